Background: an optimization exercise with open tools, aiming at small area, a short achievable clock period and few clock cycles per item. Do not read the settings as production practice.
Only simulation tests tie the RTL to the original design; equivalence was not proved.
Order is by start time. A run may have started before the one above it ended, and the first run may already hold edits.
Some runs may be left out. An edit can pass the tests and still lose a function that they never use.

$ cat design/flow/run.sh
#!/bin/bash
# synth_recipe.tcl (not shown) runs the flow's synth.tcl, then flattens the netlist and writes it again
# the make line also repeats each setting of config.mk as NAME=value (left out here)
make -C /OpenROAD-flow-scripts/flow DESIGN_CONFIG=/design/flow/config.mk WORK_HOME=/design/flow/orfs CLKGATE_MAP_FILE= SYNTH_SCRIPT=/design/flow/synth_recipe.tcl finish
$ cat design/flow/config.mk
export PLATFORM = sky130hd
export DESIGN_NAME = mul_unit_top
export DESIGN_NICKNAME = mul_unit_top
export VERILOG_FILES = /design/flow/design.v
export SDC_FILE = /design/flow/constraint.sdc
export NUM_CORES = 4
export LEC_CHECK = 0
export CAP_MARGIN = 20
export CORE_MARGIN = 2
export CORE_UTILIZATION = 40
export SLEW_MARGIN = 20
$ cat design/flow/constraint.sdc
create_clock -name core_clock -period 26.0 [get_ports {clk}]
set_input_delay 5.2000 -clock core_clock [delete_from_list [all_inputs] [get_ports {clk}]]
set_output_delay 5.2000 -clock core_clock [all_outputs]
set_load 0.01 [all_outputs]
$ cat design/flow/design.v
package mult_pkg;
  localparam int OPERAND_W = 32;
  localparam int PRODUCT_W = 2 * OPERAND_W;
  localparam int BASE_W = 4;
  localparam int TAG_W = 8;
  typedef logic [OPERAND_W-1:0] operand_t;
  typedef logic [PRODUCT_W-1:0] product_t;
  typedef logic [TAG_W-1:0]     tag_t;
  typedef struct packed {
    operand_t a;
    operand_t b;
    tag_t     tag;
  } mul_req_t;
  typedef struct packed {
    product_t product;
    tag_t     tag;
  } mul_rsp_t;
endpackage
`timescale 1ns/1ps
module cla_adder
#(
  parameter int W = mult_pkg::OPERAND_W
) (
  input  logic [W-1:0] a,
  input  logic [W-1:0] b,
  input  logic         cin,
  output logic [W-1:0] sum,
  output logic         cout
);
  logic [W-1:0] p;
  logic [W-1:0] g;
  logic [W-1:0] grp_g;
  logic [W-1:0] grp_p;
  logic [W:0]   c;
  assign p = a ^ b;
  assign g = a & b;
  assign grp_g[0] = g[0];
  assign grp_p[0] = p[0];
  for (genvar i = 1; i < W; i++) begin : g_prefix
    assign grp_g[i] = g[i] | (p[i] & grp_g[i-1]);
    assign grp_p[i] = p[i] & grp_p[i-1];
  end
  assign c[0] = cin;
  for (genvar i = 0; i < W; i++) begin : g_carry
    assign c[i+1] = grp_g[i] | (grp_p[i] & cin);
  end
  assign sum  = p ^ c[W-1:0];
  assign cout = c[W];
endmodule
`timescale 1ns/1ps
module mul_base4
(
  input  logic [mult_pkg::BASE_W-1:0]   a,
  input  logic [mult_pkg::BASE_W-1:0]   b,
  output logic [2*mult_pkg::BASE_W-1:0] product
);
  logic [mult_pkg::BASE_W-1:0][mult_pkg::BASE_W-1:0] pp;
  logic [11:0] fs;
  logic [11:0] fc;
  function automatic logic [1:0] full_add(input logic x, input logic y, input logic z);
    full_add = {(x & y) | (z & (x ^ y)), x ^ y ^ z};
  endfunction
  for (genvar i = 0; i < mult_pkg::BASE_W; i++) begin : g_row
    for (genvar j = 0; j < mult_pkg::BASE_W; j++) begin : g_col
      assign pp[i][j] = a[i] & b[j];
    end
  end
  assign {fc[0], fs[0]}   = full_add(pp[1][0], pp[0][1], 1'b0);
  assign {fc[1], fs[1]}   = full_add(pp[2][0], pp[1][1], fc[0]);
  assign {fc[2], fs[2]}   = full_add(fs[1], pp[0][2], 1'b0);
  assign {fc[3], fs[3]}   = full_add(fc[1], fc[2], 1'b0);
  assign {fc[4], fs[4]}   = full_add(fs[3], pp[3][0], pp[2][1]);
  assign {fc[5], fs[5]}   = full_add(fs[4], pp[1][2], pp[0][3]);
  assign {fc[6], fs[6]}   = full_add(fc[3], fc[4], fc[5]);
  assign {fc[7], fs[7]}   = full_add(pp[3][1], pp[2][2], pp[1][3]);
  assign {fc[8], fs[8]}   = full_add(fs[6], fs[7], 1'b0);
  assign {fc[9], fs[9]}   = full_add(fc[8], fc[7], fc[6]);
  assign {fc[10], fs[10]} = full_add(fs[9], pp[3][2], pp[2][3]);
  assign {fc[11], fs[11]} = full_add(fc[9], fc[10], pp[3][3]);
  assign product = {fc[11], fs[11], fs[10], fs[8], fs[5], fs[2], fs[0], pp[0][0]};
endmodule
`timescale 1ns/1ps
module mul_split
#(
  parameter int W = mult_pkg::OPERAND_W
) (
  input  logic [W-1:0]   a,
  input  logic [W-1:0]   b,
  output logic [2*W-1:0] product
);
  logic [W-1:0]   q_ll;
  logic [W-1:0]   q_lh;
  logic [W-1:0]   q_hl;
  logic [W-1:0]   q_hh;
  logic [W-1:0]   cross_sum;
  logic           cross_c;
  logic           mid_c;
  logic [1:0]     fold;
  logic [W/2-1:0] fold_ext;
  if (W / 2 == mult_pkg::BASE_W) begin : g_leaf
    mul_base4 u_ll (
      .a       (a[W/2-1:0]),
      .b       (b[W/2-1:0]),
      .product (q_ll)
    );
    mul_base4 u_lh (
      .a       (a[W/2-1:0]),
      .b       (b[W-1:W/2]),
      .product (q_lh)
    );
    mul_base4 u_hl (
      .a       (a[W-1:W/2]),
      .b       (b[W/2-1:0]),
      .product (q_hl)
    );
    mul_base4 u_hh (
      .a       (a[W-1:W/2]),
      .b       (b[W-1:W/2]),
      .product (q_hh)
    );
  end else begin : g_node
    mul_split #(.W(W / 2)) u_ll (
      .a       (a[W/2-1:0]),
      .b       (b[W/2-1:0]),
      .product (q_ll)
    );
    mul_split #(.W(W / 2)) u_lh (
      .a       (a[W/2-1:0]),
      .b       (b[W-1:W/2]),
      .product (q_lh)
    );
    mul_split #(.W(W / 2)) u_hl (
      .a       (a[W-1:W/2]),
      .b       (b[W/2-1:0]),
      .product (q_hl)
    );
    mul_split #(.W(W / 2)) u_hh (
      .a       (a[W-1:W/2]),
      .b       (b[W-1:W/2]),
      .product (q_hh)
    );
  end
  assign product[W/2-1:0] = q_ll[W/2-1:0];
  cla_adder #(.W(W)) u_add_cross (
    .a    (q_hl),
    .b    (q_lh),
    .cin  (1'b0),
    .sum  (cross_sum),
    .cout (cross_c)
  );
  cla_adder #(.W(W)) u_add_mid (
    .a    (cross_sum),
    .b    ({q_hh[W/2-1:0], q_ll[W-1:W/2]}),
    .cin  (1'b0),
    .sum  (product[W+W/2-1:W/2]),
    .cout (mid_c)
  );
  cla_adder #(.W(2)) u_add_fold (
    .a    ({1'b0, cross_c}),
    .b    ({1'b0, mid_c}),
    .cin  (1'b0),
    .sum  (fold),
    .cout ()
  );
  assign fold_ext = {{(W/2-2){1'b0}}, fold};
  cla_adder #(.W(W / 2)) u_add_high (
    .a    (q_hh[W-1:W/2]),
    .b    (fold_ext),
    .cin  (1'b0),
    .sum  (product[2*W-1:W+W/2]),
    .cout ()
  );
endmodule
`timescale 1ns/1ps
module mul_pipeline
(
  input  logic     clk,
  input  logic     rst_n,
  input  logic     in_valid,
  output logic     in_ready,
  input  mult_pkg::mul_req_t in_req,
  output logic     out_valid,
  input  logic     out_ready,
  output mult_pkg::mul_rsp_t out_rsp,
  output mult_pkg::mul_req_t s1_req,
  input  mult_pkg::product_t s1_product
);
  logic     s1_valid;
  logic     s2_valid;
  mult_pkg::mul_rsp_t s2_rsp;
  logic     advance;
  assign advance  = !s2_valid || out_ready;
  assign in_ready = advance;
  always_ff @(posedge clk or negedge rst_n) begin
    if (!rst_n) begin
      s1_valid <= 1'b0;
      s2_valid <= 1'b0;
    end else if (advance) begin
      s1_valid <= in_valid;
      s2_valid <= s1_valid;
    end
  end
  always_ff @(posedge clk) begin
    if (advance) begin
      s1_req         <= in_req;
      s2_rsp.product <= s1_product;
      s2_rsp.tag     <= s1_req.tag;
    end
  end
  assign out_valid = s2_valid;
  assign out_rsp   = s2_rsp;
endmodule
`timescale 1ns/1ps
module mul_unit
(
  input  logic     clk,
  input  logic     rst_n,
  input  logic     in_valid,
  output logic     in_ready,
  input  mult_pkg::mul_req_t in_req,
  output logic     out_valid,
  input  logic     out_ready,
  output mult_pkg::mul_rsp_t out_rsp
);
  mult_pkg::mul_req_t s1_req;
  mult_pkg::product_t s1_product;
  mul_pipeline u_mul_pipeline (
    .clk        (clk),
    .rst_n      (rst_n),
    .in_valid   (in_valid),
    .in_ready   (in_ready),
    .in_req     (in_req),
    .out_valid  (out_valid),
    .out_ready  (out_ready),
    .out_rsp    (out_rsp),
    .s1_req     (s1_req),
    .s1_product (s1_product)
  );
  mul_split #(.W(mult_pkg::OPERAND_W)) u_mul_split (
    .a       (s1_req.a),
    .b       (s1_req.b),
    .product (s1_product)
  );
endmodule
`timescale 1ns/1ps
module mul_unit_top
(
  input  logic        clk,
  input  logic        rst_n,
  input  logic        in_valid,
  output logic        in_ready,
  input  logic [31:0] in_a,
  input  logic [31:0] in_b,
  input  logic [7:0]  in_tag,
  output logic        out_valid,
  input  logic        out_ready,
  output logic [63:0] out_product,
  output logic [7:0]  out_tag
);
  mult_pkg::mul_req_t in_req;
  mult_pkg::mul_rsp_t out_rsp;
  assign in_req.a   = in_a;
  assign in_req.b   = in_b;
  assign in_req.tag = in_tag;
  mul_unit u_mul_unit (
    .clk       (clk),
    .rst_n     (rst_n),
    .in_valid  (in_valid),
    .in_ready  (in_ready),
    .in_req    (in_req),
    .out_valid (out_valid),
    .out_ready (out_ready),
    .out_rsp   (out_rsp)
  );
  assign out_product = out_rsp.product;
  assign out_tag     = out_rsp.tag;
endmodule
==> flow_summary.yaml, run 1 <==
logic_synthesis:
  synth_most_common_cell: "inv_1"
  synth_area_leaders: "fa_1, ha_1, edfxtp_1"
  yosysTopAreaCellShare_pct: 49.0
  synthTopCellsByCount: "inv_1, fa_1, and2_1, nand2_1, ha_1"
  synthArstFlopShare_pct: 1.37
  synthCells: 3713
  synth_area_leader_cell: "fa_1"
  synth_area_um2: 38400
  synth-edff-count: 144
  ys_dominant_reg_cell: "edfxtp_1"
  syn_avg_cell_area_um2: 10.3
  ys_warn_count: 2
  postSynthRegisterBits: 146
  syn_nets: 5117
  yosys.cell_types.count: 15
  ys_seq_area_share_pct: 11.4
layout:
  finalNetCount: 5162
  fill_cells: 9214
  final_util_pct: 43.8
  area_delta_synth_final_pct: 8.47
  fin_cells: 5039
  layout-drive-gt1-share_pct: 3.08
  fin_area_um2: 41600
global_routing:
  grt_antenna_before_repair: 3
  grt_pass1_wl_mm: 148
  grt_use_total_pct: 19.9
  grt_pass1_vias: 26234
  gr-total-overflow: 0
  grt_max_degree: 83
worst_setup_path:
  cp-end-kind: "flip-flop"
  slowest_delay_ns: 0.54
  crit_slowest_cell: "fa_1"
  cp-startpoint: "u_mul_unit.u_mul_pipeline.s1_req[41]$_DFFE_PP_"
  worstPathArrival_ns: 25.33
  critPathKind: "flip-flop to flip-flop"
  rr_startpoint: "u_mul_unit.u_mul_pipeline.s1_req[41]$_DFFE_PP_"
  rrSetupSlack_ns: 0.93
  ff2ff_path_depth: 88
  cp-start-kind: "flip-flop"
  worstPathRequired_ns: 26.27
  r2r_end: "u_mul_unit.u_mul_pipeline.s2_rsp[71]$_DFFE_PP_"
  path_max_fanout: 3
  critical_path.most_common_cell: "fa_1"
routing:
  vias_per_cell: 4.66
  vias: 23470
  post_drt_wl_per_cell_um: 17.7
  drc: 0
  drtAntennaViolNets: 0
  wirelength_mm: 89.3
  drt_iter0_markers: 1100
  first_pass_iters: 5
floorplanning:
  core_region_area_um2: 95000
  die_w_um: 314
  start_util_pct: 40.4
  pin_count: 150
  die-area_um2: 98500
  die_y_um: 314
  rows: 113
cts:
  numCtsBuffers: 17
  clock_sinks: 146
  clock_path_buffers: 2
  cts_tree: "built"
  cts_max_level: 4
  postCtsHoldBufs: 0
  root_buffer: "clkbuf_16"
  cts.clk_slew.worst_paths_ns: 0.07
  clk_latency_ns: 0.52
placed_design:
  io_buffers: 149
  routabilityCongestion: 0.817
  place_area_um2: 41000
  dp_cells: 5003
  dp_hpwl_mm: 70.7
hold_path:
  hold_start: "u_mul_unit.u_mul_pipeline.s1_req[2]$_DFFE_PP_"
  min_delay_path_depth: 0
  hold_end: "u_mul_unit.u_mul_pipeline.s2_rsp[2]$_DFFE_PP_"
  min_path_type: "flip-flop to flip-flop"
timing:
  tns_ns: 0
  fin_crit_sh_pct: 96.4
  min_period_ns: 25.07
  worst_pin_slew_ns: 0.836
  slew_headroom_pct: 44.2
  fmax_mhz: 39.9
  rsz0062_at_grt: "false"
  fin_skew_ns: 0.0228
  hold_violations: 0
  finalSetupViolCount: 0
  report.final.slew_viol_count: 0
run:
  cap_violations: 0
outcome:
  status: "complete, no violations"
-- through the flow --
step	hold WS, ns	setup slack (ns)
2_1_floorplan	0.400	1.26
3_3_place_gp	0.403	0.445
3_5_place_dp	0.406	0.0617
4_1_cts	0.423	0.182
5_1_grt	0.430	0.0287
6_report	0.421	0.934
-- layout by cell type, fill, tap and decap left out, drive strengths merged --
master	netlist	layout
clkinv	0	3
clkdlybuf4s50	0	149
fa	939	939
clkbuf	52	17
dfrtp	2	2
diode	0	3
nand2b	2	2
xor2	7	7
clkinvlp	0	2
edfxtp	144	144
inv	999	1006
mux2	1	1
xnor2	14	14
buf	140	69
nand2	413	413
ha	389	389
and2	611	611
bufinv	0	3
-- worst max-delay path: cells and delay by family (launching register included) --
| family | cells | cell delay (ns) |
|---|---|---|
| XOR/XNOR | 2 | 0.29 |
| adder cells (fa/ha/maj) | 71 | 23.21 |
| AND/OR/NAND/NOR | 1 | 0.14 |
| buffers and inverters | 14 | 0.84 |
| flip-flops | 1 | 0.38 |
-- sequential cells by signal, summed over array words and instances (netlist names) --
name	count
u_mul_unit.u_mul_pipeline.s1_req	72
u_mul_unit.u_mul_pipeline.s2_rsp	72
u_mul_unit.u_mul_pipeline.s1_valid	1
u_mul_unit.u_mul_pipeline.s2_valid	1
-- cell type report --
class,instances,area (µm²),area share (%)
multi-input combinational,2376,29300,70.3
inverter,999,3750,9.00
tap,1265,1580,3.80
sequential,146,4370,10.5
timing repair buffer,218,2020,4.85
clock buffer,17,425,1.02
clock inverter,15,196,0.472
antenna,3,7.51,0.0180
-- how the worst max path moves through the flow --
stage                                                     end  cells past startpoint
2_1_floorplan  u_mul_unit.u_mul_pipeline.s2_rsp[71]$_DFFE_PP_                     89
3_3_place_gp   u_mul_unit.u_mul_pipeline.s2_rsp[71]$_DFFE_PP_                     88
3_5_place_dp   u_mul_unit.u_mul_pipeline.s2_rsp[71]$_DFFE_PP_                     88
4_1_cts        u_mul_unit.u_mul_pipeline.s2_rsp[71]$_DFFE_PP_                     88
5_1_grt        u_mul_unit.u_mul_pipeline.s2_rsp[71]$_DFFE_PP_                     88
6_report       u_mul_unit.u_mul_pipeline.s2_rsp[71]$_DFFE_PP_                     88
-- cells by family after synthesis --
kind of cell  share of synthesized area, %
fa+ha+maj                             61.6
mux                                 0.0391
flops                                 11.4
buf+inv                               12.4
simple gates                          14.0
xor+xnor                             0.479
-- layer usage --
layer | share of wire, % | GRT usage (%) | routed length [µm]
met2 | 49 | 33.2 | 43600
met3 | 4.2 | 3.17 | 3760
met4 | 3.0 | 6.46 | 2690
met1 | 44 | 26.4 | 39200
met5 | 0 | 0 | 0
-- what timing repair did --
action	4_1_cts	5_1_grt
setup buffers	0	1
gates resized for setup	0	13
endpoints found under the setup margin	0	3
Testbench counts, summed over its fixed seeds: cycles 16,016, items 16,000.
Power of run 1 is left out: the tool's default activity adds up to more than one toggle a clock period on the data nets, which glitch-free logic cannot reach.
## Run 2: large edit since run 1, in outline
design/flow/design.v: 277 -> 2914 lines; modules unchanged: 0
  cla_adder: edited, 30 -> 8 lines
  mul_fa: new, 11 lines
  mul_ha: new, 10 lines
  mul_split: edited, 91 -> 2774 lines, shown in part
  mul_pipeline: edited, 38 -> 73 lines
  mul_unit_top: edited, 32 -> 28 lines
  removed: mul_base4, mul_unit
  code outside the modules changed too, not shown
==> module cla_adder as of run 2 <==
module cla_adder
(
  input  logic [63:0] a,
  input  logic [63:0] b,
  output logic [63:0] sum
);
  assign sum = a + b;
endmodule
==> module mul_fa as of run 2 <==
module mul_fa
(
  input  logic a,
  input  logic b,
  input  logic c,
  output logic s,
  output logic co
);
  assign s  = a ^ b ^ c;
  assign co = (a & b) | (a & c) | (b & c);
endmodule
==> module mul_ha as of run 2 <==
module mul_ha
(
  input  logic a,
  input  logic b,
  output logic s,
  output logic co
);
  assign s  = a ^ b;
  assign co = a & b;
endmodule
==> module mul_split, changes in run 2, first 75 of 2863 lines <==
@@ -1,91 +1,2774 @@
 module mul_split
-#(
-  parameter int W = mult_pkg::OPERAND_W
-) (
-  input  logic [W-1:0]   a,
-  input  logic [W-1:0]   b,
-  output logic [2*W-1:0] product
+(
+  input  logic [31:0] a,
+  input  logic [31:0] b,
+  output logic [63:0] product
 );
-  logic [W-1:0]   q_ll;
-  logic [W-1:0]   q_lh;
-  logic [W-1:0]   q_hl;
-  logic [W-1:0]   q_hh;
-  logic [W-1:0]   cross_sum;
-  logic           cross_c;
-  logic           mid_c;
-  logic [1:0]     fold;
-  logic [W/2-1:0] fold_ext;
-  if (W / 2 == mult_pkg::BASE_W) begin : g_leaf
-    mul_base4 u_ll (
-      .a       (a[W/2-1:0]),
-      .b       (b[W/2-1:0]),
-      .product (q_ll)
-    );
-    mul_base4 u_lh (
-      .a       (a[W/2-1:0]),
-      .b       (b[W-1:W/2]),
-      .product (q_lh)
-    );
-    mul_base4 u_hl (
-      .a       (a[W-1:W/2]),
-      .b       (b[W/2-1:0]),
-      .product (q_hl)
-    );
-    mul_base4 u_hh (
-      .a       (a[W-1:W/2]),
-      .b       (b[W-1:W/2]),
-      .product (q_hh)
-    );
-  end else begin : g_node
-    mul_split #(.W(W / 2)) u_ll (
-      .a       (a[W/2-1:0]),
-      .b       (b[W/2-1:0]),
-      .product (q_ll)
-    );
-    mul_split #(.W(W / 2)) u_lh (
-      .a       (a[W/2-1:0]),
-      .b       (b[W-1:W/2]),
-      .product (q_lh)
-    );
-    mul_split #(.W(W / 2)) u_hl (
-      .a       (a[W-1:W/2]),
-      .b       (b[W/2-1:0]),
-      .product (q_hl)
-    );
-    mul_split #(.W(W / 2)) u_hh (
-      .a       (a[W-1:W/2]),
-      .b       (b[W-1:W/2]),
-      .product (q_hh)
-    );
-  end
-  assign product[W/2-1:0] = q_ll[W/2-1:0];
-  cla_adder #(.W(W)) u_add_cross (
-    .a    (q_hl),
-    .b    (q_lh),
-    .cin  (1'b0),
-    .sum  (cross_sum),
-    .cout (cross_c)
-  );
-  cla_adder #(.W(W)) u_add_mid (
-    .a    (cross_sum),
==> module mul_pipeline as of run 2 <==
module mul_pipeline
(
  input  logic        clk,
  input  logic        rst_n,
  input  logic        in_valid,
  output logic        in_ready,
  input  logic [31:0] in_a,
  input  logic [31:0] in_b,
  input  logic [7:0]  in_tag,
  output logic        out_valid,
  input  logic        out_ready,
  output logic [63:0] out_product,
  output logic [7:0]  out_tag
);
  logic        sk_valid;
  logic [31:0] sk_a, sk_b;
  logic [7:0]  sk_tag;
  logic        s1_valid;
  logic [31:0] s1_a, s1_b;
  logic [7:0]  s1_tag;
  logic        s2_valid;
  logic [63:0] s2_product;
  logic [7:0]  s2_tag;
  logic [63:0] product;
  logic        adv2, adv1, accept;
  assign in_ready = !sk_valid;
  assign accept   = in_valid && !sk_valid;
  assign adv2     = !s2_valid || out_ready;
  assign adv1     = !s1_valid || adv2;
  always_ff @(posedge clk or negedge rst_n) begin
    if (!rst_n) begin
      sk_valid <= 1'b0;
      s1_valid <= 1'b0;
      s2_valid <= 1'b0;
    end else begin
      if (adv1) begin
        s1_valid <= sk_valid || accept;
        sk_valid <= 1'b0;
      end else if (accept) begin
        sk_valid <= 1'b1;
      end
      if (adv2) s2_valid <= s1_valid;
    end
  end
  always_ff @(posedge clk) begin
    if (!sk_valid) begin
      sk_a   <= in_a;
      sk_b   <= in_b;
      sk_tag <= in_tag;
    end
  end
  always_ff @(posedge clk) begin
    if (adv1) begin
      s1_a   <= sk_valid ? sk_a   : in_a;
      s1_b   <= sk_valid ? sk_b   : in_b;
      s1_tag <= sk_valid ? sk_tag : in_tag;
    end
  end
  mul_split u_mul (
    .a       (s1_a),
    .b       (s1_b),
    .product (product)
  );
  always_ff @(posedge clk) begin
    if (adv2) begin
      s2_product <= product;
      s2_tag     <= s1_tag;
    end
  end
  assign out_valid   = s2_valid;
  assign out_product = s2_product;
  assign out_tag     = s2_tag;
endmodule
==> module mul_unit_top as of run 2 <==
module mul_unit_top
(
  input  logic        clk,
  input  logic        rst_n,
  input  logic        in_valid,
  output logic        in_ready,
  input  logic [31:0] in_a,
  input  logic [31:0] in_b,
  input  logic [7:0]  in_tag,
  output logic        out_valid,
  input  logic        out_ready,
  output logic [63:0] out_product,
  output logic [7:0]  out_tag
);
  mul_pipeline u_pipe (
    .clk         (clk),
    .rst_n       (rst_n),
    .in_valid    (in_valid),
    .in_ready    (in_ready),
    .in_a        (in_a),
    .in_b        (in_b),
    .in_tag      (in_tag),
    .out_valid   (out_valid),
    .out_ready   (out_ready),
    .out_product (out_product),
    .out_tag     (out_tag)
  );
endmodule
--- a/design/flow/config.mk
+++ b/design/flow/config.mk
@@ -5,7 +5,9 @@
 export SDC_FILE = /design/flow/constraint.sdc
 export NUM_CORES = 4
 export LEC_CHECK = 0
+export ABC_AREA = 1
+export ABC_CLOCK_PERIOD_IN_PS = 6000
 export CAP_MARGIN = 20
 export CORE_MARGIN = 2
-export CORE_UTILIZATION = 40
+export CORE_UTILIZATION = 50
 export SLEW_MARGIN = 20
==> run 2 against run 1 <==
Count of clock-buffer cells in the layout grew 15. Sequential share of layout area grew 5.7 points. Register-to-register slack gained 17 ns. Flip-flop and latch count grew 73. Cell count shrank 4.6%. Still clean. Area after synthesis shrank 14%. Routed wire length grew 36%. Synthesized cell count grew 6.0%. Highest routed layer unchanged. Clock skew grew 0.0097 ns. Maximum frequency grew to 3.0 times the previous value. Utilization grew 11 points.
==> flow_summary.yaml, run 2 <==
cts:
  clock_path_buffers: 3
  clk_latency_ns: 0.59
  clock_sinks: 219
  cts_tree: "built"
  cts.clk_slew.worst_paths_ns: 0.06
  postCtsHoldBufs: 0
  root_buffer: "clkbuf_16"
  post_cts_resized: 0
  numCtsBuffers: 24
  cts_max_level: 1
  cts_setup_buffers: 0
logic_synthesis:
  yosys.area_share.simple_pct: 10.6
  synthTopCellsByCount: "inv_1, nand2_1, xor2_1, o22ai_1, fa_1"
  synthAdderAreaFrac_pct: 32.5
  postSynthRegisterBits: 219
  ys_warn_count: 1
  synthCells: 3937
  ys_dominant_reg_cell: "edfxtp_1"
  synth-xor-area-share_pct: 14.6
  syn_nets: 4585
  synthArstFlopShare_pct: 1.37
  yosysTopAreaCellShare_pct: 29.0
  ys_seq_area_share_pct: 17.7
  synthMuxAreaShare_pct: 0
  yosys.cell_types.count: 39
  synth_area_leaders: "fa_1, xor2_1, edfxtp_1"
  synth_comb_area_leader: "adder cells"
  synth-edff-count: 144
  synth_most_common_cell: "inv_1"
  synth_area_um2: 33100
  synth_compound_area_share_pct: 12.7
  synth_area_leader_cell: "fa_1"
  syn_avg_cell_area_um2: 8.40
global_routing:
  grt_pass1_vias: 29032
  grt_max_degree: 74
  grt_use_total_pct: 35.9
  grt_pass1_wl_mm: 181
  gr-total-overflow: 0
  grt_antenna_before_repair: 0
timing:
  tns_ns: 0
  finalSetupViolCount: 0
  fmax_mhz: 119
  hold_violations: 0
  report.final.slew_viol_count: 0
  min_period_ns: 8.38
  fin_skew_ns: 0.0325
  rsz0062_at_grt: "false"
  worst_pin_slew_ns: 1.22
  fin_crit_sh_pct: 32.2
  slew_headroom_pct: 18.8
routing:
  drt_iter0_markers: 3021
  first_pass_iters: 6
  post_drt_wl_per_cell_um: 25.3
  drtAntennaViolNets: 0
  wirelength_mm: 122
  drc: 0
  vias: 28339
  vias_per_cell: 5.90
layout:
  layout-drive-gt1-share_pct: 4.87
  area_delta_synth_final_pct: 8.84
  regMostFlops: "u_pipe.s2_product"
  layout.cells.most_common: "inv_1"
  final_cell_mix: "inv_1, nand2_1, xor2_1"
  finalNetCount: 4572
  largest_reg_flops: 64
  n_antenna_cell: 0
  final_util_pct: 54.9
  fin_cells: 4806
worst_setup_path:
  cp-end-kind: "flip-flop"
  rr_startpoint: "u_pipe.s1_b[15]$_DFFE_PN_"
  ff2ff_path_depth: 22
  cp-start-kind: "flip-flop"
  path_max_fanout: 31
  r2r_end: "u_pipe.s2_product[56]$_DFFE_PP_"
  worstPathArrival_ns: 8.69
  rrSetupSlack_ns: 17.62
  worstPathRequired_ns: 26.32
  critPathKind: "flip-flop to flip-flop"
  cp-startpoint: "u_pipe.s1_b[15]$_DFFE_PN_"
  endpoint: "u_pipe.s2_product[56]$_DFFE_PP_"
placed_design:
  dp_cells: 4762
  routabilityCongestion: 0.968
  dp_hpwl_mm: 85.8
  io_buffers: 149
floorplanning:
  start_util_pct: 50.4
  pin_count: 150
  die_y_um: 261
  die_w_um: 261
  die-area_um2: 68200
  rows: 94
  core_region_area_um2: 65600
outcome:
  status: "complete, no violations"
run:
  cap_violations: 0
hold_path:
  min_path_type: "flip-flop to flip-flop"
## run 2: cell count changes in the layout (fill, tap and decap cells not counted), sizes merged, moves of 215 or more
cell   change
inv      -268
and2     -610
xor2     +538
fa       -460
nor2     +215
ha       -296
o22ai    +495
## run 2: through the flow
step	hold slack, ns	instance area (µm²)	worst slack (ns)
final	0.417	36000	17.62
after global routing	0.428	36000	17.55
after CTS	0.417	36000	17.89
after detailed placement	0.406	35300	17.93
after global placement	0.401	35300	17.98
after floorplan	0.400	33100	18.16
## run 2: critical path: stages, from the launching register on
cell	delay (ns)
edfxtp_1	1.16
inv_1	0.69
a21oi_4	1.00
o22ai_1	0.17
xor2_1	0.21
fa_1	0.58
inv_1	0.06
fa_1	0.48
fa_1	0.39
fa_1	0.38
fa_1	0.65
inv_1	0.10
fa_1	0.45
ha_1	0.40
a21o_1	0.21
a21oi_1	0.16
o21ai_0	0.17
nand2_1	0.12
nand3_1	0.13
a21oi_1	0.35
nand2_1	0.10
nand2_1	0.08
nand2_1	0.04
## run 2: worst min-delay path by stage
| stage | end | depth (start not counted) | start | slack [ns] |
|---|---|---|---|---|
| floorplan | u_pipe.s2_tag[0]$_DFFE_PP_ | 0 | u_pipe.s1_tag[0]$_DFFE_PN_ | 0.40 |
| global placement | u_pipe.s2_tag[3]$_DFFE_PP_ | 0 | u_pipe.s1_tag[3]$_DFFE_PN_ | 0.40 |
| detailed placement | u_pipe.s2_tag[3]$_DFFE_PP_ | 0 | u_pipe.s1_tag[3]$_DFFE_PN_ | 0.41 |
| CTS | u_pipe.s2_tag[4]$_DFFE_PP_ | 0 | u_pipe.s1_tag[4]$_DFFE_PN_ | 0.42 |
| global route | u_pipe.s2_tag[1]$_DFFE_PP_ | 0 | u_pipe.s1_tag[1]$_DFFE_PN_ | 0.43 |
| finish | u_pipe.s2_tag[4]$_DFFE_PP_ | 0 | u_pipe.s1_tag[4]$_DFFE_PN_ | 0.42 |
## run 2: cell type report
class	count	area [µm²]
Sequential cell	219	5840
Clock inverter	12	63.8
Tap cell	864	1080
Fill cell	6286	29600
Clock buffer	32	694
Inverter	751	2820
Multi-Input combinational cell	2697	23400
Timing Repair Buffer	231	2110
## run 2: logic make-up after synthesis
| family | Yosys count |
|---|---|
| simple gates | 878 |
| buf+inv | 1021 |
| fa+ha+maj | 572 |
| xor+xnor | 553 |
| compound gates | 694 |
| flops | 219 |
## run 2: layer usage
layer	up-vias	track usage, %	share of wire [%]	wire, µm
met2	2031	53.4	42	51400
met3	446	13.4	14	17300
met4	0	16.1	5.5	6640
met5	-	0.278	0	0
met1	13469	46.7	38	46400
li1	12393	-	-	-
Testbench counts for the RTL of run 2, summed over its fixed seeds: cycles 16,016, items 16,000.
Power of run 2 is left out for the same reason.
==> run 3: too many edits to list; what changed since run 2 <==
design/flow/design.v: 2914 -> 3011 lines; modules unchanged: 3
  cpa_gt: new, 4 lines
  cpa_a21oi: new, 3 lines
  cpa_o21ai: new, 3 lines
  cpa_nand2: new, 3 lines
  cpa_nor2: new, 3 lines
  cpa_inv: new, 3 lines
  cpa_xor2: new, 3 lines
  cpa_xnor2: new, 3 lines
  mul_booth_row: new, 12 lines
  mul_split: edited, 2774 -> 2817 lines, shown in part
  mul_pipeline: edited, 73 -> 98 lines
  removed: cla_adder
==> module cpa_gt as of run 3 <==
module cpa_gt (input logic a, input logic b, output logic y, output logic z);
  assign y = !(a & b);    
  assign z = !(a | b);    
endmodule
==> module cpa_a21oi as of run 3 <==
module cpa_a21oi (input logic a1, input logic a2, input logic b1, output logic y);
  assign y = !((a1 & a2) | b1);
endmodule
==> module cpa_o21ai as of run 3 <==
module cpa_o21ai (input logic a1, input logic a2, input logic b1, output logic y);
  assign y = !((a1 | a2) & b1);
endmodule
==> module cpa_nand2 as of run 3 <==
module cpa_nand2 (input logic a, input logic b, output logic y);
  assign y = !(a & b);
endmodule
==> module cpa_nor2 as of run 3 <==
module cpa_nor2 (input logic a, input logic b, output logic y);
  assign y = !(a | b);
endmodule
==> module cpa_inv as of run 3 <==
module cpa_inv (input logic a, output logic y);
  assign y = !a;
endmodule
==> module cpa_xor2 as of run 3 <==
module cpa_xor2 (input logic a, input logic b, output logic y);
  assign y = a ^ b;
endmodule
==> module cpa_xnor2 as of run 3 <==
module cpa_xnor2 (input logic a, input logic b, output logic y);
  assign y = !(a ^ b);
endmodule
==> module mul_booth_row as of run 3 <==
module mul_booth_row
(
  input  logic [31:0] a,
  input  logic        one,
  input  logic        two,
  input  logic        neg,
  output logic [32:0] pp
);
  logic [32:0] sel;
  assign sel = ({1'b0, a} & {33{one}}) | ({a, 1'b0} & {33{two}});
  assign pp  = sel ^ {33{neg}};
endmodule
==> module mul_split, changes in run 3, first 115 of 4561 lines <==
@@ -1,26 +1,27 @@
 module mul_split
 (
   input  logic [31:0] a,
-  input  logic [31:0] b,
+  input  logic [16:0] one,
+  input  logic [15:0] two,
+  input  logic [15:0] neg,
   output logic [63:0] product
 );
-  logic [15:0] neg, one, two;
-  logic pp1;
-  logic pp2;
-  logic pp3;
-  logic pp4;
-  logic pp5;
-  logic pp6;
-  logic pp7;
-  logic pp8;
-  logic pp9;
-  logic pp10;
-  logic pp11;
-  logic pp12;
-  logic pp13;
-  logic pp14;
-  logic pp15;
-  logic pp16;
+  logic sn1;
+  logic sn2;
+  logic sn3;
+  logic sn4;
+  logic sn5;
+  logic sn6;
+  logic sn7;
+  logic sn8;
+  logic sn9;
+  logic sn10;
+  logic sn11;
+  logic sn12;
+  logic sn13;
+  logic sn14;
+  logic sn15;
+  logic sn16;
   logic pp17;
   logic pp18;
   logic pp19;
@@ -38,7 +39,7 @@
   logic pp31;
   logic pp32;
   logic pp33;
-  logic sn34;
+  logic pp34;
   logic pp35;
   logic pp36;
   logic pp37;
@@ -53,550 +54,550 @@
   logic pp46;
   logic pp47;
   logic pp48;
-  logic pp49;
-  logic pp50;
-  logic pp51;
-  logic pp52;
-  logic pp53;
-  logic pp54;
-  logic pp55;
-  logic pp56;
-  logic pp57;
-  logic pp58;
-  logic pp59;
-  logic pp60;
-  logic pp61;
-  logic pp62;
-  logic pp63;
-  logic pp64;
-  logic pp65;
-  logic pp66;
-  logic pp67;
-  logic sn68;
-  logic pp69;
-  logic pp70;
-  logic pp71;
-  logic pp72;
-  logic pp73;
-  logic pp74;
-  logic pp75;
-  logic pp76;
-  logic pp77;
-  logic pp78;
-  logic pp79;
-  logic pp80;
-  logic pp81;
-  logic pp82;
-  logic pp83;
-  logic pp84;
-  logic pp85;
-  logic pp86;
-  logic pp87;
-  logic pp88;
-  logic pp89;
-  logic pp90;
-  logic pp91;
-  logic pp92;
-  logic pp93;
-  logic pp94;
-  logic pp95;
-  logic pp96;
-  logic pp97;
-  logic pp98;
-  logic pp99;
-  logic pp100;
-  logic pp101;
-  logic sn102;
-  logic pp103;
-  logic pp104;
==> module mul_pipeline as of run 3 <==
module mul_pipeline
(
  input  logic        clk,
  input  logic        rst_n,
  input  logic        in_valid,
  output logic        in_ready,
  input  logic [31:0] in_a,
  input  logic [31:0] in_b,
  input  logic [7:0]  in_tag,
  output logic        out_valid,
  input  logic        out_ready,
  output logic [63:0] out_product,
  output logic [7:0]  out_tag
);
  logic        sk_valid;
  logic [31:0] sk_a, sk_b;
  logic [7:0]  sk_tag;
  logic        s1_valid;
  logic [31:0] s1_a;
  logic [16:0] s1_one;
  logic [15:0] s1_two, s1_neg;
  logic [7:0]  s1_tag;
  logic [31:0] nx_b;
  logic [16:0] nx_one;
  logic [15:0] nx_two, nx_neg;
  logic        s2_valid;
  logic [63:0] s2_product;
  logic [7:0]  s2_tag;
  logic [63:0] product;
  logic        adv2, adv1, accept;
  logic        sk_next;
  logic        rdy_q;
  assign in_ready = rdy_q;
  assign accept   = in_valid && !sk_valid;
  assign adv2     = !s2_valid || out_ready;
  assign adv1     = !s1_valid || adv2;
  assign sk_next = adv1 ? 1'b0 : (sk_valid || accept);
  always_ff @(posedge clk or negedge rst_n) begin
    if (!rst_n) begin
      sk_valid <= 1'b0;
      rdy_q    <= 1'b1;
      s1_valid <= 1'b0;
      s2_valid <= 1'b0;
    end else begin
      sk_valid <= sk_next;
      rdy_q    <= !sk_next;
      if (adv1) s1_valid <= sk_valid || accept;
      if (adv2) s2_valid <= s1_valid;
    end
  end
  always_ff @(posedge clk) begin
    if (!sk_valid) begin
      sk_a   <= in_a;
      sk_b   <= in_b;
      sk_tag <= in_tag;
    end
  end
  assign nx_b = sk_valid ? sk_b : in_b;
  for (genvar i = 0; i < 16; i++) begin : g_enc
    logic hi, mid, lo;
    assign hi  = nx_b[2*i+1];
    assign mid = nx_b[2*i];
    if (i == 0) begin : g_first
      assign lo = 1'b0;
    end else begin : g_rest
      assign lo = nx_b[2*i-1];
    end
    assign nx_one[i] = mid ^ lo;
    assign nx_two[i] = (hi & !mid & !lo) | (!hi & mid & lo);
    assign nx_neg[i] = hi & !(mid & lo);
  end
  assign nx_one[16] = nx_b[31];
  always_ff @(posedge clk) begin
    if (adv1) begin
      s1_a   <= sk_valid ? sk_a   : in_a;
      s1_one <= nx_one;
      s1_two <= nx_two;
      s1_neg <= nx_neg;
      s1_tag <= sk_valid ? sk_tag : in_tag;
    end
  end
  mul_split u_mul (
    .a       (s1_a),
    .one     (s1_one),
    .two     (s1_two),
    .neg     (s1_neg),
    .product (product)
  );
  always_ff @(posedge clk) begin
    if (adv2) begin
      s2_product <= product;
      s2_tag     <= s1_tag;
    end
  end
  assign out_valid   = s2_valid;
  assign out_product = s2_product;
  assign out_tag     = s2_tag;
endmodule
removed: design/flow/run.sh
==> design/flow/flow/run.sh (new file) <==
#!/bin/bash
# The standard layout, with plain buffers (buf_2) on the ports instead of
# the resizer's default pick, a delay cell. Everything else is the standard flow's own
# flow (standard.sh), run unchanged.
set -euo pipefail
export BUFFER_PORTS_ARGS="-buffer_cell sky130_fd_sc_hd__buf_2"
bash standard.sh finish > standard.log 2>&1
==> design/flow/standard.sh (new file) <==
#!/bin/bash
# synth_recipe.tcl (not shown) runs the flow's synth.tcl, then flattens the netlist and writes it again
# the make line also repeats each setting of config.mk as NAME=value (left out here)
make -C /OpenROAD-flow-scripts/flow DESIGN_CONFIG=/design/flow/config.mk WORK_HOME=/design/flow/orfs CLKGATE_MAP_FILE= SYNTH_SCRIPT=/design/flow/synth_recipe.tcl "${@:-finish}"
==> design/flow/config.mk (replaced) <==
export PLATFORM = sky130hd
export DESIGN_NAME = mul_unit_top
export DESIGN_NICKNAME = mul_unit_top
export VERILOG_FILES = /design/flow/design.v
export SDC_FILE = /design/flow/constraint.sdc
export NUM_CORES = 4
export LEC_CHECK = 0
export ABC_CLOCK_PERIOD_IN_PS = 6000
export CAP_MARGIN = 50
export CORE_MARGIN = 2
export CORE_UTILIZATION = 50
export SLEW_MARGIN = 60
export SYNTH_HIERARCHICAL = 1
==> run 3 against run 2 <==
Still clean on timing, DRC and antenna. Count of clock-buffer cells in the layout rose by 1. Critical path type unchanged. Maximum frequency rose by 29%. Clock skew fell by 0.020 ns. Worst setup slack improved by 1.9 ns.
==> flow_summary.yaml, run 3 <==
floorplanning:
  start_util_pct: 50.6
  pin_count: 150
  die_y_um: 257
  die-area_um2: 66000
  core_region_area_um2: 63200
  die_w_um: 257
  rows: 92
placed_design:
  io_buffers: 149
  routabilityCongestion: 1.02
  dp_hpwl_mm: 69.4
  post-place-ws_ns: 19.23
  place_area_um2: 32700
timing:
  fin_crit_sh_pct: 25.0
  slew_headroom_pct: 56.8
  worst_pin_slew_ns: 0.648
  fmax_mhz: 154
  min_period_ns: 6.49
  report.final.slew_viol_count: 0
  tns_ns: 0
  fin_skew_ns: 0.0120
  finalSetupViolCount: 0
  rsz0062_at_grt: "false"
  layout_setup_ws_ns: 19.51
  hold_violations: 0
layout:
  finalNetCount: 3482
  layout-drive-gt1-share_pct: 15.1
  largest_reg_flops: 64
  area_delta_synth_final_pct: 5.23
  final_util_pct: 53.3
  layout.cells.most_common: "xnor2_1"
  n_antenna_cell: 0
  regMostFlops: "u_pipe.s2_product"
  final_cell_mix: "xnor2_1, a22oi_1, fa_1"
  fin_area_um2: 33700
global_routing:
  grt_pass1_vias: 26803
  gr-total-overflow: 0
  grt_pass1_wl_mm: 168
  grt_antenna_before_repair: 2
  grt_max_degree: 64
  grt_use_total_pct: 34.0
logic_synthesis:
  synth_area_um2: 32000
  syn_nets: 3452
  syn_avg_cell_area_um2: 11.2
  ys_warn_count: 7
  synthCells: 2851
hold_path:
  min_delay_path_depth: 0
  min_path_type: "flip-flop to flip-flop"
routing:
  drc: 0
  top_layer: "met4"
  drtAntennaViolNets: 0
  wirelength_mm: 113
  wl_met3_mm: 15.7
  wl_met2_mm: 51.9
  vias_per_cell: 6.57
  first_pass_iters: 6
  drt_iter0_markers: 3332
  wl_met1_mm: 40.8
  post_drt_wl_per_cell_um: 30.2
  vias: 24603
worst_setup_path:
  path_max_fanout: 26
  ff2ff_path_depth: 18
  worstPathRequired_ns: 26.33
  worstPathArrival_ns: 6.82
  cp-end-kind: "flip-flop"
  cp-start-kind: "flip-flop"
  critPathKind: "flip-flop to flip-flop"
cts:
  root_buffer: "clkbuf_16"
  postCtsHoldBufs: 0
  clock_sinks: 237
  post_cts_resized: 0
  numCtsBuffers: 25
  clock_path_buffers: 3
  cts_setup_buffers: 0
  clk_latency_ns: 0.58
  cts_tree: "built"
  cts_max_level: 1
  cts.clk_slew.worst_paths_ns: 0.06
run:
  cap_violations: 0
outcome:
  status: "complete, no violations"
## run 3: cell types whose count changed in the layout (fill, tap and decap cells not counted), sizes merged, moves of 55 or more
cell | before | now
xnor2 | 8 | 550
nor2 | 215 | 150
clkdlybuf4s50 | 149 | 0
xor2 | 545 | 104
o21ai | 54 | 113
o22ai | 495 | 15
nand2 | 580 | 179
mux2 | 0 | 55
inv | 738 | 53
buf | 82 | 239
a22oi | 4 | 496
## run 3: layer usage
layer | up-vias | global-route usage (%)
met5 | - | 0.292
li1 | 9884 | -
met3 | 398 | 11.9
met2 | 2003 | 54.1
met1 | 12318 | 42.2
met4 | 0 | 14.1
## run 3: metrics by stage
stage | std cells | hold slack, ns
2_1_floorplan | 2851 | 0.400
3_3_place_gp | 3695 | 0.403
4_1_cts | 3741 | 0.417
6_report | 3746 | 0.415
5_1_grt | 3746 | 0.425
3_5_place_dp | 3695 | 0.405
## run 3: area by class of cell
type	instances	area (µm²)
Tap cell	846	1060
Inverter	51	191
Clock inverter	13	140
Multi-Input combinational cell	2326	23600
Sequential cell	237	6380
Clock buffer	33	717
Fill cell	5557	29500
Timing Repair Buffer	240	1600
## run 3: worst paths after layout
check / startpoint / to / slack (ns)
min in group asynchronous: rst_n / u_pipe.s2_valid$_DFFE_PN0P_ / 4.42
min: u_pipe.s1_tag[7]$_DFFE_PP_ / u_pipe.s2_tag[7]$_DFFE_PP_ / 0.42
max in group asynchronous: rst_n / u_pipe.rdy_q$_DFF_PN1_ / 21.37
max: u_pipe.s1_neg[5]$_DFFE_PP_ / u_pipe.s2_product[61]$_DFFE_PP_ / 19.51
min reg2reg: u_pipe.s1_tag[7]$_DFFE_PP_ / u_pipe.s2_tag[7]$_DFFE_PP_ / 0.42
max reg2reg: u_pipe.s1_neg[5]$_DFFE_PP_ / u_pipe.s2_product[61]$_DFFE_PP_ / 19.51
## run 3: critical path, stage by stage (launching register included)
cell and delay (ns):
edfxtp_1 0.48, buf_4 0.24, buf_4 0.51, xnor2_1 0.19, fa_1 0.49, fa_1 0.47, fa_1 0.44, fa_1 0.58
fa_1 0.53, ha_1 0.37, nor2_1 0.09, nor2_1 0.22, nand2_1 0.15, nor2_1 0.31, nand2_1 0.22, o21ai_1 0.44
a21oi_2 0.17, o21ai_1 0.20, xor2_1 0.09
Testbench counts for the RTL of run 3, summed over its fixed seeds: cycles 16,016, items 16,000.
Power of run 3 is left out for the same reason.
==> run 4, diff against run 3 <==
--- a/design/flow/design.v
+++ b/design/flow/design.v
@@ -2908,6 +2908,7 @@
   logic [16:0] nx_one;
   logic [15:0] nx_two, nx_neg;
   logic        s2_valid;
+  logic        s2_idle;     
   logic [63:0] s2_product;
   logic [7:0]  s2_tag;
   logic [63:0] product;
@@ -2915,21 +2916,25 @@
   logic        sk_next;
   logic        rdy_q;
   assign in_ready = rdy_q;
-  assign accept   = in_valid && !sk_valid;
-  assign adv2     = !s2_valid || out_ready;
+  assign accept   = in_valid && rdy_q;
+  assign adv2     = s2_idle || out_ready;
   assign adv1     = !s1_valid || adv2;
   assign sk_next = adv1 ? 1'b0 : (sk_valid || accept);
   always_ff @(posedge clk or negedge rst_n) begin
     if (!rst_n) begin
       sk_valid <= 1'b0;
-      rdy_q    <= 1'b1;
+      rdy_q    <= 1'b0;
       s1_valid <= 1'b0;
       s2_valid <= 1'b0;
+      s2_idle  <= 1'b1;
     end else begin
       sk_valid <= sk_next;
       rdy_q    <= !sk_next;
       if (adv1) s1_valid <= sk_valid || accept;
-      if (adv2) s2_valid <= s1_valid;
+      if (adv2) begin
+        s2_valid <= s1_valid;
+        s2_idle  <= !s1_valid;
+      end
     end
   end
   always_ff @(posedge clk) begin
--- a/design/flow/config.mk
+++ b/design/flow/config.mk
@@ -8,6 +8,7 @@
 export ABC_CLOCK_PERIOD_IN_PS = 6000
 export CAP_MARGIN = 50
 export CORE_MARGIN = 2
-export CORE_UTILIZATION = 50
+export CORE_UTILIZATION = 65
+export GPL_TIMING_DRIVEN = 1
 export SLEW_MARGIN = 60
 export SYNTH_HIERARCHICAL = 1
==> run 4 against run 3 <==
Global-route usage rose by 7.9 points. Worst setup slack gained 0.028 ns. Still clean. Maximum frequency grew 0.44%. Sequential share of layout area up 0.13 points. Via count increased by 0.91%. First-iteration DRC count rose by 6.6%.
==> flow_summary.yaml, run 4 <==
hold_path:
  min_delay_path_depth: 0
  hold_end: "u_pipe.s2_tag[2]$_DFFE_PP_"
  min_path_type: "flip-flop to flip-flop"
  hold_start: "u_pipe.s1_tag[2]$_DFFE_PP_"
global_routing:
  gr-total-overflow: 0
  grt_pass1_vias: 26359
  grt_max_degree: 57
  grt_antenna_before_repair: 1
  grt_use_total_pct: 41.9
  grt_pass1_wl_mm: 158
run:
  cap_violations: 0
cts:
  cts_max_level: 1
  root_buffer: "clkbuf_16"
  clock_sinks: 238
  cts_tree: "built"
  cts.clk_slew.worst_paths_ns: 0.06
  clock_path_buffers: 3
  clk_latency_ns: 0.62
  post_cts_resized: 0
  cts_setup_buffers: 0
  postCtsHoldBufs: 0
  numCtsBuffers: 25
layout:
  layout-drive-gt1-share_pct: 15.5
  n_antenna_cell: 0
  largest_reg_flops: 64
  regMostFlops: "u_pipe.s2_product"
  final_cell_mix: "xnor2_1, a22oi_1, fa_1"
  fill_cells: 3724
  finalNetCount: 3500
  fin_cells: 3582
  area_delta_synth_final_pct: 4.79
  layout.cells.most_common: "xnor2_1"
  final_util_pct: 68.8
timing:
  finalSetupViolCount: 0
  fin_skew_ns: 0.0594
  min_period_ns: 6.46
  layout_setup_ws_ns: 19.54
  tns_ns: 0
  worst_pin_slew_ns: 0.662
  fin_crit_sh_pct: 24.9
  fmax_mhz: 155
  hold_violations: 0
  report.final.slew_viol_count: 0
  slew_headroom_pct: 55.8
  rsz0062_at_grt: "false"
placed_design:
  io_buffers: 149
  routabilityCongestion: 1.06
  dp_hpwl_mm: 67.1
  dp_cells: 3529
  post-place-ws_ns: 19.37
logic_synthesis:
  synth_area_um2: 32000
  syn_avg_cell_area_um2: 11.2
  ys_warn_count: 7
  syn_nets: 3455
  synthCells: 2854
routing:
  vias: 24826
  post_drt_wl_per_cell_um: 29.5
  first_pass_iters: 7
  vias_per_cell: 6.93
  drt_iter0_markers: 3553
  drtAntennaViolNets: 0
  wirelength_mm: 106
  drc: 0
worst_setup_path:
  slowest_delay_ns: 0.67
  critical_path.most_common_cell: "fa_1"
  path_max_fanout: 20
  rr_startpoint: "u_pipe.s1_neg[0]$_DFFE_PP_"
  crit_buf_inv: 2
  crit_slowest_cell: "fa_1"
  ff2ff_path_depth: 18
  worstPathArrival_ns: 6.82
  cp_top_family: "adder cells"
  critPathKind: "flip-flop to flip-flop"
  cp-end-kind: "flip-flop"
  r2r_end: "u_pipe.s2_product[61]$_DFFE_PP_"
  worstPathCellList: "buf_4, buf_4, xnor2_1, fa_1, fa_1, fa_1, fa_1, fa_1, ha_1, nor2_1, nor2_1, nand2_1, nor2_1, nand2_1, o21ai_1, a21oi_2, o21ai_1, xor2_1"
  worstPathRequired_ns: 26.36
  rrSetupSlack_ns: 19.54
  cp-start-kind: "flip-flop"
floorplanning:
  core_region_area_um2: 48700
  start_util_pct: 65.7
  die-area_um2: 51100
  die_y_um: 226
  die_w_um: 226
  pin_count: 150
  rows: 81
outcome:
  status: "complete, no violations"
run 4: metal layers:
metal  share of wire, %  track usage, %
met5              0.010           0.196
met4                5.4            19.2
met3                 16            19.3
met2                 44            62.0
met1                 35            52.5
run 4: how the worst max path moves through the flow:
stage	from	to	cells after the start
after floorplan	out_ready	u_pipe.rdy_q$_DFF_PN0_	3
after global placement	out_ready	u_pipe.s1_a[29]$_DFFE_PP_	4
after detailed placement	out_ready	u_pipe.s1_one[16]$_DFFE_PP_	5
after CTS	u_pipe.s2_product[39]$_DFFE_PP_	out_product[39]	1
after global routing	u_pipe.s1_neg[0]$_DFFE_PP_	u_pipe.s2_product[61]$_DFFE_PP_	18
final	u_pipe.s1_neg[0]$_DFFE_PP_	u_pipe.s2_product[61]$_DFFE_PP_	18
run 4: area by class of cell:
class                           count  area (µm²)  share of cell area [%]
Multi-Input combinational cell   2328       23600                    70.3
Sequential cell                   238        6410                    19.1
Timing Repair Buffer              255        1730                    5.17
Tap cell                          664         831                    2.48
Clock buffer                       35         703                    2.10
Inverter                           51         193                   0.574
Clock inverter                     11         104                   0.309
run 4: per-stage QoR:
stage | cell area (µm²) | hold slack [ns]
final | 33600 | 0.417
after global routing | 33600 | 0.432
after CTS | 33400 | 0.419
after detailed placement | 32600 | 0.405
after global placement | 32400 | 0.401
after floorplan | 32000 | 0.387
run 4: worst reg2reg max path, cell delays in order (launching register included):
cell and delay, ns:
edfxtp_1 0.47, buf_4 0.24, buf_4 0.42, xnor2_1 0.25
fa_1 0.54, fa_1 0.46, fa_1 0.47, fa_1 0.67
fa_1 0.44, ha_1 0.34, nor2_1 0.07, nor2_1 0.25
nand2_1 0.17, nor2_1 0.33, nand2_1 0.21, o21ai_1 0.45
a21oi_2 0.16, o21ai_1 0.19, xor2_1 0.09
Testbench counts for the RTL of run 4, summed over its fixed seeds: cycles 16,016, items 16,000.
Power of run 4 is left out for the same reason.
==> run 5: too many edits to list; what changed since run 4 <==
design/flow/design.v: 3016 -> 3534 lines; modules unchanged: 13
  mul_split: edited, 2817 -> 3335 lines, shown in part
==> module mul_split, changes in run 5, first 111 of 1330 lines <==
@@ -1680,6 +1680,265 @@
   logic k1672;
   logic k1673;
   logic k1674;
+  logic k1675;
+  logic k1676;
+  logic k1677;
+  logic k1678;
+  logic k1679;
+  logic k1680;
+  logic k1681;
+  logic k1682;
+  logic k1683;
+  logic k1684;
+  logic k1685;
+  logic k1686;
+  logic k1687;
+  logic k1688;
+  logic k1689;
+  logic k1690;
+  logic k1691;
+  logic k1692;
+  logic k1693;
+  logic k1694;
+  logic k1695;
+  logic k1696;
+  logic k1697;
+  logic k1698;
+  logic k1699;
+  logic k1700;
+  logic k1701;
+  logic k1702;
+  logic k1703;
+  logic k1704;
+  logic k1705;
+  logic k1706;
+  logic k1707;
+  logic k1708;
+  logic k1709;
+  logic k1710;
+  logic k1711;
+  logic k1712;
+  logic k1713;
+  logic k1714;
+  logic k1715;
+  logic k1716;
+  logic k1717;
+  logic k1718;
+  logic k1719;
+  logic k1720;
+  logic k1721;
+  logic k1722;
+  logic k1723;
+  logic k1724;
+  logic k1725;
+  logic k1726;
+  logic k1727;
+  logic k1728;
+  logic k1729;
+  logic k1730;
+  logic k1731;
+  logic k1732;
+  logic k1733;
+  logic k1734;
+  logic k1735;
+  logic k1736;
+  logic k1737;
+  logic k1738;
+  logic k1739;
+  logic k1740;
+  logic k1741;
+  logic k1742;
+  logic k1743;
+  logic k1744;
+  logic k1745;
+  logic k1746;
+  logic k1747;
+  logic k1748;
+  logic k1749;
+  logic k1750;
+  logic k1751;
+  logic k1752;
+  logic k1753;
+  logic k1754;
+  logic k1755;
+  logic k1756;
+  logic k1757;
+  logic k1758;
+  logic k1759;
+  logic k1760;
+  logic k1761;
+  logic k1762;
+  logic k1763;
+  logic k1764;
+  logic k1765;
+  logic k1766;
+  logic k1767;
+  logic k1768;
+  logic k1769;
+  logic k1770;
+  logic k1771;
+  logic k1772;
+  logic k1773;
+  logic k1774;
+  logic k1775;
+  logic k1776;
+  logic k1777;
+  logic k1778;
+  logic k1779;
+  logic k1780;
+  logic k1781;
==> run 5 against run 4 <==
Still clean. Sequential share of layout area down 0.73 points. Maximum frequency up 1.6%. Hold slack better by 0.0035 ns. Cell area up 4.0%. Cell count up 7.1%. Global-route usage up 1.1 points. Clock skew down 0.048 ns.
==> flow_summary.yaml, run 5 <==
worst_setup_path:
  slowest_delay_ns: 0.55
  critPathKind: "flip-flop to flip-flop"
  crit_buf_inv: 1
  worstPathRequired_ns: 26.37
  cp-end-kind: "flip-flop"
  cp-start-kind: "flip-flop"
  critical_path.most_common_cell: "fa_1"
  crit_slowest_cell: "buf_4"
  cp_top_family: "adder cells"
  worstPathCellList: "buf_4, a22oi_1, xnor2_1, fa_1, fa_1, fa_1, fa_1, fa_1, fa_1, fa_1, nor2_1, nor2_1, nand2_1, nor2_1, nand2_1, nor2_1, a21oi_2, xnor2_1"
  path_max_fanout: 33
  worstPathArrival_ns: 6.74
cts:
  postCtsHoldBufs: 0
  post_cts_resized: 0
  cts.clk_slew.worst_paths_ns: 0.06
  numCtsBuffers: 25
  cts_max_level: 1
  cts_setup_buffers: 0
  root_buffer: "clkbuf_16"
  clock_path_buffers: 3
  cts_tree: "built"
  clk_latency_ns: 0.58
  clock_sinks: 238
routing:
  drtAntennaViolNets: 0
  wirelength_mm: 115
  first_pass_iters: 10
  vias_per_cell: 7.13
  vias: 27347
  drc: 0
  drt_iter0_markers: 3830
  post_drt_wl_per_cell_um: 29.9
logic_synthesis:
  synthCells: 3113
  ys_warn_count: 7
  synth_area_um2: 33400
  syn_avg_cell_area_um2: 10.7
  syn_nets: 3714
floorplanning:
  start_util_pct: 65.4
  die_w_um: 231
  rows: 83
  core_region_area_um2: 51100
  die-area_um2: 53300
  die_y_um: 231
  pin_count: 150
layout:
  regMostFlops: "u_pipe.s2_product"
  final_cell_mix: "xnor2_1, a22oi_1, fa_1"
  fill_cells: 3910
  n_antenna_cell: 0
  layout.cells.most_common: "xnor2_1"
  finalNetCount: 3740
  layout-drive-gt1-share_pct: 16.1
  area_delta_synth_final_pct: 4.39
  largest_reg_flops: 64
timing:
  fmax_mhz: 157
  hold_violations: 0
  worst_pin_slew_ns: 0.667
  report.final.slew_viol_count: 0
  slew_headroom_pct: 55.5
  tns_ns: 0
  finalSetupViolCount: 0
  rsz0062_at_grt: "false"
  fin_crit_sh_pct: 24.5
  min_period_ns: 6.36
  fin_skew_ns: 0.0119
placed_design:
  io_buffers: 149
  routabilityCongestion: 1.01
  dp_hpwl_mm: 73.5
run:
  cap_violations: 0
global_routing:
  grt_antenna_before_repair: 0
  grt_pass1_vias: 29262
  grt_use_total_pct: 43.0
  gr-total-overflow: 0
  grt_max_degree: 78
  grt_pass1_wl_mm: 172
outcome:
  status: "complete, no violations"
hold_path:
  min_path_type: "flip-flop to flip-flop"
-- run 5: through the flow --
stage / setup WS, ns / utilization [%] / instance area [µm²] / instances / hold slack, ns
floorplan: 18.05 / - / 33400 / 3113 / 0.387
global placement: 19.21 / 66.2 / 33800 / 3789 / 0.400
detailed placement: 19.43 / 66.4 / 33900 / 3790 / 0.405
CTS: 19.68 / 68.2 / 34800 / 3836 / 0.421
global route: 19.52 / 68.3 / 34900 / 3838 / 0.428
finish: 19.64 / 68.3 / 34900 / 3838 / 0.420
-- run 5: metal layers --
metal	share of wire [%]	vias up	track usage, %
met1	35	13311	52.9
met5	0.090	-	1.56
li1	-	10804	-
met4	6.5	2	22.7
met2	44	2543	65.8
met3	15	687	16.2
-- run 5: layout make-up --
| cell class | count | area (µm²) | share of cell area [%] |
|---|---|---|---|
| repair buffers | 236 | 1550 | 4.44 |
| well taps | 680 | 851 | 2.44 |
| multi-input cells | 2585 | 25000 | 71.6 |
| flip-flops and latches | 238 | 6410 | 18.4 |
| inverters | 53 | 200 | 0.574 |
| clock inverters | 12 | 154 | 0.441 |
| clock buffers | 34 | 743 | 2.13 |
-- run 5: worst paths after layout --
kind | startpoint | endpoint | slack [ns] | cells past startpoint
max in group asynchronous | rst_n | u_pipe.s2_idle$_DFFE_PN1P_ | 21.36 | 1
min in group asynchronous | rst_n | u_pipe.s1_valid$_DFFE_PN0P_ | 4.43 | 1
worst max register to register | u_pipe.s1_a[17]$_DFFE_PP_ | u_pipe.s2_product[53]$_DFFE_PP_ | 19.64 | 18
worst min-delay path | u_pipe.s1_tag[5]$_DFFE_PP_ | u_pipe.s2_tag[5]$_DFFE_PP_ | 0.42 | 0
worst max-delay path | u_pipe.s1_a[17]$_DFFE_PP_ | u_pipe.s2_product[53]$_DFFE_PP_ | 19.64 | 18
worst min register to register | u_pipe.s1_tag[5]$_DFFE_PP_ | u_pipe.s2_tag[5]$_DFFE_PP_ | 0.42 | 0
Testbench counts for the RTL of run 5, summed over its fixed seeds: cycles 16,016, items 16,000.
Power of run 5 is left out for the same reason.
==> run 6, diff against run 5 <==
==> design/flow/design.v: back to that of run 4 <==
--- a/design/flow/config.mk
+++ b/design/flow/config.mk
@@ -6,9 +6,9 @@
 export NUM_CORES = 4
 export LEC_CHECK = 0
 export ABC_CLOCK_PERIOD_IN_PS = 6000
-export CAP_MARGIN = 50
+export CAP_MARGIN = 55
 export CORE_MARGIN = 2
 export CORE_UTILIZATION = 65
 export GPL_TIMING_DRIVEN = 1
-export SLEW_MARGIN = 60
+export SLEW_MARGIN = 70
 export SYNTH_HIERARCHICAL = 1
==> run 6 against run 5 <==
First-iteration DRC count fell by 7.4%. Clock skew rose by 0.023 ns. Cell count is 6.2% lower. Still clean on timing, DRC and antenna. Synthesized cell count down 8.3%. Maximum frequency is 0.12% lower. Cell area down 2.3%. Area after synthesis fell by 4.2%. Sequential share of layout area increased by 0.43 points. Die area decreased by 4.1%. Count of clock-buffer cells in the layout up 2. Utilization grew 1.7 points.
==> flow_summary.yaml, run 6 <==
global_routing:
  grt_pass1_vias: 26605
  gr-usage-met3_pct: 18.1
  grt_use_total_pct: 42.1
  gr-total-overflow: 0
  grt_busiest_layer: "met2"
  grt_pass1_wl_mm: 159
  grt_antenna_before_repair: 0
  grt_use_met1_pct: 53.1
  grt_max_degree: 48
  gr-usage-met2_pct: 62.7
cts:
  numCtsBuffers: 24
  post_cts_resized: 0
  cts_tree: "built"
  cts_setup_buffers: 0
  clock_path_buffers: 3
  cts.clk_slew.worst_paths_ns: 0.07
  clock_sinks: 238
  clk_latency_ns: 0.59
  cts_max_level: 1
  postCtsHoldBufs: 0
  root_buffer: "clkbuf_16"
floorplanning:
  start_util_pct: 65.7
  pin_count: 150
  core_region_area_um2: 48700
  die-area_um2: 51100
  die_y_um: 226
  die_w_um: 226
  rows: 81
placed_design:
  routabilityCongestion: 1.06
  dp_hpwl_mm: 67.9
  io_buffers: 149
  post-place-ws_ns: 19.33
layout:
  layout-drive-gt1-share_pct: 16.3
  regMostFlops: "u_pipe.s2_product"
  final_cell_mix: "xnor2_1, a22oi_1, fa_1"
  layout.cells.most_common: "xnor2_1"
  finalNetCount: 3517
  fill_cells: 3662
  area_delta_synth_final_pct: 6.51
  largest_reg_flops: 64
outcome:
  status: "complete, no violations"
logic_synthesis:
  ys_warn_count: 7
  synthCells: 2854
  synth_area_um2: 32000
  syn_nets: 3455
  syn_avg_cell_area_um2: 11.2
routing:
  wirelength_mm: 106
  vias_per_cell: 6.99
  vias: 25158
  drtAntennaViolNets: 0
  drt_iter0_markers: 3547
  drc: 0
  first_pass_iters: 8
  post_drt_wl_per_cell_um: 29.5
worst_setup_path:
  path_max_fanout: 1
  cp-start-kind: "flip-flop"
  slowest_delay_ns: 0.42
  worstPathCellList: "buf_2"
  cp_top_family: "flip-flops"
  worstPathArrival_ns: 1.17
  crit_buf_inv: 1
  cp-end-kind: "output pin"
  worstPathRequired_ns: 20.80
  crit_slowest_cell: "edfxtp_1"
  critPathKind: "flip-flop to output pin"
timing:
  hold_violations: 0
  rsz0062_at_grt: "false"
  slew_headroom_pct: 67.8
  fmax_mhz: 157
  worst_pin_slew_ns: 0.479
  report.final.slew_viol_count: 0
  fin_skew_ns: 0.0351
  layout_setup_ws_ns: 19.63
  fin_crit_sh_pct: 24.5
  finalSetupViolCount: 0
  min_period_ns: 6.37
  tns_ns: 0
hold_path:
  min_path_type: "flip-flop to flip-flop"
run:
  cap_violations: 0
==> run 6: through the flow <==
step / utilization, % / area (µm²) / hold WS [ns] / std cells
CTS: 69.5 / 33900 / 0.419 / 3588
floorplan: - / 32000 / 0.387 / 2854
global route: 70.0 / 34100 / 0.429 / 3598
finish: 70.0 / 34100 / 0.419 / 3600
detailed placement: 67.8 / 33000 / 0.405 / 3544
global placement: 66.4 / 32400 / 0.401 / 3514
==> run 6: final cells by class <==
class	count	area (µm²)	area share, %
clock inverter	8	58.8	0.172
sequential	238	6410	18.8
antenna	2	5.00	0.0147
tap	664	831	2.44
multi-input combinational	2328	23600	69.3
clock buffer	36	759	2.23
inverter	51	193	0.565
timing repair buffer	273	2230	6.55
==> run 6: per-layer routing <==
layer / share of wire [%] / up-vias
li1: - / 9964
met1: 35 / 12424
met2: 44 / 2270
met3: 16 / 500
met4: 5.2 / 0
met5: 0 / -
==> run 6: final timing paths <==
| path | startpoint | endpoint | slack (ns) | depth (start not counted) |
|---|---|---|---|---|
| max reg2reg | u_pipe.s1_neg[0]$_DFFE_PP_ | u_pipe.s2_product[61]$_DFFE_PP_ | 19.63 | 18 |
| min | u_pipe.s1_tag[2]$_DFFE_PP_ | u_pipe.s2_tag[2]$_DFFE_PP_ | 0.42 | 0 |
| min in group asynchronous | rst_n | u_pipe.sk_valid$_DFF_PN0_ | 4.42 | 1 |
| max in group asynchronous | rst_n | u_pipe.s2_idle$_DFFE_PN1P_ | 21.37 | 1 |
| min reg2reg | u_pipe.s1_tag[2]$_DFFE_PP_ | u_pipe.s2_tag[2]$_DFFE_PP_ | 0.42 | 0 |
| max | u_pipe.s2_product[39]$_DFFE_PP_ | out_product[39] | 19.63 | 1 |
Testbench counts for the RTL of run 6, summed over its fixed seeds: cycles 16,016, items 16,000.
Power of run 6 is left out for the same reason.
==> run 7, diff against run 6 <==
--- a/design/flow/config.mk
+++ b/design/flow/config.mk
@@ -6,9 +6,11 @@
 export NUM_CORES = 4
 export LEC_CHECK = 0
 export ABC_CLOCK_PERIOD_IN_PS = 6000
-export CAP_MARGIN = 55
+export CAP_MARGIN = 50
 export CORE_MARGIN = 2
 export CORE_UTILIZATION = 65
+export CTS_CLUSTER_DIAMETER = 90
+export CTS_CLUSTER_SIZE = 28
 export GPL_TIMING_DRIVEN = 1
-export SLEW_MARGIN = 70
+export SLEW_MARGIN = 60
 export SYNTH_HIERARCHICAL = 1
==> run 7 against run 6 <==
Utilization is 1.9 points lower. Worst setup slack got worse by 0.13 ns. Still clean. Critical path type is now flip-flop to flip-flop. Area after synthesis did not move. Count of clock-buffer cells in the layout decreased by 19. Maximum frequency is 2.0% lower. Hold slack improved by 0.0096 ns. Global-route usage down 0.34 points. Synthesized cell count is the same. Routed wire length decreased by 0.59%. Sequential share of layout area up 0.52 points. Cell count shrank 1.2%. Register-to-register slack got worse by 0.13 ns.
==> flow_summary.yaml, run 7 <==
global_routing:
  grt_use_total_pct: 41.8
  grt_pass1_wl_mm: 158
  grt_pass1_vias: 26305
  grt_antenna_before_repair: 1
  gr-total-overflow: 0
  grt_max_degree: 57
cts:
  post_cts_resized: 0
  root_buffer: "clkbuf_16"
  clock_path_buffers: 3
  cts_tree: "built"
  numCtsBuffers: 14
  clk_latency_ns: 0.55
  cts_max_level: 1
  cts_setup_buffers: 0
  cts.clk_slew.worst_paths_ns: 0.10
  clock_sinks: 238
  postCtsHoldBufs: 0
layout:
  final_cell_mix: "xnor2_1, a22oi_1, fa_1"
  regMostFlops: "u_pipe.s2_product"
  fill_cells: 3772
  largest_reg_flops: 64
  area_delta_synth_final_pct: 3.63
  layout.cells.most_common: "xnor2_1"
  layout-drive-gt1-share_pct: 14.9
  n_antenna_cell: 0
  finalNetCount: 3486
worst_setup_path:
  worstPathArrival_ns: 6.79
  cp-end-kind: "flip-flop"
  worstPathRequired_ns: 26.29
  path_max_fanout: 33
  cp-start-kind: "flip-flop"
  critPathKind: "flip-flop to flip-flop"
routing:
  vias: 24783
  drt_iter0_markers: 3295
  wirelength_mm: 106
  drc: 0
  post_drt_wl_per_cell_um: 29.7
  drtAntennaViolNets: 0
  first_pass_iters: 11
  vias_per_cell: 6.97
floorplanning:
  die_y_um: 226
  rows: 81
  die-area_um2: 51100
  die_w_um: 226
  start_util_pct: 65.7
  pin_count: 150
  core_region_area_um2: 48700
timing:
  slew_headroom_pct: 56.0
  report.final.slew_viol_count: 0
  rsz0062_at_grt: "false"
  finalSetupViolCount: 0
  worst_pin_slew_ns: 0.659
  hold_violations: 0
  fmax_mhz: 154
  fin_crit_sh_pct: 25.0
  tns_ns: 0
  fin_skew_ns: 0.0277
  min_period_ns: 6.50
placed_design:
  dp_hpwl_mm: 67.1
  io_buffers: 149
  routabilityCongestion: 1.06
run:
  cap_violations: 0
logic_synthesis:
  synth_area_um2: 32000
  syn_nets: 3455
  synthCells: 2854
  syn_avg_cell_area_um2: 11.2
  ys_warn_count: 7
hold_path:
  min_path_type: "flip-flop to flip-flop"
outcome:
  status: "complete, no violations"
[run 7: changes by cell type in the layout (fill, tap and decap cells not counted), moves of 5 or more]
cell	previous run	this run
buf_12	14	1
buf_2	166	149
buf_4	18	79
buf_6	53	15
buf_8	15	2
clkbuf_16	27	15
clkbuf_8	7	2
clkinv_2	6	1
[run 7: final timing paths]
kind | cells past startpoint | to | slack (ns) | startpoint
worst max-delay path | 18 | u_pipe.s2_product[61]$_DFFE_PP_ | 19.50 | u_pipe.s1_a[21]$_DFFE_PP_
worst min-delay path | 0 | u_pipe.s2_tag[2]$_DFFE_PP_ | 0.43 | u_pipe.s1_tag[2]$_DFFE_PP_
worst max register to register | 18 | u_pipe.s2_product[61]$_DFFE_PP_ | 19.50 | u_pipe.s1_a[21]$_DFFE_PP_
worst min register to register | 0 | u_pipe.s2_tag[2]$_DFFE_PP_ | 0.43 | u_pipe.s1_tag[2]$_DFFE_PP_
max in group asynchronous | 1 | u_pipe.s2_idle$_DFFE_PN1P_ | 21.34 | rst_n
min in group asynchronous | 1 | u_pipe.rdy_q$_DFF_PN0_ | 4.45 | rst_n
[run 7: cell type report]
class                      instances  area, µm²  area share (%)
clock buffer                      17        383            1.15
sequential                       238       6410            19.3
tap                              664        831            2.50
timing repair buffer             252       1700            5.11
clock inverter                     6       91.3           0.275
inverter                          51        193           0.581
multi-input combinational       2328      23600            71.1
[run 7: critical path, stage by stage, from the launching register on]
cell	delay (ns)
edfxtp_1	0.34
buf_4	0.52
a22oi_1	0.19
xnor2_1	0.33
fa_1	0.50
fa_1	0.44
fa_1	0.47
fa_1	0.57
fa_1	0.53
ha_1	0.38
nor2_1	0.08
nor2_1	0.22
nand2_1	0.16
nor2_1	0.35
nand2_1	0.21
o21ai_1	0.47
a21oi_2	0.17
o21ai_1	0.19
xor2_1	0.08
[run 7: stage by stage]
stage	cell area (µm²)	instances	hold WS, ns	util, %	setup slack [ns]
floorplan	32000	2854	0.387	-	18.05
global placement	32400	3514	0.401	66.4	19.20
detailed placement	32600	3529	0.405	66.9	19.37
CTS	33100	3552	0.429	67.9	19.62
global route	33200	3556	0.438	68.1	19.34
finish	33200	3556	0.428	68.1	19.50
[run 7: per-layer routing]
layer / up-vias / GRT usage, % / wire length, µm
met2: 2221 / 62.2 / 45900
li1: 9868 / - / -
met1: 12166 / 51.9 / 37100
met4: 2 / 19.4 / 5730
met5: - / 1.08 / 11
met3: 526 / 19.0 / 16700
Power of run 7 is left out for the same reason.
==> run 8, diff against run 7 <==
==> design/flow/config.mk (replaced) <==
export PLATFORM = sky130hd
export DESIGN_NAME = mul_unit_top
export DESIGN_NICKNAME = mul_unit_top
export VERILOG_FILES = /design/flow/design.v
export SDC_FILE = /design/flow/constraint.sdc
export NUM_CORES = 4
export LEC_CHECK = 0
export ABC_CLOCK_PERIOD_IN_PS = 6000
export CAP_MARGIN = 40
export CORE_MARGIN = 2
export CORE_UTILIZATION = 60
export GPL_TIMING_DRIVEN = 1
export SLEW_MARGIN = 50
export SYNTH_HIERARCHICAL = 1
==> run 8 against run 7 <==
Still clean. Area after synthesis did not move. Flip-flop and latch count is the same. Cell count increased by 1.0%. Worst setup slack worse by 0.061 ns. Synthesized cell count stayed put. Utilization decreased by 4.6 points. First-iteration DRC count shrank 3.1%. Count of clock-buffer cells in the layout is 20 higher. Critical path depth unchanged. Global-route usage shrank 3.6 points. Clock skew rose by 0.033 ns. Highest routed layer is now met4.
==> flow_summary.yaml, run 8 <==
timing:
  fin_crit_sh_pct: 25.2
  finalSetupViolCount: 0
  worst_pin_slew_ns: 0.833
  min_period_ns: 6.56
  slew_headroom_pct: 44.5
  rsz0062_at_grt: "false"
  hold_violations: 0
  fmax_mhz: 152
  tns_ns: 0
  report.final.slew_viol_count: 0
  fin_skew_ns: 0.0606
logic_synthesis:
  synth_area_um2: 32000
  syn_nets: 3455
  synthCells: 2854
  syn_avg_cell_area_um2: 11.2
  ys_warn_count: 7
worst_setup_path:
  worstPathCellList: "buf_4, a22oi_1, xnor2_1, fa_1, fa_1, fa_1, fa_1, fa_1, ha_1, nor2_1, nor2_1, nand2_1, nor2_1, nand2_1, o21ai_1, a21oi_2, o21ai_1, xor2_1"
  path_max_fanout: 21
  slowest_delay_ns: 0.70
  crit_slowest_cell: "edfxtp_1"
  critPathKind: "flip-flop to flip-flop"
  critical_path.most_common_cell: "fa_1"
  cp-start-kind: "flip-flop"
  worstPathArrival_ns: 6.94
  cp-end-kind: "flip-flop"
  cp_top_family: "adder cells"
  rrSetupSlack_ns: 19.44
  crit_buf_inv: 1
  worstPathRequired_ns: 26.38
cts:
  cts_max_level: 1
  clock_sinks: 238
  post_cts_resized: 0
  postCtsHoldBufs: 0
  cts_tree: "built"
  cts.clk_slew.worst_paths_ns: 0.07
  root_buffer: "clkbuf_16"
  clk_latency_ns: 0.63
  numCtsBuffers: 26
  clock_path_buffers: 3
  cts_setup_buffers: 0
floorplanning:
  die-area_um2: 55200
  core_region_area_um2: 52700
  rows: 84
  die_y_um: 235
  die_w_um: 235
  start_util_pct: 60.8
  pin_count: 150
routing:
  wirelength_mm: 107
  vias_per_cell: 6.81
  vias: 24455
  drc: 0
  post_drt_wl_per_cell_um: 29.7
  drt_iter0_markers: 3193
  drtAntennaViolNets: 0
  first_pass_iters: 7
layout:
  regArea_um2: 6410
  largest_reg_flops: 64
  fin_cells: 3593
  multiInputGateArea_um2: 23600
  n_antenna_cell: 0
  fill_cells: 4343
  layout.cells.most_common: "xnor2_1"
  layout-drive-gt1-share_pct: 15.0
  area_delta_synth_final_pct: 4.36
  finalNetCount: 3486
  regMostFlops: "u_pipe.s2_product"
  final_cell_mix: "xnor2_1, a22oi_1, fa_1"
global_routing:
  grt_use_total_pct: 38.2
  grt_pass1_wl_mm: 160
  grt_antenna_before_repair: 0
  grt_max_degree: 84
  grt_pass1_vias: 26199
  gr-total-overflow: 0
outcome:
  status: "complete, no violations"
hold_path:
  min_path_type: "flip-flop to flip-flop"
placed_design:
  io_buffers: 149
  dp_cells: 3542
  routabilityCongestion: 1.02
  dp_hpwl_mm: 67.2
run:
  cap_violations: 0
## run 8: cell types whose count changed in the layout (fill, tap and decap cells not counted), sizes merged
cell	previous run	this run
clkinvlp	0	1
clkbuf	19	37
buf	250	240
clkinv	6	10
## run 8: path summary, 6_finish.rpt
check / end / start / cells past startpoint
min in group asynchronous: u_pipe.rdy_q$_DFF_PN0_ / rst_n / 1
hold reg to reg: u_pipe.s2_tag[6]$_DFFE_PP_ / u_pipe.s1_tag[6]$_DFFE_PP_ / 0
max in group asynchronous: u_pipe.s2_idle$_DFFE_PN1P_ / rst_n / 1
setup reg to reg: u_pipe.s2_product[61]$_DFFE_PP_ / u_pipe.s1_two[1]$_DFFE_PP_ / 18
setup / recovery: u_pipe.s2_product[61]$_DFFE_PP_ / u_pipe.s1_two[1]$_DFFE_PP_ / 18
hold / removal: u_pipe.s2_tag[6]$_DFFE_PP_ / u_pipe.s1_tag[6]$_DFFE_PP_ / 0
## run 8: worst reg2reg max path, cell delays in order (launching register included)
cell and delay [ns]:
edfxtp_1 0.70, buf_4 0.43, a22oi_1 0.15, xnor2_1 0.27, fa_1 0.52, fa_1 0.50
fa_1 0.40, fa_1 0.54, fa_1 0.54, ha_1 0.42, nor2_1 0.09, nor2_1 0.25
nand2_1 0.17, nor2_1 0.30, nand2_1 0.18, o21ai_1 0.40, a21oi_2 0.17, o21ai_1 0.20
xor2_1 0.08
## run 8: area by class of cell
type | count | share of cell area, %
Multi-Input combinational cell | 2328 | 70.6
Sequential cell | 238 | 19.2
Timing Repair Buffer | 240 | 4.56
Tap cell | 688 | 2.58
Clock buffer | 37 | 2.31
Inverter | 51 | 0.577
Clock inverter | 11 | 0.251
## run 8: through the flow
step | worst slack, ns | util [%] | cell area (µm²) | hold slack [ns]
2_1_floorplan | 18.05 | - | 32000 | 0.387
3_3_place_gp | 19.19 | 61.6 | 32400 | 0.403
3_5_place_dp | 19.44 | 61.7 | 32500 | 0.405
4_1_cts | 19.55 | 63.3 | 33300 | 0.418
5_1_grt | 19.24 | 63.5 | 33400 | 0.431
6_report | 19.44 | 63.5 | 33400 | 0.414
## run 8: per-layer routing
metal / track usage, % / vias up / share of wire [%]
li1: - / 9887 / -
met1: 49.7 / 12174 / 37
met2: 56.9 / 1974 / 44
met3: 15.7 / 420 / 15
met4: 15.1 / 0 / 4.5
met5: 0.433 / - / 0
Power of run 8 is left out for the same reason.
==> run 9, diff against run 8 <==
==> design/flow/flow/run.sh (replaced) <==
#!/bin/bash
set -euo pipefail
export BUFFER_PORTS_ARGS="-buffer_cell sky130_fd_sc_hd__buf_2"
export POST_RESIZE_TCL="$(pwd)/flow/rebuffer.tcl"
bash standard.sh finish > standard.log 2>&1
==> design/flow/flow/rebuffer.tcl (new file) <==
proc my_esc { name } {
  return [string map [list "\[" "\\\[" "\]" "\\\]"] $name]
}

proc my_rebuffer { cell } {
  set block [ord::get_db_block]
  set n 0
  foreach inst [$block getInsts] {
    set name [$inst getName]
    if { ![string match "u_pipe.s1_a*" $name] && ![string match "u_pipe.s1_one*" $name] \
         && ![string match "u_pipe.s1_two*" $name] && ![string match "u_pipe.s1_neg*" $name] } { continue }
    set qterm [$inst findITerm Q]
    if { $qterm == "NULL" } { continue }
    set net [$qterm getNet]
    if { $net == "NULL" } { continue }
    # strip buffers hanging off this net (repeatedly, for multi-level trees)
    for {set pass 0} {$pass < 4} {incr pass} {
      set bufs {}
      foreach it [$net getITerms] {
        set li [$it getInst]
        if { $li == $inst } { continue }
        set m [[$li getMaster] getName]
        if { [string match "sky130_fd_sc_hd__buf_*" $m] || [string match "sky130_fd_sc_hd__clkbuf_*" $m] } {
          set c [get_cells -quiet [$li getName]]
          if { [llength $c] == 1 } { lappend bufs $c }
        }
      }
      if { [llength $bufs] == 0 } { break }
      foreach b $bufs { remove_buffers $b }
    }
    set loads 0
    foreach it [$net getITerms] { if { [$it isInputSignal] } { incr loads } }
    if { $loads < 6 } { continue }
    set loc [$inst getLocation]
    set x [expr { [lindex $loc 0] / 1000.0 }]
    set y [expr { [lindex $loc 1] / 1000.0 }]
    insert_buffer -net [get_nets [$net getName]] -buffer_cell $cell -location [list $x $y]
    incr n
  }
  puts "my_rebuffer: buffered $n operand nets with $cell"
}

my_rebuffer sky130_fd_sc_hd__buf_4
--- a/design/flow/config.mk
+++ b/design/flow/config.mk
@@ -6,9 +6,11 @@
 export NUM_CORES = 4
 export LEC_CHECK = 0
 export ABC_CLOCK_PERIOD_IN_PS = 6000
-export CAP_MARGIN = 40
+export CAP_MARGIN = 50
 export CORE_MARGIN = 2
-export CORE_UTILIZATION = 60
+export CORE_UTILIZATION = 65
+export CTS_CLUSTER_DIAMETER = 90
+export CTS_CLUSTER_SIZE = 28
 export GPL_TIMING_DRIVEN = 1
-export SLEW_MARGIN = 50
+export SLEW_MARGIN = 60
 export SYNTH_HIERARCHICAL = 1
==> run 9 against run 8 <==
Still clean. Worst setup slack improved by 0.090 ns. First-iteration DRC count up 8.2%. Routed wire length fell by 0.85%. Cell count down 1.4%. Flip-flop and latch count unchanged. Area after synthesis unchanged. Maximum frequency increased by 1.4%. Largest cell class unchanged.
==> flow_summary.yaml, run 9 <==
routing:
  vias_per_cell: 7.01
  wl_met2_mm: 46.2
  wl_met1_mm: 37.7
  first_pass_iters: 9
  drtAntennaViolNets: 0
  post_drt_wl_per_cell_um: 29.8
  drc: 0
  drt_iter0_markers: 3454
  top_layer: "met5"
  wl_met3_mm: 16.5
  wirelength_mm: 106
  vias: 24827
worst_setup_path:
  slowest_delay_ns: 0.65
  worstPathArrival_ns: 6.74
  crit_slowest_cell: "fa_1"
  critPathKind: "flip-flop to flip-flop"
  rrSetupSlack_ns: 19.53
  worstPathCellList: "buf_4, a22oi_1, xnor2_1, fa_1, fa_1, fa_1, fa_1, fa_1, ha_1, nor2_1, nor2_1, nand2_1, nor2_1, nand2_1, o21ai_1, a21oi_2, o21ai_1, xor2_1"
  ff2ff_path_depth: 18
  r2r_end: "u_pipe.s2_product[59]$_DFFE_PP_"
  cp-start-kind: "flip-flop"
  worstPathRequired_ns: 26.27
  rr_startpoint: "u_pipe.s1_a[23]$_DFFE_PP_"
  critical_path.most_common_cell: "fa_1"
  path_max_fanout: 33
  cp-end-kind: "flip-flop"
cts:
  clock_path_buffers: 3
  root_buffer: "clkbuf_16"
  postCtsHoldBufs: 0
  cts_max_level: 1
  numCtsBuffers: 13
  cts_setup_buffers: 0
  clk_latency_ns: 0.52
  post_cts_resized: 0
  clock_sinks: 238
  cts.clk_slew.worst_paths_ns: 0.10
  cts_tree: "built"
floorplanning:
  core_region_area_um2: 48700
  rows: 81
  start_util_pct: 65.7
  die_y_um: 226
  pin_count: 150
  die-area_um2: 51100
  die_w_um: 226
layout:
  fin_cells: 3544
  finalNetCount: 3473
  layout.cells.most_common: "xnor2_1"
  final_cell_mix: "xnor2_1, a22oi_1, fa_1"
  regMostFlops: "u_pipe.s2_product"
  largest_reg_flops: 64
  layout-drive-gt1-share_pct: 14.4
  area_delta_synth_final_pct: 3.19
timing:
  worst_pin_slew_ns: 0.649
  holdWs_ns: 0.428
  finalSetupViolCount: 0
  rsz0062_at_grt: "false"
  fmax_mhz: 155
  fin_crit_sh_pct: 24.9
  min_period_ns: 6.47
  layout_setup_ws_ns: 19.53
  slew_headroom_pct: 56.7
  fin_skew_ns: 0.00829
  tns_ns: 0
  hold_violations: 0
  report.final.slew_viol_count: 0
placed_design:
  io_buffers: 149
  routabilityCongestion: 1.06
  post-place-ws_ns: 19.38
  dp_hpwl_mm: 66.1
  dp_cells: 3516
logic_synthesis:
  synthCells: 2854
  ys_warn_count: 7
  syn_nets: 3455
  synth_area_um2: 32000
  syn_avg_cell_area_um2: 11.2
global_routing:
  grt_pass1_wl_mm: 159
  grt_use_total_pct: 42.0
  grt_max_degree: 57
  grt_pass1_vias: 26454
  grt_antenna_before_repair: 1
  gr-total-overflow: 0
hold_path:
  hold_end: "u_pipe.s2_tag[2]$_DFFE_PP_"
  min_delay_path_depth: 0
  hold_start: "u_pipe.s1_tag[2]$_DFFE_PP_"
  min_path_type: "flip-flop to flip-flop"
run:
  cap_violations: 0
outcome:
  status: "complete, no violations"
run 9: worst max-delay path, delay by kind of cell, from the launching register on:
family | cells | cell delay, ns
AOI/OAI and AO/OA | 4 | 1.07
DFF | 1 | 0.34
buffers and inverters | 1 | 0.52
xor gates and xnor gates | 2 | 0.27
and+or+nand+nor | 5 | 0.97
adders and majority gates | 6 | 3.03
run 9: final cells by class:
cell class / count / area [µm²]
multi-input combinational: 2328 / 23600
fill: 3764 / 15700
sequential: 238 / 6410
timing repair buffer: 240 / 1640
tap: 664 / 831
clock buffer: 16 / 347
inverter: 51 / 193
clock inverter: 5 / 37.5
antenna: 2 / 5.00
run 9: metal layers:
layer	vias up	GRT usage, %
li1	9857	-
met5	-	1.27
met3	512	17.7
met1	12195	53.9
met4	2	18.9
met2	2261	62.0
run 9: worst max-delay path by stage:
stage,from,end,depth (start not counted)
2_1_floorplan,out_ready,u_pipe.rdy_q$_DFF_PN0_,3
3_3_place_gp,out_ready,u_pipe.s1_a[29]$_DFFE_PP_,4
3_5_place_dp,out_ready,u_pipe.s1_one[16]$_DFFE_PP_,5
4_1_cts,u_pipe.s1_a[22]$_DFFE_PP_,u_pipe.s2_product[61]$_DFFE_PP_,18
5_1_grt,u_pipe.s1_a[23]$_DFFE_PP_,u_pipe.s2_product[61]$_DFFE_PP_,18
6_report,u_pipe.s1_a[23]$_DFFE_PP_,u_pipe.s2_product[59]$_DFFE_PP_,18
run 9: through the flow:
step                instance area [µm²]  util (%)
global placement                  32400      66.4
CTS                               32800      67.4
finish                            33000      67.8
floorplan                         32000         -
detailed placement                32500      66.6
global route                      33000      67.8
Power of run 9 is left out for the same reason.
==> run 10, diff against run 9 <==
--- a/design/flow/flow/rebuffer.tcl
+++ b/design/flow/flow/rebuffer.tcl
@@ -40,4 +40,4 @@
   puts "my_rebuffer: buffered $n operand nets with $cell"
 }
 
-my_rebuffer sky130_fd_sc_hd__buf_4
+my_rebuffer sky130_fd_sc_hd__buf_8
==> run 10 against run 9 <==
Routed wire length is 0.28% higher. Hold slack better by 0.00068 ns. Maximum frequency increased by 1.3%. Global-route usage barely moved. Area after synthesis unchanged. Critical path depth is the same. Register-to-register slack better by 0.08 ns. Utilization up 1.0 points. Cell count hardly changed. Largest cell class unchanged.
==> flow_summary.yaml, run 10 <==
outcome:
  status: "complete, no violations"
timing:
  min_period_ns: 6.39
  rsz0062_at_grt: "false"
  fin_crit_sh_pct: 24.6
  report.final.slew_viol_count: 0
  layout_setup_ws_ns: 19.61
  fin_skew_ns: 0.0414
  hold_violations: 0
  slew_headroom_pct: 61.7
  fmax_mhz: 157
  finalSetupViolCount: 0
  worst_pin_slew_ns: 0.571
  tns_ns: 0
layout:
  finalNetCount: 3470
  layout.cells.most_common: "xnor2_1"
  multiInputGateArea_um2: 23600
  largest_reg_flops: 64
  regArea_um2: 6410
  final_cell_mix: "xnor2_1, a22oi_1, fa_1"
  layout-drive-gt1-share_pct: 14.3
  fin_cells: 3541
  fin_area_um2: 33500
  area_delta_synth_final_pct: 4.75
  fill_cells: 3671
  regMostFlops: "u_pipe.s2_product"
run:
  cap_violations: 0
worst_setup_path:
  critPathKind: "flip-flop to flip-flop"
  cp-end-kind: "flip-flop"
  worstPathRequired_ns: 26.27
  worstPathArrival_ns: 6.65
  cp-start-kind: "flip-flop"
  path_max_fanout: 34
cts:
  clock_sinks: 238
  cts_tree: "built"
  cts.clk_slew.worst_paths_ns: 0.10
  post_cts_resized: 0
  numCtsBuffers: 14
  cts_max_level: 1
  clock_path_buffers: 3
  clk_latency_ns: 0.54
  cts_setup_buffers: 0
  postCtsHoldBufs: 0
  root_buffer: "clkbuf_16"
floorplanning:
  rows: 81
  die-area_um2: 51100
  die_y_um: 226
  core_region_area_um2: 48700
  die_w_um: 226
  start_util_pct: 65.7
  pin_count: 150
logic_synthesis:
  syn_nets: 3455
  ys_warn_count: 7
  syn_avg_cell_area_um2: 11.2
  synthCells: 2854
  synth_area_um2: 32000
routing:
  first_pass_iters: 10
  post_drt_wl_per_cell_um: 30.0
  vias_per_cell: 7.08
  drt_iter0_markers: 3353
  drtAntennaViolNets: 0
  drc: 0
  vias: 25061
  wirelength_mm: 106
global_routing:
  grt_pass1_vias: 26626
  gr-total-overflow: 0
  grt_max_degree: 57
  grt_pass1_wl_mm: 159
  grt_antenna_before_repair: 2
  grt_use_total_pct: 42.0
placed_design:
  dp_hpwl_mm: 66.5
  dp_cells: 3516
  place_area_um2: 33100
  post-place-ws_ns: 19.38
  routabilityCongestion: 1.06
  io_buffers: 149
hold_path:
  min_path_type: "flip-flop to flip-flop"
-- run 10: final timing paths --
path / slack (ns) / start / end / depth (start not counted)
setup / recovery: 19.61 / u_pipe.s1_a[22]$_DFFE_PP_ / u_pipe.s2_product[59]$_DFFE_PP_ / 18
hold / removal: 0.43 / u_pipe.s1_tag[6]$_DFFE_PP_ / u_pipe.s2_tag[6]$_DFFE_PP_ / 0
max in group asynchronous: 21.34 / rst_n / u_pipe.s2_idle$_DFFE_PN1P_ / 1
setup reg to reg: 19.61 / u_pipe.s1_a[22]$_DFFE_PP_ / u_pipe.s2_product[59]$_DFFE_PP_ / 18
hold reg to reg: 0.43 / u_pipe.s1_tag[6]$_DFFE_PP_ / u_pipe.s2_tag[6]$_DFFE_PP_ / 0
min in group asynchronous: 4.45 / rst_n / u_pipe.rdy_q$_DFF_PN0_ / 1
-- run 10: per-stage QoR --
step	hold WS [ns]	util (%)
3_5_place_dp	0.405	67.8
2_1_floorplan	0.387	-
3_3_place_gp	0.401	66.4
4_1_cts	0.430	68.8
5_1_grt	0.440	68.8
6_report	0.428	68.8
-- run 10: worst max-delay path: stages, from the launching register on --
cell and delay (ns):
edfxtp_1 0.39, buf_8 0.36, a22oi_1 0.18, xnor2_1 0.30, fa_1 0.50, fa_1 0.43, fa_1 0.46, fa_1 0.58
fa_1 0.54, ha_1 0.38, nor2_1 0.07, nor2_1 0.23, nand2_1 0.16, nor2_1 0.32, nand2_1 0.22, o21ai_1 0.51
a21oi_2 0.19, o21ai_1 0.20, xor2_1 0.08
-- run 10: cell type report --
class	count	area share, %
antenna	1	0.00746
clock buffer	17	1.08
clock inverter	6	0.257
inverter	51	0.574
multi-input combinational	2328	70.3
sequential	238	19.1
tap	664	2.48
timing repair buffer	236	6.20
-- run 10: metal layers --
metal	part of all wire, %	routed length (µm)	global-route usage, %
met4	5.2	5520	18.4
met5	0.058	61	0.587
met2	44	46400	62.8
met3	15	16200	17.7
met1	36	37900	53.4
Power of run 10 is left out for the same reason.
==> run 11, diff against run 10 <==
--- a/design/flow/flow/rebuffer.tcl
+++ b/design/flow/flow/rebuffer.tcl
@@ -40,4 +40,48 @@
   puts "my_rebuffer: buffered $n operand nets with $cell"
 }
 
-my_rebuffer sky130_fd_sc_hd__buf_8
+# Multiplier cells whose output net matches pattern and spans more than
+# min_len_um (half perimeter of its pins) get the next drive strength up.
+proc my_upsize_long { min_len_um pattern } {
+  set block [ord::get_db_block]
+  set dbu [$block getDbUnitsPerMicron]
+  array set up {
+    sky130_fd_sc_hd__nor2_1   sky130_fd_sc_hd__nor2_2
+    sky130_fd_sc_hd__nand2_1  sky130_fd_sc_hd__nand2_2
+    sky130_fd_sc_hd__o21ai_0  sky130_fd_sc_hd__o21ai_2
+    sky130_fd_sc_hd__o21ai_1  sky130_fd_sc_hd__o21ai_2
+    sky130_fd_sc_hd__a21oi_1  sky130_fd_sc_hd__a21oi_2
+    sky130_fd_sc_hd__inv_1    sky130_fd_sc_hd__inv_2
+    sky130_fd_sc_hd__clkinv_1 sky130_fd_sc_hd__clkinv_2
+    sky130_fd_sc_hd__fa_1     sky130_fd_sc_hd__fa_2
+    sky130_fd_sc_hd__ha_1     sky130_fd_sc_hd__ha_2
+    sky130_fd_sc_hd__xnor2_1  sky130_fd_sc_hd__xnor2_2
+    sky130_fd_sc_hd__xor2_1   sky130_fd_sc_hd__xor2_2
+    sky130_fd_sc_hd__a22oi_1  sky130_fd_sc_hd__a22oi_2
+  }
+  set n 0
+  foreach net [$block getNets] {
+    if { ![string match $pattern [$net getName]] } { continue }
+    set drv ""
+    set xs {}
+    set ys {}
+    foreach it [$net getITerms] {
+      set inst [$it getInst]
+      set loc [$inst getLocation]
+      lappend xs [lindex $loc 0]
+      lappend ys [lindex $loc 1]
+      if { [$it isOutputSignal] } { set drv $inst }
+    }
+    if { $drv == "" || [llength $xs] < 2 } { continue }
+    set len [expr { ([tcl::mathfunc::max {*}$xs] - [tcl::mathfunc::min {*}$xs] + [tcl::mathfunc::max {*}$ys] - [tcl::mathfunc::min {*}$ys]) / double($dbu) }]
+    if { $len < $min_len_um } { continue }
+    set m [[$drv getMaster] getName]
+    if { ![info exists up($m)] } { continue }
+    replace_cell [get_cells [$drv getName]] $up($m)
+    incr n
+  }
+  puts "my_upsize_long: upsized $n cells on $pattern nets over $min_len_um um"
+}
+
+my_rebuffer sky130_fd_sc_hd__buf_4
+my_upsize_long 40 u_pipe.u_mul.k*
==> run 11 against run 10 <==
Worst setup slack improved by 0.041 ns. Largest cell class unchanged. Cell area fell by 1.1%. Routed wire length fell by 0.31%. Via count fell by 1.5%. Sequential share of layout area rose by 0.21 points.
==> flow_summary.yaml, run 11 <==
layout:
  final_cell_mix: "xnor2_1, a22oi_1, fa_1"
  finalNetCount: 3470
  area_delta_synth_final_pct: 3.63
  layout.cells.most_common: "xnor2_1"
  regMostFlops: "u_pipe.s2_product"
  largest_reg_flops: 64
  layout-drive-gt1-share_pct: 15.8
  fill_cells: 3745
timing:
  hold_violations: 0
  finalSetupViolCount: 0
  tns_ns: 0
  slew_headroom_pct: 56.6
  fmax_mhz: 158
  report.final.slew_viol_count: 0
  worst_pin_slew_ns: 0.651
  fin_crit_sh_pct: 24.4
  rsz0062_at_grt: "false"
  fin_skew_ns: 0.0272
  min_period_ns: 6.34
routing:
  vias_per_cell: 6.97
  wirelength_mm: 106
  drt_iter0_markers: 2991
  drtAntennaViolNets: 0
  vias: 24696
  first_pass_iters: 6
  drc: 0
  post_drt_wl_per_cell_um: 29.9
worst_setup_path:
  rrSetupSlack_ns: 19.68
  worstPathRequired_ns: 20.80
  ff2ff_path_depth: 19
  rr_startpoint: "u_pipe.s1_one[4]$_DFFE_PP_"
  path_max_fanout: 1
  r2r_end: "u_pipe.s2_product[63]$_DFFE_PP_"
  cp_top_family: "flip-flops"
  worstPathCellList: "buf_2"
  crit_slowest_cell: "edfxtp_1"
  cp-start-kind: "flip-flop"
  crit_buf_inv: 1
  critPathKind: "flip-flop to output pin"
  worstPathArrival_ns: 1.14
  cp-end-kind: "output pin"
  slowest_delay_ns: 0.44
cts:
  root_buffer: "clkbuf_16"
  cts_tree: "built"
  numCtsBuffers: 14
  cts.clk_slew.worst_paths_ns: 0.10
  postCtsHoldBufs: 0
  cts_setup_buffers: 0
  cts_max_level: 1
  post_cts_resized: 0
  clk_latency_ns: 0.54
  clock_path_buffers: 3
  clock_sinks: 238
logic_synthesis:
  syn_avg_cell_area_um2: 11.2
  synthCells: 2854
  ys_warn_count: 7
  synth_area_um2: 32000
  syn_nets: 3455
floorplanning:
  start_util_pct: 65.7
  die_y_um: 226
  core_region_area_um2: 48700
  die_w_um: 226
  die-area_um2: 51100
  pin_count: 150
  rows: 81
hold_path:
  min_delay_path_depth: 0
  hold_end: "u_pipe.s2_tag[2]$_DFFE_PP_"
  hold_start: "u_pipe.s1_tag[2]$_DFFE_PP_"
  min_path_type: "flip-flop to flip-flop"
placed_design:
  dp_hpwl_mm: 66.0
  routabilityCongestion: 1.06
  io_buffers: 149
outcome:
  status: "complete, no violations"
global_routing:
  grt_antenna_before_repair: 0
  grt_pass1_vias: 26644
  grt_pass1_wl_mm: 159
  grt_max_degree: 57
  gr-total-overflow: 0
  grt_use_total_pct: 42.1
run:
  cap_violations: 0
[run 11: area by class of cell]
| type | instances | area (µm²) | share of cell area [%] |
|---|---|---|---|
| inverter | 51 | 193 | 0.581 |
| multi-input combinational | 2328 | 23700 | 71.4 |
| clock inverter | 6 | 90.1 | 0.271 |
| antenna | 1 | 2.50 | 0.00754 |
| tap | 664 | 831 | 2.50 |
| clock buffer | 18 | 397 | 1.20 |
| timing repair buffer | 236 | 1560 | 4.70 |
| sequential | 238 | 6410 | 19.3 |
[run 11: worst max path at each step]
stage	startpoint	slack [ns]	to	cells past startpoint
global placement	out_ready	19.20	u_pipe.s1_a[29]$_DFFE_PP_	4
floorplan	out_ready	18.05	u_pipe.rdy_q$_DFF_PN0_	3
detailed placement	out_ready	19.38	u_pipe.s1_one[16]$_DFFE_PP_	5
global route	u_pipe.s1_one[4]$_DFFE_PP_	19.43	u_pipe.s2_product[55]$_DFFE_PP_	19
CTS	u_pipe.s2_product[39]$_DFFE_PP_	19.66	out_product[39]	1
finish	u_pipe.s2_product[39]$_DFFE_PP_	19.66	out_product[39]	1
[run 11: per-stage QoR]
stage / setup slack (ns) / std cells / instance area, µm² / hold slack, ns / utilization [%]
after floorplan: 18.05 / 2854 / 32000 / 0.387 / -
after global placement: 19.20 / 3514 / 32400 / 0.401 / 66.4
after detailed placement: 19.38 / 3516 / 32600 / 0.405 / 66.8
after CTS: 19.66 / 3540 / 33100 / 0.429 / 67.8
after global routing: 19.43 / 3541 / 33200 / 0.441 / 68.1
final: 19.66 / 3542 / 33200 / 0.428 / 68.1
[run 11: metal layers]
metal | global-route usage, % | part of all wire [%] | vias to the layer above
met5 | 0.587 | 0 | -
met4 | 19.3 | 5.1 | 0
met3 | 17.8 | 16 | 483
met2 | 62.5 | 44 | 2148
met1 | 53.5 | 36 | 12212
li1 | - | - | 9853
Power of run 11 is left out for the same reason.
==> run 12, diff against run 11 <==
--- a/design/flow/flow/rebuffer.tcl
+++ b/design/flow/flow/rebuffer.tcl
@@ -83,5 +83,32 @@
   puts "my_upsize_long: upsized $n cells on $pattern nets over $min_len_um um"
 }
 
-my_rebuffer sky130_fd_sc_hd__buf_4
+# Each output port's buffer sits next to the register that drives it, so the
+# register sees a short wire and the buffer drives the route to the pin.
+proc my_pull_output_buffers { } {
+  set block [ord::get_db_block]
+  set n 0
+  foreach bterm [$block getBTerms] {
+    if { [$bterm getIoType] != "OUTPUT" } { continue }
+    set pnet [$bterm getNet]
+    if { $pnet == "NULL" } { continue }
+    foreach it [$pnet getITerms] {
+      if { ![$it isOutputSignal] } { continue }
+      set buf [$it getInst]
+      set inet [[$buf findITerm A] getNet]
+      if { $inet == "NULL" } { continue }
+      foreach dit [$inet getITerms] {
+        if { ![$dit isOutputSignal] } { continue }
+        set drv [$dit getInst]
+        set loc [$drv getLocation]
+        $buf setLocation [lindex $loc 0] [lindex $loc 1]
+        incr n
+      }
+    }
+  }
+  puts "my_pull_output_buffers: moved $n output buffers"
+}
+
+my_rebuffer sky130_fd_sc_hd__buf_8
 my_upsize_long 40 u_pipe.u_mul.k*
+my_pull_output_buffers
==> run 12 against run 11 <==
Highest routed layer is now met5. Utilization increased by 1.1 points. Still clean. Via count increased by 0.96%. Critical path type unchanged. Die area unchanged. Cell count about the same. Hold slack got worse by 0.0017 ns. Sequential share of layout area decreased by 0.30 points. Non-clock buffer count unchanged. Largest cell class unchanged. Clock skew increased by 0.0060 ns.
==> flow_summary.yaml, run 12 <==
global_routing:
  gr-total-overflow: 0
  grt_use_total_pct: 42.3
  grt_pass1_vias: 26807
  grt_pass1_wl_mm: 160
  grt_antenna_before_repair: 1
  grt_max_degree: 57
placed_design:
  dp_hpwl_mm: 66.6
  post-place-ws_ns: 19.39
  routabilityCongestion: 1.06
  io_buffers: 149
  dp_cells: 3516
  place_area_um2: 33200
worst_setup_path:
  cp-end-kind: "output pin"
  path_max_fanout: 1
  worstPathCellList: "buf_2"
  worstPathArrival_ns: 1.10
  cp_top_family: "flip-flops"
  crit_buf_inv: 1
  crit_slowest_cell: "edfxtp_1"
  worstPathRequired_ns: 20.80
  slowest_delay_ns: 0.40
  critPathKind: "flip-flop to output pin"
  cp-start-kind: "flip-flop"
timing:
  tns_ns: 0
  rsz0062_at_grt: "false"
  min_period_ns: 6.30
  report.final.slew_viol_count: 0
  fin_crit_sh_pct: 24.2
  worst_pin_slew_ns: 0.524
  fmax_mhz: 159
  hold_violations: 0
  slew_headroom_pct: 65.1
  layout_setup_ws_ns: 19.70
  finalSetupViolCount: 0
  fin_skew_ns: 0.0333
routing:
  vias: 24934
  wirelength_mm: 106
  vias_per_cell: 7.04
  drc: 0
  drtAntennaViolNets: 0
  post_drt_wl_per_cell_um: 29.9
  first_pass_iters: 9
  drt_iter0_markers: 3421
logic_synthesis:
  syn_nets: 3455
  synth_area_um2: 32000
  ys_warn_count: 7
  synthCells: 2854
  syn_avg_cell_area_um2: 11.2
cts:
  cts_max_level: 1
  clock_sinks: 238
  cts_setup_buffers: 0
  cts_tree: "built"
  cts.clk_slew.worst_paths_ns: 0.10
  clock_path_buffers: 3
  clk_latency_ns: 0.55
  root_buffer: "clkbuf_16"
  numCtsBuffers: 14
  post_cts_resized: 0
  postCtsHoldBufs: 0
layout:
  fill_cells: 3732
  area_delta_synth_final_pct: 5.27
  finalNetCount: 3470
  layout-drive-gt1-share_pct: 15.8
  regMostFlops: "u_pipe.s2_product"
  largest_reg_flops: 64
  fin_area_um2: 33700
  final_cell_mix: "xnor2_1, a22oi_1, fa_1"
  layout.cells.most_common: "xnor2_1"
  fin_cells: 3543
floorplanning:
  die-area_um2: 51100
  core_region_area_um2: 48700
  die_y_um: 226
  die_w_um: 226
  rows: 81
  pin_count: 150
  start_util_pct: 65.7
run:
  cap_violations: 0
outcome:
  status: "complete, no violations"
hold_path:
  min_path_type: "flip-flop to flip-flop"
run 12: cell type report:
| cell class | count | area [µm²] | area share [%] |
|---|---|---|---|
| clock inverters | 6 | 83.8 | 0.249 |
| diodes | 2 | 5.00 | 0.0148 |
| inverters | 51 | 193 | 0.572 |
| flip-flops and latches | 238 | 6410 | 19.0 |
| multi-input cells | 2328 | 23700 | 70.3 |
| well taps | 664 | 831 | 2.46 |
| repair buffers | 236 | 2090 | 6.19 |
| clock buffers | 18 | 397 | 1.18 |
run 12: stage by stage:
step / util (%) / hold slack, ns
after floorplan: - / 0.387
after global placement: 66.4 / 0.401
after detailed placement: 68.1 / 0.405
after CTS: 69.1 / 0.428
after global routing: 69.1 / 0.432
final: 69.2 / 0.426
run 12: path summary, 6_finish.rpt:
path / startpoint / endpoint / slack [ns] / depth (start not counted)
worst max-delay path: u_pipe.s2_product[43]$_DFFE_PP_ / out_product[43] / 19.70 / 1
worst min-delay path: u_pipe.s1_tag[5]$_DFFE_PP_ / u_pipe.s2_tag[5]$_DFFE_PP_ / 0.43 / 0
worst max register to register: u_pipe.s1_a[23]$_DFFE_PP_ / u_pipe.s2_product[63]$_DFFE_PP_ / 19.86 / 19
worst min register to register: u_pipe.s1_tag[5]$_DFFE_PP_ / u_pipe.s2_tag[5]$_DFFE_PP_ / 0.43 / 0
max in group asynchronous: rst_n / u_pipe.s2_idle$_DFFE_PN1P_ / 21.33 / 1
min in group asynchronous: rst_n / u_pipe.s1_valid$_DFFE_PN0P_ / 4.46 / 1
run 12: metal layers:
metal  vias up  global-route usage [%]  wire length, µm
met2      2197                    62.9            46300
met3       496                    17.6            16000
met4         6                    18.9             5490
li1       9839                       -                -
met1     12396                    54.1            38300
met5         -                   0.293               62
Power of run 12 is left out for the same reason.
==> run 13, diff against run 12 <==
--- a/design/flow/flow/rebuffer.tcl
+++ b/design/flow/flow/rebuffer.tcl
@@ -109,6 +109,6 @@
   puts "my_pull_output_buffers: moved $n output buffers"
 }
 
-my_rebuffer sky130_fd_sc_hd__buf_8
+my_rebuffer sky130_fd_sc_hd__buf_6
 my_upsize_long 40 u_pipe.u_mul.k*
 my_pull_output_buffers
==> run 13 against run 12 <==
Critical path type unchanged. Count of clock-buffer cells in the layout unchanged. Area after synthesis did not move. Global-route usage decreased by 0.22 points. Maximum frequency grew 0.21%. Still clean. Routed wire length down 0.14%. Cell area decreased by 0.81%. Hold slack worse by 0.020 ns. Non-clock buffer count unchanged. Critical path depth unchanged. Largest cell class unchanged. Utilization shrank 0.56 points. First-iteration DRC count grew 3.5%. Via count grew 0.18%.
==> flow_summary.yaml, run 13 <==
cts:
  post_cts_resized: 0
  postCtsHoldBufs: 0
  clock_path_buffers: 3
  clk_latency_ns: 0.53
  cts_max_level: 1
  numCtsBuffers: 15
  root_buffer: "clkbuf_16"
  cts_setup_buffers: 0
  clock_sinks: 238
  cts.clk_slew.worst_paths_ns: 0.10
  cts_tree: "built"
logic_synthesis:
  ys_warn_count: 7
  syn_avg_cell_area_um2: 11.2
  synth_area_um2: 32000
  syn_nets: 3455
  synthCells: 2854
global_routing:
  gr-total-overflow: 0
  grt_max_degree: 57
  grt_pass1_wl_mm: 159
  grt_use_total_pct: 42.1
  grt_pass1_vias: 26742
  grt_antenna_before_repair: 0
timing:
  tns_ns: 0
  report.final.slew_viol_count: 0
  fin_crit_sh_pct: 24.2
  min_period_ns: 6.28
  fmax_mhz: 159
  hold_violations: 0
  holdWs_ns: 0.406
  worst_pin_slew_ns: 0.619
  fin_skew_ns: 0.0286
  finalSetupViolCount: 0
  slew_headroom_pct: 58.7
  rsz0062_at_grt: "false"
routing:
  first_pass_iters: 9
  vias: 24979
  drc: 0
  drtAntennaViolNets: 0
  vias_per_cell: 7.05
  wirelength_mm: 106
  post_drt_wl_per_cell_um: 29.9
  drt_iter0_markers: 3542
layout:
  layout-drive-gt1-share_pct: 15.9
  n_antenna_cell: 0
  largest_reg_flops: 64
  layout.cells.most_common: "xnor2_1"
  regMostFlops: "u_pipe.s2_product"
  final_cell_mix: "xnor2_1, a22oi_1, fa_1"
  fin_area_um2: 33400
  area_delta_synth_final_pct: 4.42
  fin_cells: 3542
  fill_cells: 3693
  finalNetCount: 3471
placed_design:
  routabilityCongestion: 1.06
  dp_cells: 3516
  io_buffers: 149
  dp_hpwl_mm: 66.5
  place_area_um2: 32900
worst_setup_path:
  crit_slowest_cell: "edfxtp_1"
  cp-end-kind: "output pin"
  path_max_fanout: 1
  worstPathArrival_ns: 1.08
  crit_buf_inv: 1
  critPathKind: "flip-flop to output pin"
  cp-start-kind: "flip-flop"
  cp_top_family: "flip-flops"
  worst-path-stages: 1
  ff2ff_path_depth: 19
  worstPathRequired_ns: 20.80
  worstPathCellList: "buf_2"
  slowest_delay_ns: 0.38
floorplanning:
  die_y_um: 226
  rows: 81
  die-area_um2: 51100
  die_w_um: 226
  core_region_area_um2: 48700
  start_util_pct: 65.7
  pin_count: 150
hold_path:
  min_delay_path_depth: 0
  min_path_type: "flip-flop to flip-flop"
run:
  cap_violations: 0
outcome:
  status: "complete, no violations"
-- run 13: final cells by class --
type / count / area (µm²) / area share (%)
sequential: 238 / 6410 / 19.2
multi-input combinational: 2328 / 23700 / 70.9
tap: 664 / 831 / 2.48
clock inverter: 7 / 118 / 0.352
clock buffer: 18 / 397 / 1.19
inverter: 51 / 193 / 0.576
timing repair buffer: 236 / 1790 / 5.34
-- run 13: metal layers --
metal	global-route usage, %	up-vias	share of wire (%)
li1	-	9843	-
met1	54.0	12352	36
met2	62.6	2265	43
met3	17.0	519	16
met4	19.4	0	5.3
met5	0.196	-	0
-- run 13: path summary, 6_finish.rpt --
kind / start / slack (ns) / to
worst max-delay path: u_pipe.s2_product[43]$_DFFE_PP_ / 19.72 / out_product[43]
min in group asynchronous: rst_n / 4.46 / u_pipe.s1_valid$_DFFE_PN0P_
max in group asynchronous: rst_n / 21.33 / u_pipe.s2_idle$_DFFE_PN1P_
worst min-delay path: u_pipe.s1_tag[4]$_DFFE_PP_ / 0.41 / u_pipe.s2_tag[4]$_DFFE_PP_
worst min register to register: u_pipe.s1_tag[4]$_DFFE_PP_ / 0.41 / u_pipe.s2_tag[4]$_DFFE_PP_
worst max register to register: u_pipe.s1_a[20]$_DFFE_PP_ / 19.79 / u_pipe.s2_product[63]$_DFFE_PP_
-- run 13: metrics by stage --
stage / worst slack (ns) / util (%)
3_3_place_gp: 19.20 / 66.4
3_5_place_dp: 19.39 / 67.5
4_1_cts: 19.69 / 68.5
2_1_floorplan: 18.05 / -
5_1_grt: 19.54 / 68.6
6_report: 19.72 / 68.6
Power of run 13 is left out for the same reason.
==> run 14, diff against run 13 <==
--- a/design/flow/flow/rebuffer.tcl
+++ b/design/flow/flow/rebuffer.tcl
@@ -110,5 +110,5 @@
 }
 
 my_rebuffer sky130_fd_sc_hd__buf_6
-my_upsize_long 40 u_pipe.u_mul.k*
+my_upsize_long 30 u_pipe.u_mul.k*
 my_pull_output_buffers
==> run 14 against run 13 <==
Routed wire length is 0.36% lower. Count of clock-buffer cells in the layout stayed put. Register-to-register slack hardly changed.
==> flow_summary.yaml, run 14 <==
global_routing:
  grt_pass1_vias: 26737
  grt_max_degree: 57
  grt_use_total_pct: 41.9
  gr-total-overflow: 0
  grt_antenna_before_repair: 0
  grt_pass1_wl_mm: 158
routing:
  drtAntennaViolNets: 0
  post_drt_wl_per_cell_um: 29.8
  first_pass_iters: 9
  drc: 0
  vias_per_cell: 7.04
  wirelength_mm: 106
  drt_iter0_markers: 3618
  vias: 24945
worst_setup_path:
  crit_buf_inv: 1
  worstPathArrival_ns: 1.08
  worstPathCellList: "buf_2"
  cp_top_family: "flip-flops"
  worstPathRequired_ns: 20.80
  cp-end-kind: "output pin"
  crit_slowest_cell: "edfxtp_1"
  critPathKind: "flip-flop to output pin"
  path_max_fanout: 1
  cp-start-kind: "flip-flop"
  slowest_delay_ns: 0.38
cts:
  clock_path_buffers: 3
  cts.clk_slew.worst_paths_ns: 0.10
  post_cts_resized: 0
  root_buffer: "clkbuf_16"
  cts_setup_buffers: 0
  clock_sinks: 238
  numCtsBuffers: 14
  cts_max_level: 1
  postCtsHoldBufs: 0
  clk_latency_ns: 0.55
  cts_tree: "built"
outcome:
  status: "complete, no violations"
logic_synthesis:
  syn_avg_cell_area_um2: 11.2
  synth_area_um2: 32000
  ys_warn_count: 7
  syn_nets: 3455
  synthCells: 2854
layout:
  n_antenna_cell: 0
  largest_reg_flops: 64
  area_delta_synth_final_pct: 4.80
  layout-drive-gt1-share_pct: 17.1
  finalNetCount: 3470
  regMostFlops: "u_pipe.s2_product"
  layout.cells.most_common: "xnor2_1"
  fill_cells: 3671
  final_cell_mix: "xnor2_1, a22oi_1, fa_1"
timing:
  tns_ns: 0
  hold_violations: 0
  worst_pin_slew_ns: 0.624
  fmax_mhz: 159
  finalSetupViolCount: 0
  holdWs_ns: 0.427
  fin_skew_ns: 0.0373
  rsz0062_at_grt: "false"
  min_period_ns: 6.28
  fin_crit_sh_pct: 24.2
  slew_headroom_pct: 58.4
  report.final.slew_viol_count: 0
placed_design:
  io_buffers: 149
  dp_hpwl_mm: 66.5
  routabilityCongestion: 1.06
hold_path:
  min_path_type: "flip-flop to flip-flop"
floorplanning:
  die_w_um: 226
  start_util_pct: 65.7
  pin_count: 150
  rows: 81
  die_y_um: 226
  core_region_area_um2: 48700
  die-area_um2: 51100
run:
  cap_violations: 0
==> run 14: cell count changes in the layout (fill, tap and decap cells not counted), sizes merged <==
cell,previous run,this run
buf,234,235
clkinvlp,1,0
clkbuf,20,19
==> run 14: final cells by class <==
class / instances / area [µm²] / area share, %
multi-input cells: 2328 / 23900 / 71.1
flip-flops and latches: 238 / 6410 / 19.1
repair buffers: 236 / 1780 / 5.29
clock buffers: 18 / 397 / 1.18
inverters: 51 / 193 / 0.574
clock inverters: 6 / 83.8 / 0.250
well taps: 664 / 831 / 2.48
==> run 14: final timing paths <==
path / cells after the start / startpoint / slack, ns / to
worst min-delay path: 0 / u_pipe.s1_tag[5]$_DFFE_PP_ / 0.43 / u_pipe.s2_tag[5]$_DFFE_PP_
min in group asynchronous: 1 / rst_n / 4.47 / u_pipe.s1_valid$_DFFE_PN0P_
worst max-delay path: 1 / u_pipe.s2_product[43]$_DFFE_PP_ / 19.72 / out_product[43]
max in group asynchronous: 1 / rst_n / 21.32 / u_pipe.s2_idle$_DFFE_PN1P_
worst min register to register: 0 / u_pipe.s1_tag[5]$_DFFE_PP_ / 0.43 / u_pipe.s2_tag[5]$_DFFE_PP_
worst max register to register: 18 / u_pipe.s1_a[22]$_DFFE_PP_ / 19.78 / u_pipe.s2_product[63]$_DFFE_PP_
==> run 14: metal layers <==
layer | up-vias | wire length, µm | global-route usage, % | part of all wire (%)
met3 | 537 | 16200 | 16.8 | 15
met2 | 2185 | 45600 | 61.8 | 43
met1 | 12387 | 37800 | 53.8 | 36
met4 | 2 | 5960 | 20.1 | 5.6
li1 | 9834 | - | - | -
met5 | - | 39 | 0.880 | 0.037
==> run 14: through the flow <==
stage                     instance area (µm²)  worst slack, ns  cells  utilization (%)
after floorplan                         32000            18.05   2854                -
after global placement                  32400            19.20   3514             66.4
after detailed placement                33100            19.38   3516             67.8
after CTS                               33500            19.69   3540             68.8
after global routing                    33600            19.48   3541             68.8
final                                   33600            19.72   3541             68.8
Power of run 14 is left out for the same reason.
==> run 15, diff against run 14 <==
--- a/design/flow/flow/rebuffer.tcl
+++ b/design/flow/flow/rebuffer.tcl
@@ -110,5 +110,5 @@
 }
 
 my_rebuffer sky130_fd_sc_hd__buf_6
-my_upsize_long 30 u_pipe.u_mul.k*
+my_upsize_long 40 u_pipe.u_mul.k*
 my_pull_output_buffers
--- a/design/flow/config.mk
+++ b/design/flow/config.mk
@@ -6,11 +6,11 @@
 export NUM_CORES = 4
 export LEC_CHECK = 0
 export ABC_CLOCK_PERIOD_IN_PS = 6000
-export CAP_MARGIN = 50
+export CAP_MARGIN = 45
 export CORE_MARGIN = 2
 export CORE_UTILIZATION = 65
 export CTS_CLUSTER_DIAMETER = 90
 export CTS_CLUSTER_SIZE = 28
 export GPL_TIMING_DRIVEN = 1
-export SLEW_MARGIN = 60
+export SLEW_MARGIN = 55
 export SYNTH_HIERARCHICAL = 1
==> run 15 against run 14 <==
Hold slack is essentially flat. Sequential share of layout area grew 0.11 points. Synthesized cell count stayed put. Worst setup slack got worse by 0.0036 ns. Die area is the same. Maximum frequency about the same. Area after synthesis stayed put. Still clean. Critical path depth is the same. Global-route usage hardly changed. Highest routed layer unchanged. Clock skew is 0.0083 ns lower. Largest cell class unchanged. Non-clock buffer count is 1 lower.
==> flow_summary.yaml, run 15 <==
outcome:
  status: "complete, no violations"
worst_setup_path:
  cp-end-kind: "output pin"
  rr_startpoint: "u_pipe.s1_a[21]$_DFFE_PP_"
  cp-start-kind: "flip-flop"
  critPathKind: "flip-flop to output pin"
  worstPathRequired_ns: 20.80
  path_max_fanout: 1
  cp_top_family: "flip-flops"
  crit_slowest_cell: "edfxtp_1"
  slowest_delay_ns: 0.39
  cp-startpoint: "u_pipe.s2_product[43]$_DFFE_PP_"
  worstPathCellList: "buf_2"
  crit_buf_inv: 1
  worstPathArrival_ns: 1.09
layout:
  layout-drive-gt1-share_pct: 15.8
  area_delta_synth_final_pct: 4.21
  fill_cells: 3680
  n_antenna_cell: 0
  multiInputGateArea_um2: 23700
  regArea_um2: 6410
  largest_reg_flops: 64
  layout.cells.most_common: "xnor2_1"
  final_util_pct: 68.5
  finalNetCount: 3469
  regMostFlops: "u_pipe.s2_product"
  fin_cells: 3540
  final_cell_mix: "xnor2_1, a22oi_1, fa_1"
routing:
  vias_per_cell: 6.99
  first_pass_iters: 12
  post_drt_wl_per_cell_um: 29.7
  drtAntennaViolNets: 0
  drc: 0
  wirelength_mm: 105
  drt_iter0_markers: 3307
  vias: 24732
cts:
  clock_sinks: 238
  clk_latency_ns: 0.55
  numCtsBuffers: 14
  root_buffer: "clkbuf_16"
  post_cts_resized: 0
  cts_tree: "built"
  cts_max_level: 1
  postCtsHoldBufs: 0
  cts.clk_slew.worst_paths_ns: 0.10
  clock_path_buffers: 3
  cts_setup_buffers: 0
timing:
  fmax_mhz: 159
  finalSetupViolCount: 0
  slew_headroom_pct: 59.0
  hold_violations: 0
  report.final.slew_viol_count: 0
  worst_pin_slew_ns: 0.615
  fin_crit_sh_pct: 24.2
  holdWs_ns: 0.427
  tns_ns: 0
  min_period_ns: 6.29
  rsz0062_at_grt: "false"
  fin_skew_ns: 0.0290
floorplanning:
  pin_count: 150
  core_region_area_um2: 48700
  start_util_pct: 65.7
  die-area_um2: 51100
  die_w_um: 226
  die_y_um: 226
  rows: 81
hold_path:
  min_path_type: "flip-flop to flip-flop"
  hold_start: "u_pipe.s1_tag[5]$_DFFE_PP_"
global_routing:
  grt_pass1_vias: 26690
  grt_use_total_pct: 41.9
  grt_pass1_wl_mm: 159
  grt_max_degree: 84
  gr-total-overflow: 0
  grt_antenna_before_repair: 0
logic_synthesis:
  synth_area_um2: 32000
  ys_warn_count: 7
  synthCells: 2854
  syn_nets: 3455
  syn_avg_cell_area_um2: 11.2
placed_design:
  dp_cells: 3514
  routabilityCongestion: 1.06
  io_buffers: 149
  dp_hpwl_mm: 65.9
run:
  cap_violations: 0
run 15: cell types whose count changed in the layout (fill, tap and decap cells not counted), sizes merged:
cell	delta
clkbuf	-1
run 15: metrics by stage:
step	setup WS (ns)	area, µm²
3_5_place_dp	19.48	32800
6_report	19.71	33400
2_1_floorplan	18.05	32000
4_1_cts	19.70	33300
5_1_grt	19.54	33400
3_3_place_gp	19.20	32400
run 15: final timing paths:
check,end,slack (ns),cells past startpoint
worst min-delay path,u_pipe.s2_tag[5]$_DFFE_PP_,0.43,0
worst max-delay path,out_product[43],19.71,1
worst max register to register,u_pipe.s2_product[63]$_DFFE_PP_,19.79,19
worst min register to register,u_pipe.s2_tag[5]$_DFFE_PP_,0.43,0
max in group asynchronous,u_pipe.s2_idle$_DFFE_PN1P_,21.32,1
min in group asynchronous,u_pipe.s1_valid$_DFFE_PN0P_,4.47,1
run 15: metal layers:
layer	up-vias	share of wire, %	track usage [%]
met3	488	15	17.9
met5	-	0.081	1.37
li1	9833	-	-
met4	2	5.1	19.6
met2	2115	44	62.1
met1	12294	36	53.1
run 15: worst register-to-register path, stage by stage (launching register included):
cell      delay, ns
edfxtp_1       0.35
buf_6          0.40
a22oi_1        0.25
xnor2_1        0.28
fa_1           0.49
fa_1           0.43
fa_1           0.52
fa_1           0.43
fa_1           0.45
fa_1           0.39
ha_1           0.34
nor2_1         0.15
nor2_1         0.09
a21oi_2        0.17
o21ai_1        0.14
a21oi_2        0.16
o21ai_1        0.15
a21oi_2        0.41
o21ai_1        0.17
xor2_1         0.18
run 15: cell type report:
type | instances | area share (%)
multi-input cells | 2328 | 71.0
flip-flops and latches | 238 | 19.2
repair buffers | 235 | 5.26
well taps | 664 | 2.49
clock buffers | 18 | 1.19
inverters | 51 | 0.577
clock inverters | 6 | 0.251
Power of run 15 is left out for the same reason.

==> afterwards: timing with drivers on the ports <==
How much do the figures lean on ideal ports? The routed layouts below were timed once more, with nothing changed but the port constraints. Step 1 sets driving cells, clkbuf_16 on the clock port and buf_2 on the other inputs (assumed; they add their load-dependent delay and slew). Step 2 also shifts input and output timing later by t, the mid clock arrival at the registers, as if the neighbouring blocks saw the same clock. a / b / c = no drivers / after step 1 / after step 2; a / b = the first two.
| run | t, ns | setup WS [ns] | worst setup path after step 2 |
|---|---|---|---|
| run 1 | 0.579 | 0.934 / 0.934 / 0.934 | register to register |
| run 2 | 0.639 | 17.624 / 17.624 / 17.624 | register to register |
| run 3 | 0.643 | 19.510 / 19.510 / 19.342 | input to register |
| run 4 | 0.651 | 19.539 / 19.529 / 19.329 | input to register |
| run 5 | 0.635 | 19.639 / 19.632 / 19.317 | input to register |
| run 6 | 0.639 | 19.631 / 19.568 / 19.411 | input to register |
| run 7 | 0.601 | 19.501 / 19.501 / 19.379 | input to register |
| run 8 | 0.661 | 19.440 / 19.440 / 19.411 | input to register |
| run 9 | 0.575 | 19.530 / 19.530 / 19.369 | input to register |
| run 10 | 0.579 | 19.614 / 19.614 / 19.388 | input to register |
| run 11 | 0.591 | 19.656 / 19.591 / 19.371 | input to register |
| run 12 | 0.591 | 19.703 / 19.644 / 19.387 | input to register |
| run 13 | 0.587 | 19.716 / 19.655 / 19.389 | input to register |
| run 14 | 0.591 | 19.717 / 19.655 / 19.355 | input to register |
| run 15 | 0.586 | 19.713 / 19.656 / 19.382 | input to register |
After both steps setup and hold are still met in every run listed. The setup slack of run 14, which loses most, moves by -0.062 ns with the drivers and by -0.362 ns with both steps.
